Context: an optimization exercise on an open-source flow, tuned for a short achievable clock period and few clock cycles per item. The choices shown serve that exercise and are no tape-out recipe. The RTL was checked by simulation tests, not by an equivalence proof against the original design. The runs stand in the order in which they began. Some may have run side by side, so a run need not build on the results above it, and the first need not be the original design. The series may have gaps, and a smaller design here may also do less where the tests do not look. Power is estimated from default activity; no workload was simulated.

==> flow/design.v <==
module mips_multicycle #(
  parameter int unsigned IMEM_DEPTH = 32,
  parameter int unsigned DMEM_DEPTH = 32
) (
  input  logic                          clk,
  input  logic                          Reset,
  input  logic                          imem_we,
  input  logic [$clog2(IMEM_DEPTH)-1:0] imem_waddr,
  input  logic [31:0]                   imem_wdata,
  output logic [31:0]                   ALUResult,
  output logic [31:0]                   pc,
  output logic                          instr_done,
  output logic                          illegal
);
  localparam logic [5:0] OpR    = 6'b000000;
  localparam logic [5:0] OpLw   = 6'b100011;
  localparam logic [5:0] OpSw   = 6'b101011;
  localparam logic [5:0] OpBeq  = 6'b000100;
  localparam logic [5:0] OpBne  = 6'b000110;
  localparam logic [5:0] OpJ    = 6'b100110;
  localparam logic [5:0] OpAddi = 6'b101000;
  logic [31:0] imem_q [32];
  logic [31:0] dmem_q [32];
  logic [31:0] rf_q   [32];
  logic [1:0]  pht_q  [32];    
  logic        rst_q;          
  logic [4:0]  fidx_q;         
  logic        mispred;        
  function automatic logic [42:0] fetch_pred(input logic [31:0] w, input logic [4:0] idx,
                                             input logic [1:0] ctr);
    logic [5:0] op;
    logic       br, pr;
    logic [4:0] seq, tgt, nxt, alt;
    op  = w[31:26];
    br  = (op == OpBeq) || (op == OpBne);
    pr  = br && ctr[1];
    seq = idx + 5'd1;
    tgt = idx + 5'd1 + w[4:0];
    if (op == OpJ) nxt = w[4:0];
    else if (pr)   nxt = tgt;
    else           nxt = seq;
    alt = pr ? seq : tgt;
    fetch_pred = {pr, alt, nxt, w};
  endfunction
  logic [42:0] fp_main, fp_alt, fp;
  logic [4:0]  alt_idx_e;
  assign fp_main = fetch_pred(imem_q[fidx_q], fidx_q, pht_q[fidx_q]);
  assign fp_alt  = fetch_pred(imem_q[alt_idx_e], alt_idx_e, pht_q[alt_idx_e]);
  assign fp      = mispred ? fp_alt : fp_main;
  logic        v_d;
  logic [31:0] ir_d, pc_d;
  logic        pred_d;
  logic [4:0]  alt_idx_d;
  logic [5:0]  op_d, fn_d;
  logic [4:0]  rs_d, rt_d, rd_d;
  logic [31:0] imm_d, pc4_d, brt_d, jt_d, pnext_d, alt_pc_d;
  logic        r_ok_d, is_lw_d, is_sw_d, is_beq_d, is_bne_d, is_j_d, is_addi_d, is_nop_d;
  logic        ill_d, wen_d, sub_d, use_imm_d;
  logic [4:0]  dest_d;
  logic [3:0]  lsel_d;         
  assign op_d  = ir_d[31:26];
  assign fn_d  = ir_d[5:0];
  assign rs_d  = ir_d[25:21];
  assign rt_d  = ir_d[20:16];
  assign rd_d  = ir_d[15:11];
  assign imm_d = {{16{ir_d[15]}}, ir_d[15:0]};
  always_comb begin
    r_ok_d = 1'b0;
    sub_d  = 1'b0;
    lsel_d = 4'b0000;
    if (op_d == OpR) begin
      r_ok_d = 1'b1;
      case (fn_d)
        6'b100000: ;
        6'b100010: sub_d = 1'b1;
        6'b100100: lsel_d = 4'b0001;
        6'b100101: lsel_d = 4'b0010;
        6'b100111: lsel_d = 4'b0100;
        6'b101010: begin lsel_d = 4'b1000; sub_d = 1'b1; end
        default:   r_ok_d = 1'b0;
      endcase
    end
  end
  assign is_lw_d   = (op_d == OpLw);
  assign is_sw_d   = (op_d == OpSw);
  assign is_beq_d  = (op_d == OpBeq);
  assign is_bne_d  = (op_d == OpBne);
  assign is_j_d    = (op_d == OpJ);
  assign is_addi_d = (op_d == OpAddi);
  assign is_nop_d  = (ir_d == 32'h0);
  assign ill_d     = !(r_ok_d | is_lw_d | is_sw_d | is_beq_d | is_bne_d | is_j_d |
                       is_addi_d | is_nop_d);
  assign use_imm_d = is_lw_d | is_sw_d | is_addi_d;
  assign dest_d    = r_ok_d ? rd_d : rt_d;
  assign wen_d     = (r_ok_d | is_lw_d | is_addi_d) && (dest_d != 5'd0);
  assign pc4_d    = pc_d + 32'd4;
  assign brt_d    = pc4_d + {imm_d[29:0], 2'b00};
  assign jt_d     = {pc4_d[31:28], ir_d[25:0], 2'b00};
  assign pnext_d  = is_j_d ? jt_d : (pred_d ? brt_d : pc4_d);
  assign alt_pc_d = pred_d ? pc4_d : brt_d;
  logic        v_e, ill_e, pred_e, wen_e, sub_e, is_lw_e, is_sw_e, is_beq_e, is_bne_e;
  logic        upd_alu_e;
  logic [3:0]  lsel_e;
  logic [4:0]  dest_e, idx_e;
  logic [31:0] a_e, b_e, sd_e, pnext_e, alt_pc_e;
  logic [31:0] bx_e, sum_e, alu_e, ld_e, res_e;
  logic [6:0]  ma_e;
  logic        slt_e, eq_e, taken_e;
  assign bx_e  = b_e ^ {32{sub_e}};
  assign sum_e = a_e + bx_e + {31'b0, sub_e};
  assign slt_e = (a_e[31] & ~b_e[31]) | (~(a_e[31] ^ b_e[31]) & sum_e[31]);
  always_comb begin
    case (1'b1)
      lsel_e[0]: alu_e = a_e & b_e;
      lsel_e[1]: alu_e = a_e | b_e;
      lsel_e[2]: alu_e = ~(a_e | b_e);
      lsel_e[3]: alu_e = {31'b0, slt_e};
      default:   alu_e = sum_e;
    endcase
  end
  assign ma_e  = a_e[6:0] + b_e[6:0];
  assign ld_e  = dmem_q[ma_e[6:2]];
  assign res_e = is_lw_e ? ld_e : alu_e;
  assign eq_e    = (a_e == sd_e);
  assign taken_e = (is_beq_e & eq_e) | (is_bne_e & ~eq_e);
  assign mispred = v_e & (is_beq_e | is_bne_e) & (taken_e != pred_e);
  logic [31:0] rs_v, rt_v;
  logic        fwd_a, fwd_b;
  assign fwd_a = v_e & wen_e & (dest_e == rs_d);
  assign fwd_b = v_e & wen_e & (dest_e == rt_d);
  assign rs_v  = fwd_a ? res_e : rf_q[rs_d];
  assign rt_v  = fwd_b ? res_e : rf_q[rt_d];
  always_ff @(posedge clk) rst_q <= Reset;
  always_ff @(posedge clk) begin
    if (!Reset) begin
      fidx_q    <= '0;
      v_d       <= 1'b0;
      pc_d      <= '0;
      v_e       <= 1'b0;
      ill_e     <= 1'b0;
      pc        <= '0;
      ALUResult <= '0;
      for (int i = 0; i < 32; i++) pht_q[i] <= 2'b01;
    end else begin
      fidx_q    <= fp[36:32];
      v_d       <= 1'b1;
      if (mispred)  pc_d <= alt_pc_e;
      else if (v_d) pc_d <= pnext_d;
      v_e   <= v_d & ~mispred;
      ill_e <= v_d & ~mispred & ill_d;
      if (v_e) begin
        pc <= mispred ? alt_pc_e : pnext_e;
        if (upd_alu_e) ALUResult <= alu_e;
        if (is_beq_e | is_bne_e) begin
          if (taken_e && pht_q[idx_e] != 2'b11) pht_q[idx_e] <= pht_q[idx_e] + 2'd1;
          if (!taken_e && pht_q[idx_e] != 2'b00) pht_q[idx_e] <= pht_q[idx_e] - 2'd1;
        end
      end
    end
  end
  always_ff @(posedge clk) begin
    ir_d      <= fp[31:0];
    pred_d    <= fp[42];
    alt_idx_d <= fp[41:37];
    pred_e    <= pred_d;
    wen_e     <= wen_d;
    sub_e     <= sub_d | is_beq_d | is_bne_d;
    lsel_e    <= lsel_d;
    is_lw_e   <= is_lw_d;
    is_sw_e   <= is_sw_d;
    is_beq_e  <= is_beq_d;
    is_bne_e  <= is_bne_d;
    upd_alu_e <= r_ok_d | is_lw_d | is_sw_d | is_addi_d | is_beq_d | is_bne_d;
    dest_e    <= dest_d;
    idx_e     <= pc_d[6:2];
    alt_idx_e <= alt_idx_d;
    pnext_e   <= pnext_d;
    alt_pc_e  <= alt_pc_d;
    a_e       <= rs_v;
    b_e       <= use_imm_d ? imm_d : rt_v;
    sd_e      <= rt_v;
  end
  always_ff @(posedge clk) begin
    if (!rst_q) begin
      for (int i = 0; i < 32; i++) rf_q[i] <= '0;
    end else if (v_e && wen_e) begin
      rf_q[dest_e] <= res_e;
    end
  end
  always_ff @(posedge clk) begin
    if (v_e && is_sw_e) dmem_q[ma_e[6:2]] <= sd_e;
  end
  always_ff @(posedge clk) begin
    if (!Reset && imem_we) imem_q[imem_waddr] <= imem_wdata;
  end
  assign instr_done = v_e;
  assign illegal    = ill_e;
endmodule
==> flow/run.sh <==
#!/bin/bash
# synth_recipe.tcl (not shown) runs the flow's synth.tcl, then flattens the netlist and writes it again
# the make line also repeats each setting of config.mk as NAME=value (left out here)
make -C /OpenROAD-flow-scripts/flow DESIGN_CONFIG=/design/flow/config.mk WORK_HOME=/design/flow/orfs CLKGATE_MAP_FILE= SYNTH_SCRIPT=/design/flow/synth_recipe.tcl finish
==> flow/config.mk <==
export PLATFORM = sky130hd
export DESIGN_NAME = mips_multicycle
export DESIGN_NICKNAME = mips_multicycle
export VERILOG_FILES = /design/flow/design.v
export SDC_FILE = /design/flow/constraint.sdc
export NUM_CORES = 4
export LEC_CHECK = 0
export CAP_MARGIN = 20
export CORE_MARGIN = 2
export CORE_UTILIZATION = 40
export PLACE_DENSITY = 0.6
export SLEW_MARGIN = 20
==> flow/constraint.sdc <==
create_clock -name core_clock -period 7.0 [get_ports {clk}]
set_input_delay 1.4000 -clock core_clock [delete_from_list [all_inputs] [get_ports {clk}]]
set_output_delay 1.4000 -clock core_clock [all_outputs]
set_load 0.01 [all_outputs]
==> results of run 1 <==
-- synth_stat cells (all sizes together) (12+ instances only) --
| cell | n | share of area (%) |
|---|---|---|
| a31oi | 19 | 0.075 |
| nor2b | 28 | 0.11 |
| or3 | 16 | 0.063 |
| a22o | 34 | 0.19 |
| mux2 | 112 | 0.79 |
| o31ai | 28 | 0.13 |
| mux2i | 170 | 1.1 |
| o21ai | 250 | 0.79 |
| ha | 85 | 0.67 |
| nand3 | 56 | 0.18 |
| xor2 | 75 | 0.41 |
| xnor2 | 91 | 0.51 |
| nand4 | 56 | 0.22 |
| and3 | 40 | 0.16 |
| nor2 | 1369 | 3.2 |
| o21a | 20 | 0.094 |
| dfxtp | 329 | 4.1 |
| buf | 313 | 0.92 |
| mux4 | 1496 | 21 |
| o221ai | 28 | 0.15 |
| nor3b | 12 | 0.060 |
| a221oi | 54 | 0.30 |
| inv | 75 | 0.18 |
| a21o | 40 | 0.19 |
| a211oi | 61 | 0.29 |
| nor4 | 18 | 0.071 |
| o211ai | 28 | 0.13 |
| nand3b | 12 | 0.057 |
| a22oi | 61 | 0.29 |
| clkbuf | 452 | 1.1 |
| edfxtp | 3136 | 59 |
| a21oi | 260 | 0.83 |
| nand2 | 401 | 0.95 |
| and2 | 19 | 0.075 |
| nor3 | 84 | 0.27 |
| o22ai | 26 | 0.10 |
| or2 | 15 | 0.059 |
-- logic make-up (layout without fill, tap and decap cells) --
family	Yosys count	after routing	synth area share [%]
muxes	1778	1778	23.06
DFF	3465	3465	63.39
other	0	7	0
adders and majority gates	89	89	0.7195
and+or+nand+nor	2168	2168	5.705
xor gates and xnor gates	166	166	0.9241
buffers and inverters	842	1180	2.170
AOI/OAI and AO/OA	990	990	4.032
-- metal layers --
layer | up-vias | track usage, %
met1 | 51130 | 33.34
met5 | - | 0
li1 | 38280 | -
met3 | 1260 | 4.095
met2 | 5554 | 41.84
met4 | 10 | 12.75
-- through the flow --
stage / worst slack (ps) / total power, W / std cells
3_3_place_gp: 1671 / 0.06521 / 14420
6_report: 1358 / 0.08473 / 15090
5_1_grt: 1227 / 0.08753 / 15080
2_1_floorplan: 2440 / 0.05167 / 9498
4_1_cts: 1517 / 0.08452 / 15080
3_5_place_dp: 1605 / 0.06562 / 14420
-- layout make-up --
class	count	area [sq um]	share of cell area, %
clock buffer	487	9935	5.549
tap	5242	6559	3.664
sequential	3465	100900	56.34
clock inverter	164	1589	0.8876
antenna	7	17.52	0.009784
timing repair buffer	452	4041	2.257
multi-input combinational	5191	55730	31.13
inverter	77	289.0	0.1614
-- power breakdown --
group	internal (W)	switching, W	total [W]
Combinational	0.0157	0.0233	0.0390
Sequential	0.0243	0.00235	0.0267
Clock	0.0109	0.00823	0.0191
-- registers in the layout, indices dropped and copies added, names as in the netlist, 4 cells and up --
signal,cells
dmem_q,1024
imem_q,1024
rf_q,1024
pht_q,64
ALUResult,32
a_e,32
alt_pc_e,32
b_e,32
ir_d,32
pc,32
pc_d,32
pnext_e,32
sd_e,32
alt_idx_d,5
alt_idx_e,5
dest_e,5
fidx_q,5
idx_e,5
lsel_e,4
-- worst paths after layout --
kind	startpoint	end	slack, ps	cells after the start
min reg2reg	alt_idx_d[0]	alt_idx_e[0]	320	0
max	sub_e	rf_q[2][18]	1360	13
max reg2reg	sub_e	rf_q[2][18]	1360	13
min	alt_idx_d[0]	alt_idx_e[0]	320	0
==> metrics.sh, run 1 <==
TIMING.HOLD.WORST.CLASS='reg -> reg'
AVGSYNTHCELLAREA_SQ_UM=16.74
ANTENNA_FOUND_INITIAL=27
TIMING.SETUP.CRITICAL_PATH_CLASS='reg -> reg'
FINAL_MAX_SLEW_VIOL_COUNT=0
CTS_HOLD_REPAIR.BUFFERS=0
PORTBUFFERS=105
FIN_SETUP_TNS_PS=0
DIE_H_UM=634.4
DRIVE_ABOVE_1_SHARE_PCT=27.69
TOTAL_LEAKAGE_POWER_nW=59.17
PLACEMENT.CELL_AREA_SQ_UM=167400
FIN_NETS=9672
HIGHEST_LAYER='met5'
WORST-PATH-BUF-INV=1
DIE_X_UM=634.4
ASYNC_RESET_FF_SHARE_PCT=0
DETAIL-ROUTE-ANTENNA-NETS=0
GRT_PASS1_WL_UM=729800
CRITICAL-PATH-TOP-CELL-BY-COUNT='a21oi_1'
CTS_ROOT_BUFFER='clkbuf_16'
SYNTH.YOSYS.SEQ_AREA_SHARE_PCT=63.39
ROUTED-WL-MET3_UM=47240
CTS.SINKS=3465
UNREPAIRED_SETUP_ENDPOINTS_AFTER_GLOBAL_ROUTING='false'
FINALHOLDVIOLCOUNT=0
FINAL_GP_CONGESTION=0.9159
ROUTED_WIRELENGTH_UM=520900
SETUP_VIOLATIONS=0
LAYOUT_COMMON_CELLS='3136 x edfxtp_1, 1496 x mux4_2, 1304 x nor2_1'
FIRST_PASS_ITERS=6
CELLS_AFTER_SYNTH=9498
CRIT_PATH_TOP_DELAY_CELL='mux2_2'
SYNTH.YOSYS.WARNINGS=1
MET2_LENGTH_UM=250700
TIMING.CRITICAL_PATH.TO_TYPE='flip-flop'
YOSYSUNIQUECELLTYPES=88
TIMING.MAX_CAP.VIOLATIONS=0
LAYOUT.CELLS.MOST_COMMON='edfxtp_1'
DETAIL_ROUTE.ITER0.VIOLATIONS=13190
CORE_AREA_SQ_UM=395700
DIE_AREA_SQ_UM=402400
TIMING.CRITICAL_PATH.SLOWEST_CELL_DELAY_PS=930
YS_SEQ_ELEMENTS=3465
INITIAL_UTILIZATION_PCT=40.17
DRT_DRC_VIOLATIONS_LEFT=0
CRITPATHLAUNCHTYPE='flip-flop'
N_FILL_CELL=33680
CLK_LATENCY_WORST_SKEW_PAIR_PS=980
POSTLAYOUTCOREUTIL_PCT=45.25
HTREE_LEVELS=5
VIAS_PER_CELL=6.380
HOLD_SLACK_PS=324.2
CTS_TREE='built'
PERIOD_MINUS_SLACK_PS=5642
PLACEMENT_ROWS=231
POWER_DENSITY_nW_PER_UM2=473.3
POST-CTS-SETUP-BUFFER-COUNT=0
FINAL_DESIGN_AREA_NO_FILL_SQ_UM=179000
MAX-SLEW-MARGIN-REL_PCT=16.86
GRT-OVFL-TOTAL=0
VIA_COUNT_OF_THE_FIRST_GLOBAL_ROUTING_PASS=97450
TRACK_USAGE_PCT=25.61
WORST_PATH_DOMINANT_CELL_FAMILY='compound AO/OA/AOI/OAI gates'
CP_DATA_ARRIVAL_TIME_PS=6270
ROUTED_LENGTH_PER_INSTANCE_UM=34.53
DP_HPWL_UM=304200
SYNTH-MAIN-FF-CELL='edfxtp_1'
GRT_START_MAX_NET_PINS=96
PERIOD_SHARE_PCT=80.60
IRDROPWORSTVDD_mV=0.4567
CLOCK.FMAX_GHz=0.1772
WORST_SLEW_PIN_SLEW_PS=1240
CP_MAX_FO=35
MAX-CLOCK-PATH-BUFFERS=4
RUN_STATUS='complete, no violations'
CLK_PIN_SLEW_WORST_PATHS_PS=60
SYN_AREA_SQ_UM=158900
TIMING.CLOCK.SKEW_PS=86.50
DESIGN.PORTCOUNT=106
AREA_GROWTH_SYN_TO_LAYOUT_PCT=12.63
SYNTH_EDF_COUNT=3136
POST_CTS_RESIZE_COUNT=0
CTS_INSERTED_BUFFERS=356
CRIT_PATH_CELL_TRACE='buf_4 > xor2_1 > fa_1 > a21oi_1 > o21ai_0 > a211o_1 > a21oi_1 > o21bai_1 > a21oi_1 > xnor2_1 > a221oi_1 > mux2_2 > nor2_1'
ROUTE.LAYER.MET1.WL_UM=193100
ROUTE.VIAS.TOTAL=96240
CP.REQUIRED_PS=7630
Testbench counts, summed over its fixed seeds: cycles 14,574, instrs 14,400.
==> inputs of run 2 (changes only) <==
==> flow/design.v (replaced) <==
module mips_multicycle #(
  parameter int unsigned IMEM_DEPTH = 32,
  parameter int unsigned DMEM_DEPTH = 32
) (
  input  logic                          clk,
  input  logic                          Reset,
  input  logic                          imem_we,
  input  logic [$clog2(IMEM_DEPTH)-1:0] imem_waddr,
  input  logic [31:0]                   imem_wdata,
  output logic [31:0]                   ALUResult,
  output logic [31:0]                   pc,
  output logic                          instr_done,
  output logic                          illegal
);
  localparam logic [5:0] OpR    = 6'b000000;
  localparam logic [5:0] OpLw   = 6'b100011;
  localparam logic [5:0] OpSw   = 6'b101011;
  localparam logic [5:0] OpBeq  = 6'b000100;
  localparam logic [5:0] OpBne  = 6'b000110;
  localparam logic [5:0] OpJ    = 6'b100110;
  localparam logic [5:0] OpAddi = 6'b101000;
  logic [31:0] imem_q [32];
  logic [4:0]  itgt_q [32];    
  logic        ibr_q  [32];    
  logic        ij_q   [32];    
  logic [11:0] ihd_q  [32];    
  logic [31:0] dmem_q [32];
  logic [31:0] rf_q   [32];
  logic [1:0]  pht_q  [32];    
  logic        rst_q;          
  logic [56:0] fw [32];
  always_comb begin
    for (int j = 0; j < 32; j++) begin
      logic pr;
      pr = ibr_q[j] & pht_q[j][1];
      fw[j][56:55] = pht_q[j];
      fw[j][54:43] = ihd_q[j];
      fw[j][31:0]  = imem_q[j];
      fw[j][36:32] = ij_q[j] ? imem_q[j][4:0] : (pr ? itgt_q[j] : 5'(j + 1));
      fw[j][41:37] = pr ? 5'(j + 1) : itgt_q[j];
      fw[j][42]    = pr;
    end
  end
  logic [31:0] foh_q;          
  logic [4:0]  fbin_q;         
  logic [31:0] aoh_e;          
  logic [4:0]  aidx_e;         
  logic        mispred;        
  logic        stall;          
  logic [56:0] fp;
  logic [31:0] noh_main;
  always_comb begin
    fp = '0;
    for (int j = 0; j < 32; j++) fp |= fw[j] & {57{foh_q[j]}};
    for (int j = 0; j < 32; j++) noh_main[j] = (fp[36:32] == 5'(j));
  end
  logic [31:0] f_rs_oh, f_rt_oh;
  always_comb begin
    for (int j = 0; j < 32; j++) begin
      f_rs_oh[j] = (fp[25:21] == 5'(j));
      f_rt_oh[j] = (fp[20:16] == 5'(j));
    end
  end
  logic        v_d;
  logic [31:0] ir_d, rs_oh_d, rt_oh_d;
  logic [24:0] hi_d;           
  logic [4:0]  idx_d;          
  logic        pred_d;
  logic [4:0]  nidx_d, alt_idx_d;
  logic [11:0] hd_d;
  logic [1:0]  ctr_d;          
  logic [31:0] idx_oh_d;
  logic [5:0]  op_d, fn_d;
  logic [4:0]  rs_d, rt_d, rd_d;
  logic [31:0] imm_d;
  logic        r_ok_d, is_lw_d, is_sw_d, is_beq_d, is_bne_d, is_j_d, is_addi_d, is_nop_d;
  logic        ill_d, wen_d, sub_d, use_imm_d;
  logic [4:0]  dest_d;
  logic [3:0]  lsel_d;         
  assign op_d  = ir_d[31:26];
  assign fn_d  = ir_d[5:0];
  assign rs_d  = ir_d[25:21];
  assign rt_d  = ir_d[20:16];
  assign rd_d  = ir_d[15:11];
  assign imm_d = {{16{ir_d[15]}}, ir_d[15:0]};
  always_comb begin
    r_ok_d = 1'b0;
    sub_d  = 1'b0;
    lsel_d = 4'b0000;
    if (op_d == OpR) begin
      r_ok_d = 1'b1;
      case (fn_d)
        6'b100000: ;
        6'b100010: sub_d = 1'b1;
        6'b100100: lsel_d = 4'b0001;
        6'b100101: lsel_d = 4'b0010;
        6'b100111: lsel_d = 4'b0100;
        6'b101010: begin lsel_d = 4'b1000; sub_d = 1'b1; end
        default:   r_ok_d = 1'b0;
      endcase
    end
  end
  assign is_lw_d   = (op_d == OpLw);
  assign is_sw_d   = (op_d == OpSw);
  assign is_beq_d  = (op_d == OpBeq);
  assign is_bne_d  = (op_d == OpBne);
  assign is_j_d    = (op_d == OpJ);
  assign is_addi_d = (op_d == OpAddi);
  assign is_nop_d  = (ir_d == 32'h0);
  assign ill_d     = !(r_ok_d | is_lw_d | is_sw_d | is_beq_d | is_bne_d | is_j_d |
                       is_addi_d | is_nop_d);
  assign use_imm_d = is_lw_d | is_sw_d | is_addi_d;
  assign dest_d    = r_ok_d ? rd_d : rt_d;
  assign wen_d     = (r_ok_d | is_lw_d | is_addi_d) && (dest_d != 5'd0);
  logic        cs_d;
  logic [24:0] hi_seq_d, hi_tk_d, hi_j_d, hi_pred_d, hi_alt_d;
  assign cs_d      = (idx_d == 5'd31);
  assign hi_seq_d  = hi_d + {24'b0, cs_d};
  assign hi_tk_d   = hi_d + {{13{hd_d[11]}}, hd_d};
  assign hi_j_d    = {hi_seq_d[24:21], ir_d[25:5]};
  assign hi_pred_d = is_j_d ? hi_j_d : (pred_d ? hi_tk_d : hi_seq_d);
  assign hi_alt_d  = pred_d ? hi_seq_d : hi_tk_d;
  logic        v_e, ill_e, pred_e, sub_e, is_lw_e, is_beq_e, is_bne_e;
  logic        wok_e, bok_e, sok_e, aok_e;    
  logic [3:0]  lsel_e;
  logic [4:0]  dest_e;
  logic [1:0]  ctr_e;
  logic [31:0] idx_oh_e;
  logic [31:0] wen_oh_e, ma_oh_e, sw_oh_e;
  logic [31:0] a_e, bx_e, sd_e;
  logic [24:0] hi_pred_e, hi_alt_e;
  logic [4:0]  nidx_e;
  logic [31:0] sum_e, alu_e, ld_e, res_e;
  logic        slt_e, eq_e, taken_e;
  assign sum_e = a_e + bx_e + {31'b0, sub_e};
  assign slt_e = (a_e[31] & ~sd_e[31]) | (~(a_e[31] ^ sd_e[31]) & sum_e[31]);
  always_comb begin
    case (1'b1)
      lsel_e[0]: alu_e = a_e & sd_e;
      lsel_e[1]: alu_e = a_e | sd_e;
      lsel_e[2]: alu_e = ~(a_e | sd_e);
      lsel_e[3]: alu_e = {31'b0, slt_e};
      default:   alu_e = sum_e;
    endcase
  end
  always_comb begin
    ld_e = '0;
    for (int j = 0; j < 32; j++) ld_e |= dmem_q[j] & {32{ma_oh_e[j]}};
  end
  assign res_e = is_lw_e ? ld_e : alu_e;
  assign eq_e    = (a_e == sd_e);
  assign taken_e = (is_beq_e & eq_e) | (is_bne_e & ~eq_e);
  assign mispred = bok_e & (taken_e != pred_e);
  logic [1:0] ctr_up_e;
  always_comb begin
    ctr_up_e = ctr_e;
    if (taken_e && ctr_e != 2'b11)  ctr_up_e = ctr_e + 2'd1;
    if (!taken_e && ctr_e != 2'b00) ctr_up_e = ctr_e - 2'd1;
  end
  logic [31:0] res_w, wen_oh_w;
  logic [4:0]  dest_w;
  logic        wen_w;
  logic [31:0] rf_rs, rf_rt, rs_w, rt_w, rs_v, rt_v;
  logic        fwe_a, fwe_b, fww_a, fww_b;
  logic [6:0]  ma_d;
  logic [31:0] ma_oh_d;
  always_comb begin
    rf_rs = '0;
    rf_rt = '0;
    for (int j = 1; j < 32; j++) begin
      rf_rs |= rf_q[j] & {32{rs_oh_d[j]}};
      rf_rt |= rf_q[j] & {32{rt_oh_d[j]}};
    end
  end
  assign fwe_a = wok_e & (dest_e == rs_d);
  assign fwe_b = wok_e & (dest_e == rt_d);
  assign fww_a = wen_w & (dest_w == rs_d);
  assign fww_b = wen_w & (dest_w == rt_d);
  assign rs_w  = fww_a ? res_w : rf_rs;
  assign rt_w  = fww_b ? res_w : rf_rt;
  assign rs_v  = fwe_a ? res_e : rs_w;
  assign rt_v  = fwe_b ? res_e : rt_w;
  assign ma_d  = rs_w[6:0] + ir_d[6:0];
  always_comb begin
    for (int j = 0; j < 32; j++) ma_oh_d[j] = (ma_d[6:2] == 5'(j));
  end
  assign stall = v_d & (is_lw_d | is_sw_d) & fwe_a;
  logic adv_d, go_e;
  assign adv_d = v_d & ~stall;                
  assign go_e  = adv_d & ~mispred;            
  always_ff @(posedge clk) rst_q <= Reset;
  always_ff @(posedge clk) begin
    if (!Reset) begin
      foh_q     <= 32'h1;
      fbin_q    <= '0;
      v_d       <= 1'b0;
      hi_d      <= '0;
      v_e       <= 1'b0;
      ill_e     <= 1'b0;
      wok_e     <= 1'b0;
      bok_e     <= 1'b0;
      sok_e     <= 1'b0;
      aok_e     <= 1'b0;
      wen_oh_e  <= '0;
      sw_oh_e   <= '0;
      wen_w     <= 1'b0;
      wen_oh_w  <= '0;
      pc        <= '0;
      ALUResult <= '0;
      for (int i = 0; i < 32; i++) pht_q[i] <= 2'b01;
    end else begin
      if (mispred) begin
        foh_q  <= aoh_e;
        fbin_q <= aidx_e;
      end else if (!stall) begin
        foh_q  <= noh_main;
        fbin_q <= fp[36:32];
      end
      v_d <= ~mispred;
      if (mispred)    hi_d <= hi_alt_e;
      else if (adv_d) hi_d <= hi_pred_d;
      v_e      <= go_e;
      ill_e    <= go_e & ill_d;
      wok_e    <= go_e & wen_d;
      bok_e    <= go_e & (is_beq_d | is_bne_d);
      sok_e    <= go_e & is_sw_d;
      aok_e    <= go_e & (r_ok_d | is_lw_d | is_sw_d | is_addi_d | is_beq_d | is_bne_d);
      wen_oh_e <= ({31'b0, adv_d & wen_d} << dest_d);
      sw_oh_e  <= ma_oh_d & {32{adv_d & is_sw_d}};
      wen_w    <= wok_e;
      wen_oh_w <= wen_oh_e & {32{wok_e}};
      pc <= mispred ? {hi_alt_e, aidx_e, 2'b00} : {hi_pred_e, nidx_e, 2'b00};
      if (aok_e) ALUResult <= alu_e;
      for (int j = 0; j < 32; j++) begin
        if (bok_e && idx_oh_e[j]) pht_q[j] <= ctr_up_e;
      end
    end
  end
  always_ff @(posedge clk) begin
    if (!stall) begin
      ir_d      <= fp[31:0];
      hd_d      <= fp[54:43];
      ctr_d     <= fp[56:55];
      pred_d    <= fp[42];
      nidx_d    <= fp[36:32];
      alt_idx_d <= fp[41:37];
      idx_d     <= fbin_q;
      rs_oh_d   <= f_rs_oh;
      rt_oh_d   <= f_rt_oh;
    end
    pred_e    <= pred_d;
    sub_e     <= sub_d | is_beq_d | is_bne_d;
    lsel_e    <= lsel_d;
    is_lw_e   <= is_lw_d;
    is_beq_e  <= is_beq_d;
    is_bne_e  <= is_bne_d;
    dest_e    <= dest_d;
    ctr_e     <= ctr_d;
    for (int j = 0; j < 32; j++) idx_oh_e[j] <= (idx_d == 5'(j));
    ma_oh_e   <= ma_oh_d;
    aidx_e    <= alt_idx_d;
    for (int j = 0; j < 32; j++) aoh_e[j] <= (alt_idx_d == 5'(j));
    nidx_e    <= nidx_d;
    hi_pred_e <= hi_pred_d;
    hi_alt_e  <= hi_alt_d;
    a_e       <= rs_v;
    bx_e      <= use_imm_d ? imm_d : ((sub_d | is_beq_d | is_bne_d) ? ~rt_v : rt_v);
    sd_e      <= rt_v;
    res_w     <= res_e;
    dest_w    <= dest_e;
  end
  always_ff @(posedge clk) begin
    for (int i = 0; i < 32; i++) begin
      if (!rst_q)           rf_q[i] <= '0;
      else if (wen_oh_w[i]) rf_q[i] <= res_w;
    end
  end
  always_ff @(posedge clk) begin
    for (int i = 0; i < 32; i++) if (sok_e && sw_oh_e[i]) dmem_q[i] <= sd_e;
  end
  logic [5:0] ld_tgt;
  assign ld_tgt = {1'b0, imem_waddr} + 6'd1 + {1'b0, imem_wdata[4:0]};
  always_ff @(posedge clk) begin
    if (!Reset && imem_we) begin
      imem_q[imem_waddr] <= imem_wdata;
      itgt_q[imem_waddr] <= ld_tgt[4:0];
      ibr_q[imem_waddr]  <= (imem_wdata[31:26] == OpBeq) || (imem_wdata[31:26] == OpBne);
      ij_q[imem_waddr]   <= (imem_wdata[31:26] == OpJ);
      ihd_q[imem_waddr]  <= {imem_wdata[15], imem_wdata[15:5]} + 12'(ld_tgt[5]);
    end
  end
  assign instr_done = v_e;
  assign illegal    = ill_e;
endmodule
--- a/flow/config.mk
+++ b/flow/config.mk
@@ -5,8 +5,11 @@
 export SDC_FILE = /design/flow/constraint.sdc
 export NUM_CORES = 4
 export LEC_CHECK = 0
+export ABC_CLOCK_PERIOD_IN_PS = 2500
 export CAP_MARGIN = 20
 export CORE_MARGIN = 2
 export CORE_UTILIZATION = 40
 export PLACE_DENSITY = 0.6
+export SETUP_SLACK_MARGIN = 4.3
 export SLEW_MARGIN = 20
+export TNS_END_PERCENT = 100
==> metrics.sh, run 2 <==
PLACE.DETAILED.INSTANCES=18880  # was 14.42k
REPORT.POWER.TOTAL_W=0.07974  # was 0.08473 W
CELLS_AFTER_SYNTH=13530  # was 9498
TOTAL_LEAKAGE_POWER_nW=69.10  # was 59.17 nW
PERIOD_MINUS_SLACK_PS=3692  # was 5642 ps
UNREPAIRED_SETUP_ENDPOINTS_AFTER_GLOBAL_ROUTING='true'  # was false
SYNTHMOSTINSTANTIATEDCELL='edfxtp_1'  # unchanged
N_FILL_CELL=37520  # was 33.68k
ASYNC_RESET_FF_SHARE_PCT=0  # unchanged
CRIT_PATH_CELL_TRACE='buf_4 > a221oi_2 > nand3_1 > nor3_4 > a21oi_2 > ha_1 > nand2_2 > a311oi_4 > buf_4 > o211a_1 > o211ai_1 > o211ai_1 > buf_4 > nand2_2 > nor3_2'  # was buf_4 > xor2_1 > fa_1 > a21oi_1 > o21ai_0 > a211o_1 > a21oi_1 > o21bai_1 > a21oi_1 > xnor2_1 > a221oi_1 > mux2_2 > nor2_1
SETUP_VIOLATIONS=0  # unchanged
GRT_START_MAX_NET_PINS=248  # was 96
CRIT_PATH_TOP_DELAY_CELL='edfxtp_1'  # was mux2_2
FIN_NETS=14510  # was 9672
SYN_AREA_SQ_UM=176500  # was 158900 sq um
RUN_STATUS='complete, no violations'  # unchanged
HOLD_SLACK_PS=336.4  # was 324.2 ps
INITIAL_UTILIZATION_PCT=40.24  # was 40.17%
DRIVE_ABOVE_1_SHARE_PCT=22.76  # was 27.69%
ROUTED_WIRELENGTH_UM=800100  # was 520900 um
TRACK_USAGE_PCT=34.08  # was 25.61%
POST_SYNTHESIS_SHARE_OF_CELL_AREA_SPENT_ON_FULL_ADDERS_HALF_ADDERS_AND_MAJORITY_GATES_PCT=1.002  # was 0.7195%
CORE_AREA_SQ_UM=438700  # was 395700 sq um
POWER_DENSITY_nW_PER_UM2=365.3  # was 473.3 nW/um^2
TIMING.MAX_CAP.VIOLATIONS=0  # unchanged
FINAL_MAX_SLEW_VIOL_COUNT=0  # unchanged
HTREE_LEVELS=5  # unchanged
TIMING.CRITICAL_PATH.SLOWEST_CELL_DELAY_PS=430  # was 930 ps
DIE_X_UM=668.3  # was 634.4 um
CLK_PIN_SLEW_WORST_PATHS_PS=70  # was 60 ps
DETAIL_ROUTE.ITER0.VIOLATIONS=26220  # was 13.19k
SYNTH_TOP_CELLS_BY_AREA='edfxtp_1 47%, dfxtp_1 18%, mux2i_1 5.9%'  # was edfxtp_1 59%, mux4_2 21%, dfxtp_1 4.1%
ROUTE.VIAS.TOTAL=139700  # was 96.24k
PERIOD_SHARE_PCT=52.74  # was 80.60%
SYNTH-MAIN-FF-CELL='edfxtp_1'  # unchanged
FRACTION_OF_THE_MAPPED_NETLIST_AREA_IN_COMPOUND_GATES_PCT=14.18  # was 4.032%
CRITPATHLAUNCHTYPE='flip-flop'  # unchanged
SYNTH.YOSYS.WARNINGS=5  # was 1
FINALHOLDVIOLCOUNT=0  # unchanged
REG2REG_SLACK_PS=3310  # was 1360 ps
POST_SYNTH_AND_OR_NAND_NOR_AREA_FRACTION_PCT=10.45  # was 5.705%
CLK_LATENCY_WORST_SKEW_PAIR_PS=1070  # was 980 ps
CP.REQUIRED_PS=8000  # was 7630 ps
PORTBUFFERS=103  # was 105
CTS_INSERTED_BUFFERS=441  # was 356
YOSYS.AREA_SHARE.XOR_XNOR_PCT=0.5110  # was 0.9241%
CRITICAL-PATH-TOP-CELL-BY-COUNT='buf_4'  # was a21oi_1
DP_HPWL_UM=417900  # was 304200 um
CTS_ROOT_BUFFER='clkbuf_16'  # unchanged
TIMING.CLOCK.SKEW_PS=104.5  # was 86.50 ps
DESIGN.PORTCOUNT=106  # unchanged
ROUTED_LENGTH_PER_INSTANCE_UM=38.82  # was 34.53 um
POST-SYNTH-TOP-AREA-FRACTION_PCT=47.29  # was 59.25%
DIE_AREA_SQ_UM=446700  # was 402400 sq um
DRT_DRC_VIOLATIONS_LEFT=0  # unchanged
DIE_H_UM=668.3  # was 634.4 um
TIMING.SETUP.CRITICAL_PATH_CLASS='reg -> reg'  # unchanged
GRT_PASS1_WL_UM=1065000  # was 729800 um
AVGSYNTHCELLAREA_SQ_UM=13.05  # was 16.74 sq um
SYNTH.YOSYS.SEQ_AREA_SHARE_PCT=65.29  # was 63.39%
CTS.SINKS=4368  # was 3465
FINAL_GP_CONGESTION=1.010  # was 0.9159
PLACEMENT_ROWS=243  # was 231
AREA_GROWTH_SYN_TO_LAYOUT_PCT=23.64  # was 12.63%
CLOCK.FMAX_GHz=0.2709  # was 0.1772 GHz
FIN_SETUP_TNS_PS=0  # unchanged
CP_DATA_ARRIVAL_TIME_PS=4690  # was 6270 ps
SYNTH_EDF_COUNT=2780  # was 3136
LAYOUTNONFILLERINSTCOUNT=20610  # was 15.09k
SETUP_SLACK_PS=3308  # was 1358 ps
TIMING.CRITICAL_PATH.TO_TYPE='flip-flop'  # unchanged
SYNTH_COMB_AREA_LEADER='compound AO/OA/AOI/OAI gates'  # was multiplexers
CP_MAX_FO=13  # was 35
IRDROPWORSTVDD_mV=0.4607  # was 0.4567 mV
MAX-CLOCK-PATH-BUFFERS=4  # unchanged
CTS_TREE='built'  # unchanged
NETLIST.TOP_CELL.BY_AREA='edfxtp_1'  # unchanged
FIRST_PASS_ITERS=14  # was 6
TIMING.HOLD.WORST.CLASS='reg -> reg'  # unchanged
VIA_COUNT_OF_THE_FIRST_GLOBAL_ROUTING_PASS=128500  # was 97.45k
DETAIL-ROUTE-ANTENNA-NETS=0  # unchanged
NETLIST_TOP_CELLS_COUNT='2780 x edfxtp_1, 1588 x dfxtp_1, 1044 x mux2i_1'  # was 3136 x edfxtp_1, 1496 x mux4_2, 1369 x nor2_1
GRT-OVFL-TOTAL=0  # unchanged
POST_SYNTH_MUX_AREA_SHARE_PCT=5.970  # was 23.06%
MAX-SLEW-MARGIN-REL_PCT=14.37  # was 16.86%
YOSYSUNIQUECELLTYPES=91  # was 88
VIAS_PER_CELL=6.776  # was 6.380
WORST_SLEW_PIN_SLEW_PS=1284  # was 1240 ps
YS_SEQ_ELEMENTS=4368  # was 3465
ANTENNA_FOUND_INITIAL=47  # was 27
LAYOUT.CELLS.MOST_COMMON='edfxtp_1'  # unchanged
PLACE_WS_PS=1607  # was 1605 ps
LAYOUT_COMMON_CELLS='2780 x edfxtp_1, 1340 x dfxtp_1, 1033 x mux2i_1'  # was 3136 x edfxtp_1, 1496 x mux4_2, 1304 x nor2_1
run 2: changes by cell type in the layout (fill, tap and decap cells not counted), sizes merged, moves of 874 or more:
| cell | delta |
|---|---|
| dfxtp | +1259 |
| mux4 | -1496 |
| nor2 | -884 |
| nor2b | +992 |
| buf | +972 |
| a22oi | +960 |
| mux2i | +874 |
run 2: timing repair:
action	CTS	global route
resized for setup	1622	741
setup buffers	608	195
endpoints found under the setup margin	2876	1305
pin swaps	340	434
hold endpoints to repair	0	0
gates cloned	67	14
hold buffers	0	0
run 2: cell type report:
class                      count  area (sq um)  area share (%)
tap                         5880          7357           3.371
inverter                     152         644.4          0.2952
multi-input combinational   7980         64320           29.47
clock inverter               214          2088          0.9567
clock buffer                 602         12330           5.650
timing repair buffer        1388         15480           7.090
sequential                  4368        116000           53.14
antenna                       29         72.57         0.03325
run 2: worst paths after layout:
path,depth (start not counted),startpoint,to
worst min register to register,0,nidx_d[2],nidx_e[2]
worst min-delay path,0,nidx_d[2],nidx_e[2]
worst max-delay path,15,rs_oh_d[4],sw_oh_e[1]
worst max register to register,15,rs_oh_d[4],sw_oh_e[1]
run 2: power breakdown:
part	leakage (nW)	internal, W	total (W)	switching [W]
clock	7.07	0.0135	0.0240	0.0105
sequential	36.0	0.0286	0.0301	0.00147
combinational	26.0	0.00881	0.0257	0.0169
total	69.1	0.0509	0.0797	0.0288
run 2: kinds of logic after synthesis:
| kind of cell | Yosys count |
|---|---|
| flops | 4368 |
| compound gates | 3228 |
| fa+ha+maj | 139 |
| xor+xnor | 103 |
| simple gates | 3430 |
| mux | 1052 |
| other cells | 1 |
| buf+inv | 1209 |
run 2: critical path: cells and delay by family (launching register included):
kind / cells / cell delay [ps]
fa+ha+maj: 1 / 300
simple gates: 5 / 960
compound gates: 6 / 1160
flops: 1 / 430
buf+inv: 3 / 750
run 2: routing by layer:
metal  wire length [um]  GRT usage (%)
met4              58760          19.02
met3             116700          11.10
met5                596         0.1519
met1             287000          44.28
met2             337100          50.07
run 2: through the flow:
step                util [%]  area [sq um]
floorplan                  -        177900
global placement       42.42        186100
detailed placement     42.45        186300
CTS                    48.54        213000
global route           49.74        218200
finish                 49.75        218300
Testbench counts for the RTL of run 2, summed over its fixed seeds: cycles 14,870, instrs 14,400.
==> inputs of run 3 (changes only) <==
--- a/flow/design.v
+++ b/flow/design.v
@@ -48,12 +48,14 @@
   logic        mispred;        
   logic        stall;          
   logic [56:0] fp;
+  logic [4:0]  fnx;
   logic [31:0] noh_main;
   always_comb begin
-    fp = '0;
-    for (int j = 0; j < 32; j++) fp |= fw[j] & {57{foh_q[j]}};
-    for (int j = 0; j < 32; j++) noh_main[j] = (fp[36:32] == 5'(j));
+    fnx = '0;
+    for (int j = 0; j < 32; j++) fnx |= fw[j][36:32] & {5{foh_q[j]}};
+    for (int j = 0; j < 32; j++) noh_main[j] = (fnx == 5'(j));
   end
+  assign fp = fw[fbin_q];
   logic [31:0] f_rs_oh, f_rt_oh;
   always_comb begin
     for (int j = 0; j < 32; j++) begin
@@ -115,8 +117,17 @@
   logic        cs_d;
   logic [24:0] hi_seq_d, hi_tk_d, hi_j_d, hi_pred_d, hi_alt_d;
   assign cs_d      = (idx_d == 5'd31);
-  assign hi_seq_d  = hi_d + {24'b0, cs_d};
-  assign hi_tk_d   = hi_d + {{13{hd_d[11]}}, hd_d};
+  logic [12:0] lo_tk_d;
+  logic [12:0] up_inc_d, up_dec_d, up_tk_d;
+  logic [24:0] hi_inc_d;
+  assign hi_inc_d  = hi_d + 25'd1;
+  assign hi_seq_d  = cs_d ? hi_inc_d : hi_d;
+  assign lo_tk_d   = {1'b0, hi_d[11:0]} + {1'b0, hd_d};
+  assign up_inc_d  = hi_d[24:12] + 13'd1;
+  assign up_dec_d  = hi_d[24:12] - 13'd1;
+  assign up_tk_d   = hd_d[11] ? (lo_tk_d[12] ? hi_d[24:12] : up_dec_d)
+                              : (lo_tk_d[12] ? up_inc_d : hi_d[24:12]);
+  assign hi_tk_d   = {up_tk_d, lo_tk_d[11:0]};
   assign hi_j_d    = {hi_seq_d[24:21], ir_d[25:5]};
   assign hi_pred_d = is_j_d ? hi_j_d : (pred_d ? hi_tk_d : hi_seq_d);
   assign hi_alt_d  = pred_d ? hi_seq_d : hi_tk_d;
@@ -126,11 +137,13 @@
   logic [4:0]  dest_e;
   logic [1:0]  ctr_e;
   logic [31:0] idx_oh_e;
-  logic [31:0] wen_oh_e, ma_oh_e, sw_oh_e;
+  logic [31:0] wen_oh_e;
   logic [31:0] a_e, bx_e, sd_e;
   logic [24:0] hi_pred_e, hi_alt_e;
   logic [4:0]  nidx_e;
-  logic [31:0] sum_e, alu_e, ld_e, res_e;
+  logic [31:0] sum_e, alu_e;
+  logic [6:0]  ma_e;
+  logic [31:0] ma_oh_e;
   logic        slt_e, eq_e, taken_e;
   assign sum_e = a_e + bx_e + {31'b0, sub_e};
   assign slt_e = (a_e[31] & ~sd_e[31]) | (~(a_e[31] ^ sd_e[31]) & sum_e[31]);
@@ -143,11 +156,10 @@
       default:   alu_e = sum_e;
     endcase
   end
+  assign ma_e = a_e[6:0] + bx_e[6:0];
   always_comb begin
-    ld_e = '0;
-    for (int j = 0; j < 32; j++) ld_e |= dmem_q[j] & {32{ma_oh_e[j]}};
+    for (int j = 0; j < 32; j++) ma_oh_e[j] = (ma_e[6:2] == 5'(j));
   end
-  assign res_e = is_lw_e ? ld_e : alu_e;
   assign eq_e    = (a_e == sd_e);
   assign taken_e = (is_beq_e & eq_e) | (is_bne_e & ~eq_e);
   assign mispred = bok_e & (taken_e != pred_e);
@@ -157,13 +169,16 @@
     if (taken_e && ctr_e != 2'b11)  ctr_up_e = ctr_e + 2'd1;
     if (!taken_e && ctr_e != 2'b00) ctr_up_e = ctr_e - 2'd1;
   end
-  logic [31:0] res_w, wen_oh_w;
+  logic [31:0] res_w, wen_oh_w, ma_oh_w, sd_w, ld_w, val_w;
   logic [4:0]  dest_w;
-  logic        wen_w;
+  logic        wen_w, lw_w, sok_w;
+  always_comb begin
+    ld_w = '0;
+    for (int j = 0; j < 32; j++) ld_w |= dmem_q[j] & {32{ma_oh_w[j]}};
+  end
+  assign val_w = lw_w ? ld_w : res_w;
   logic [31:0] rf_rs, rf_rt, rs_w, rt_w, rs_v, rt_v;
-  logic        fwe_a, fwe_b, fww_a, fww_b;
-  logic [6:0]  ma_d;
-  logic [31:0] ma_oh_d;
+  logic        fwe_a, fwe_b, fww_a, fww_b, use_rs_d, use_rt_d;
   always_comb begin
     rf_rs = '0;
     rf_rt = '0;
@@ -176,15 +191,13 @@
   assign fwe_b = wok_e & (dest_e == rt_d);
   assign fww_a = wen_w & (dest_w == rs_d);
   assign fww_b = wen_w & (dest_w == rt_d);
-  assign rs_w  = fww_a ? res_w : rf_rs;
-  assign rt_w  = fww_b ? res_w : rf_rt;
-  assign rs_v  = fwe_a ? res_e : rs_w;
-  assign rt_v  = fwe_b ? res_e : rt_w;
-  assign ma_d  = rs_w[6:0] + ir_d[6:0];
-  always_comb begin
-    for (int j = 0; j < 32; j++) ma_oh_d[j] = (ma_d[6:2] == 5'(j));
-  end
-  assign stall = v_d & (is_lw_d | is_sw_d) & fwe_a;
+  assign rs_w  = fww_a ? val_w : rf_rs;
+  assign rt_w  = fww_b ? val_w : rf_rt;
+  assign rs_v  = fwe_a ? alu_e : rs_w;
+  assign rt_v  = fwe_b ? alu_e : rt_w;
+  assign use_rs_d = r_ok_d | is_lw_d | is_sw_d | is_addi_d | is_beq_d | is_bne_d;
+  assign use_rt_d = r_ok_d | is_sw_d | is_beq_d | is_bne_d;
+  assign stall = v_d & is_lw_e & ((use_rs_d & fwe_a) | (use_rt_d & fwe_b));
   logic adv_d, go_e;
   assign adv_d = v_d & ~stall;                
   assign go_e  = adv_d & ~mispred;            
@@ -202,8 +215,8 @@
       sok_e     <= 1'b0;
       aok_e     <= 1'b0;
       wen_oh_e  <= '0;
-      sw_oh_e   <= '0;
       wen_w     <= 1'b0;
+      sok_w     <= 1'b0;
       wen_oh_w  <= '0;
       pc        <= '0;
       ALUResult <= '0;
@@ -214,7 +227,7 @@
         fbin_q <= aidx_e;
       end else if (!stall) begin
         foh_q  <= noh_main;
-        fbin_q <= fp[36:32];
+        fbin_q <= fnx;
       end
       v_d <= ~mispred;
       if (mispred)    hi_d <= hi_alt_e;
@@ -226,8 +239,8 @@
       sok_e    <= go_e & is_sw_d;
       aok_e    <= go_e & (r_ok_d | is_lw_d | is_sw_d | is_addi_d | is_beq_d | is_bne_d);
       wen_oh_e <= ({31'b0, adv_d & wen_d} << dest_d);
-      sw_oh_e  <= ma_oh_d & {32{adv_d & is_sw_d}};
       wen_w    <= wok_e;
+      sok_w    <= sok_e;
       wen_oh_w <= wen_oh_e & {32{wok_e}};
       pc <= mispred ? {hi_alt_e, aidx_e, 2'b00} : {hi_pred_e, nidx_e, 2'b00};
       if (aok_e) ALUResult <= alu_e;
@@ -257,7 +270,6 @@
     dest_e    <= dest_d;
     ctr_e     <= ctr_d;
     for (int j = 0; j < 32; j++) idx_oh_e[j] <= (idx_d == 5'(j));
-    ma_oh_e   <= ma_oh_d;
     aidx_e    <= alt_idx_d;
     for (int j = 0; j < 32; j++) aoh_e[j] <= (alt_idx_d == 5'(j));
     nidx_e    <= nidx_d;
@@ -266,17 +278,20 @@
     a_e       <= rs_v;
     bx_e      <= use_imm_d ? imm_d : ((sub_d | is_beq_d | is_bne_d) ? ~rt_v : rt_v);
     sd_e      <= rt_v;
-    res_w     <= res_e;
+    res_w     <= alu_e;
     dest_w    <= dest_e;
+    lw_w      <= is_lw_e;
+    ma_oh_w   <= ma_oh_e;
+    sd_w      <= sd_e;
   end
   always_ff @(posedge clk) begin
     for (int i = 0; i < 32; i++) begin
       if (!rst_q)           rf_q[i] <= '0;
-      else if (wen_oh_w[i]) rf_q[i] <= res_w;
+      else if (wen_oh_w[i]) rf_q[i] <= val_w;
     end
   end
   always_ff @(posedge clk) begin
-    for (int i = 0; i < 32; i++) if (sok_e && sw_oh_e[i]) dmem_q[i] <= sd_e;
+    for (int i = 0; i < 32; i++) if (sok_w && ma_oh_w[i]) dmem_q[i] <= sd_w;
   end
   logic [5:0] ld_tgt;
   assign ld_tgt = {1'b0, imem_waddr} + 6'd1 + {1'b0, imem_wdata[4:0]};
==> metrics.sh, run 3 <==
RUN_STATUS='complete, but fails checks'  # was complete, no violations
SO_FAULTS='max-capacitance violations, max-slew violations'
POWER.SWITCHING_W=0.02772  # was 0.02883 W
SYNTHMOSTINSTANTIATEDCELL='edfxtp_1'  # unchanged
TIMING.HOLD.WORST.CLASS='reg -> reg'  # unchanged
NETLIST.TOP_CELL.BY_AREA='edfxtp_1'  # unchanged
HTREE_LEVELS=5  # unchanged
CRITPATHLAUNCHTYPE='flip-flop'  # unchanged
REPORT.POWER.TOTAL_W=0.07756  # was 0.07974 W
CTS_HOLD_REPAIR.BUFFERS=0  # unchanged
SHARE_COMB_OF_TOTAL_POWER_PCT=30.2  # was 32.2%
POWER.INTERNAL_W=0.04984  # was 0.05091 W
CTS.SINKS=4370  # was 4368
DRT_DRC_VIOLATIONS_LEFT=0  # unchanged
SETUP_VIOLATIONS=0  # unchanged
NETLIST_TOP_CELLS_COUNT='2780 x edfxtp_1, 1590 x dfxtp_1, 1043 x mux2i_1'  # was 2780 x edfxtp_1, 1588 x dfxtp_1, 1044 x mux2i_1
POST-SYNTH-TOP-AREA-FRACTION_PCT=47.09  # was 47.29%
TIMING.MAX_CAP.VIOLATIONS=1  # was 0
CLK_LATENCY_WORST_SKEW_PAIR_PS=1030  # was 1070 ps
WORST_R2R_ENDPOINT='foh_q[2]'  # was sw_oh_e[1]
HOLD_PATH_STARTPOINT='ctr_d[1]'  # was nidx_d[2]
CLK_PIN_SLEW_WORST_PATHS_PS=60  # was 70 ps
MAX-SLEW-MARGIN-REL_PCT=-59.67  # was 14.37%
AVGSYNTHCELLAREA_SQ_UM=13.03  # was 13.05 sq um
PERIOD_MINUS_SLACK_PS=4194  # was 3692 ps
GRT-OVFL-TOTAL=0  # unchanged
ROUTED_LENGTH_PER_INSTANCE_UM=41.62  # was 38.82 um
PORTBUFFERS=103  # unchanged
ROUTED_WIRELENGTH_UM=874000  # was 800100 um
REG2REG_SLACK_PS=2810  # was 3310 ps
DETAIL_ROUTE.ITER0.VIOLATIONS=26840  # was 26.22k
DIE_H_UM=669.7  # was 668.3 um
TIMING.CRITICAL_PATH.FROM='pht_q[3][1]'  # was rs_oh_d[4]
PLACEMENT_ROWS=244  # was 243
SWITCHING_SHARE_PCT=35.74  # was 36.15%
SYNTH_EDF_COUNT=2780  # unchanged
FINAL_MAX_SLEW_VIOL_COUNT=2  # was 0
DETAIL-ROUTE-ANTENNA-NETS=0  # unchanged
POWER.SHARE.SEQUENTIAL_PCT=38.4  # was 37.7%
SYNTH.YOSYS.WARNINGS=5  # unchanged
LAYOUT.CELLS.MOST_COMMON='edfxtp_1'  # unchanged
POWER_DENSITY_nW_PER_UM2=345.2  # was 365.3 nW/um^2
CELLS_AFTER_SYNTH=13600  # was 13.53k
LAYOUTNONFILLERINSTCOUNT=21000  # was 20.61k
ANTENNA_FOUND_INITIAL=68  # was 47
FIRST_PASS_ITERS=12  # was 14
AREA_GROWTH_SYN_TO_LAYOUT_PCT=26.74  # was 23.64%
CP_DATA_ARRIVAL_TIME_PS=5160  # was 4690 ps
DESIGN.PORTCOUNT=106  # unchanged
INITIAL_UTILIZATION_PCT=40.16  # was 40.24%
SYN_AREA_SQ_UM=177300  # was 176500 sq um
FIN_SETUP_TNS_PS=0  # unchanged
GRT_PASS1_WL_UM=1148000  # was 1065000 um
DIE_X_UM=669.7  # was 668.3 um
WORSTREG2REGSTART='pht_q[3][1]'  # was rs_oh_d[4]
UNREPAIRED_SETUP_ENDPOINTS_AFTER_GLOBAL_ROUTING='true'  # unchanged
SYNTH-MAIN-FF-CELL='edfxtp_1'  # unchanged
TIMING.CLOCK.SKEW_PS=52.02  # was 104.5 ps
CRIT_END='foh_q[2]'  # was sw_oh_e[1]
LAYOUT_COMMON_CELLS='2780 x edfxtp_1, 1388 x dfxtp_1, 1031 x mux2i_1'  # was 2780 x edfxtp_1, 1340 x dfxtp_1, 1033 x mux2i_1
CP_MAX_FO=5  # was 13
PLACE.DETAILED.INSTANCES=19070  # was 18.88k
CORE_AREA_SQ_UM=441500  # was 438700 sq um
CP.REQUIRED_PS=7960  # was 8000 ps
CTS_INSERTED_BUFFERS=448  # was 441
FIN_NETS=14850  # was 14.51k
ASYNC_RESET_FF_SHARE_PCT=0  # unchanged
CTS_ROOT_BUFFER='clkbuf_16'  # unchanged
DP_HPWL_UM=474900  # was 417900 um
DIE_AREA_SQ_UM=448500  # was 446700 sq um
GRT_START_MAX_NET_PINS=306  # was 248
PERIOD_SHARE_PCT=59.92  # was 52.74%
SYNTH.YOSYS.SEQ_AREA_SHARE_PCT=65.05  # was 65.29%
TRACK_USAGE_PCT=36.91  # was 34.08%
IRDROPWORSTVDD_mV=0.3665  # was 0.4607 mV
TIMING.SETUP.CRITICAL_PATH_CLASS='reg -> reg'  # unchanged
TIMING.CRITICAL_PATH.TO_TYPE='flip-flop'  # unchanged
CTS_TREE='built'  # unchanged
ROUTE.VIAS.TOTAL=144200  # was 139.7k
FINALHOLDVIOLCOUNT=0  # unchanged
VIA_COUNT_OF_THE_FIRST_GLOBAL_ROUTING_PASS=131200  # was 128.5k
DRIVE_ABOVE_1_SHARE_PCT=25.00  # was 22.76%
FINAL_GP_CONGESTION=1.090  # was 1.010
WORST_SLEW_PIN_SLEW_PS=2365  # was 1284 ps
MAX-CLOCK-PATH-BUFFERS=4  # unchanged
SYNTH_TOP_CELLS_BY_AREA='edfxtp_1 47%, dfxtp_1 18%, mux2i_1 5.9%'  # unchanged
VIAS_PER_CELL=6.865  # was 6.776
YOSYSUNIQUECELLTYPES=97  # was 91
POWER_FRAC_CLOCK_PCT=31.3  # was 30.1%
TOTAL_LEAKAGE_POWER_nW=74.31  # was 69.10 nW
CLOCK.FMAX_GHz=0.2384  # was 0.2709 GHz
WORST-R2R-CELL-COUNT=10  # was 15
YS_SEQ_ELEMENTS=4370  # was 4368
## run 3: worst max-delay path, stage by stage (launching register included)
cell and delay [ps]:
dfxtp_1 640, nand2_1 170, o311ai_0 1860, nand4_1 180
nor2_1 230, nand3_2 90, buf_4 200, or2_2 340
nor2_4 190, a221oi_1 100, nor2_1 110
## run 3: cell type report
class                      count  area (sq um)
antenna                       36         90.09
clock buffer                 595         12260
clock inverter               224          2331
fill                       37140        216800
inverter                     153         663.1
multi-input combinational   8074         66450
sequential                  4370        115900
tap                         5904          7387
timing repair buffer        1640         19580
timing repair inverter         3         37.54
## run 3: through the flow
step	utilization, %	cell area (sq um)	hold WS [ps]	setup WS (ps)
detailed placement	42.49	187600	328.5	1940
global placement	42.49	187600	325.3	1858
floorplan	-	178200	323.3	3475
CTS	49.64	219100	342.5	3653
global route	50.87	224600	351.5	2895
finish	50.89	224700	342.4	2806
## run 3: timing repair
action,in CTS,in global routing
setup buffers,728,226
gates cloned,98,24
pin swaps,556,457
setup endpoints to repair,3753,1345
resized for setup,2256,625
## run 3: how the worst min path moves through the flow
stage / slack [ps] / end / cells after the start
floorplan: 320 / ctr_e[0] / 0
global placement: 330 / ctr_e[1] / 0
detailed placement: 330 / ctr_e[1] / 0
CTS: 340 / ctr_e[1] / 0
global route: 350 / ctr_e[1] / 0
finish: 340 / ctr_e[1] / 0
## run 3: cell families (layout without fill, tap and decap cells)
family,Yosys count,after routing,synth area share (%)
AOI/OAI and AO/OA,3326,3332,14.67
xor gates and xnor gates,112,121,0.5534
adders and majority gates,124,124,0.8921
buffers and inverters,1189,2615,2.585
DFF,4370,4370,65.05
muxes,1063,1063,6.016
other,1,38,0.002115
and+or+nand+nor,3415,3432,10.23
## run 3: power by group through the flow
stage	Combinational, W	Sequential, W	Clock (W)
finish	0.0235	0.0298	0.0243
global route	0.0231	0.0298	0.0253
CTS	0.0204	0.0297	0.0242
detailed placement	0.0151	0.0305	0
global placement	0.0151	0.0305	0
floorplan	0.00741	0.0295	0
## run 3: routing by layer
layer	GRT usage (%)	wire, um
met5	0.1807	479
met3	12.37	125700
met2	53.48	363100
met1	46.11	304400
met4	26.51	80430
Testbench counts for the RTL of run 3, summed over its fixed seeds: cycles 14,868, instrs 14,400.
==> inputs of run 4 (changes only) <==
--- a/flow/config.mk
+++ b/flow/config.mk
@@ -10,6 +10,6 @@
 export CORE_MARGIN = 2
 export CORE_UTILIZATION = 40
 export PLACE_DENSITY = 0.6
-export SETUP_SLACK_MARGIN = 4.3
+export SETUP_SLACK_MARGIN = 3.8
 export SLEW_MARGIN = 20
 export TNS_END_PERCENT = 100
==> metrics.sh, run 4 <==
RUN_STATUS='complete, no violations'  # was complete, but fails checks
FIN_SETUP_TNS_PS=0  # unchanged
TRACK_USAGE_PCT=35.22  # was 36.91%
IRDROPWORSTVDD_mV=0.3836  # was 0.3665 mV
DRIVE_ABOVE_1_SHARE_PCT=16.90  # was 25.00%
SYNTHMOSTINSTANTIATEDCELL='edfxtp_1'  # unchanged
CORE_AREA_SQ_UM=441500  # unchanged
TOTAL_LEAKAGE_POWER_nW=68.13  # was 74.31 nW
GRT_PASS1_WL_UM=1100000  # was 1148000 um
CRIT_PATH_CELL_TRACE='inv_1 > ha_4 > nor4_4 > nand4_1 > nor2_4 > mux2i_4 > buf_12 > xnor2_4 > and2_4 > or3_4 > nor2_4 > buf_4 > a221oi_4 > nor2_1'  # was nand2_1 > o311ai_0 > nand4_1 > nor2_1 > nand3_2 > buf_4 > or2_2 > nor2_4 > a221oi_1 > nor2_1
WORST-PATH-BUF-INV=3  # was 1
DESIGN.PORTCOUNT=106  # unchanged
CTS_TREE='built'  # unchanged
TIMING.SETUP.CRITICAL_PATH_CLASS='reg -> reg'  # unchanged
SYN_AREA_SQ_UM=177300  # unchanged
CRIT_PATH_TOP_DELAY_CELL='or3_4'  # was o311ai_0
REG2REG_SLACK_PS=3570  # was 2810 ps
CLK_LATENCY_WORST_SKEW_PAIR_PS=1040  # was 1030 ps
HTREE_LEVELS=5  # unchanged
PERIOD_MINUS_SLACK_PS=3429  # was 4194 ps
DIE_X_UM=669.7  # unchanged
PORTBUFFERS=103  # unchanged
ASYNC_RESET_FF_SHARE_PCT=0  # unchanged
FINAL_MAX_SLEW_VIOL_COUNT=0  # was 2
VIA_COUNT_OF_THE_FIRST_GLOBAL_ROUTING_PASS=126900  # was 131.2k
SYNTH.YOSYS.WARNINGS=5  # unchanged
FINAL_GP_CONGESTION=1.045  # was 1.090
CTS.SINKS=4370  # unchanged
ROUTE.VIAS.TOTAL=137700  # was 144.2k
CRITPATHLAUNCHTYPE='flip-flop'  # unchanged
HOLD-PATH-CELL-COUNT=0  # unchanged
CLOCK.FMAX_GHz=0.2916  # was 0.2384 GHz
LAYOUT_COMMON_CELLS='2780 x edfxtp_1, 1419 x dfxtp_1, 1033 x mux2i_1'  # was 2780 x edfxtp_1, 1388 x dfxtp_1, 1031 x mux2i_1
TIMING.CRITICAL_PATH.SLOWEST_CELL_DELAY_PS=450  # was 1860 ps
SYNTH_EDF_COUNT=2780  # unchanged
AVGSYNTHCELLAREA_SQ_UM=13.03  # unchanged
SYNTH_COMB_AREA_LEADER='compound AO/OA/AOI/OAI gates'  # unchanged
INITIAL_UTILIZATION_PCT=40.16  # unchanged
CP.REQUIRED_PS=7900  # was 7960 ps
TIMING.CLOCK.SKEW_PS=72.75  # was 52.02 ps
REPORT.POWER.TOTAL_W=0.07267  # was 0.07756 W
AREA_GROWTH_SYN_TO_LAYOUT_PCT=18.41  # was 26.74%
DIE_AREA_SQ_UM=448500  # unchanged
LAYOUT.CELLS.MOST_COMMON='edfxtp_1'  # unchanged
DETAIL_ROUTE.ITER0.VIOLATIONS=25290  # was 26.84k
DP_HPWL_UM=482400  # was 474900 um
FRACTION_OF_THE_MAPPED_NETLIST_AREA_IN_COMPOUND_GATES_PCT=14.67  # unchanged
POST_SYNTH_MUX_AREA_SHARE_PCT=6.016  # unchanged
PERIOD_SHARE_PCT=48.99  # was 59.92%
POST_SYNTHESIS_SHARE_OF_CELL_AREA_SPENT_ON_FULL_ADDERS_HALF_ADDERS_AND_MAJORITY_GATES_PCT=0.8921  # unchanged
WORST_PATH_DOMINANT_CELL_FAMILY='simple AND/OR/NAND/NOR gates'  # was compound AO/OA/AOI/OAI gates
CELLS_AFTER_SYNTH=13600  # unchanged
YS_SEQ_ELEMENTS=4370  # unchanged
TIMING.HOLD.WORST.CLASS='reg -> reg'  # unchanged
SYNTH-MAIN-FF-CELL='edfxtp_1'  # unchanged
HOLD_PATH_STARTPOINT='ctr_d[1]'  # unchanged
POWER_DENSITY_nW_PER_UM2=346.2  # was 345.2 nW/um^2
POSTLAYOUTCOREUTIL_PCT=47.55  # was 50.89%
HOLD_SLACK_PS=348.1  # was 342.4 ps
ANTENNA_FOUND_INITIAL=53  # was 68
CTS_INSERTED_BUFFERS=446  # was 448
YOSYS.AREA_SHARE.XOR_XNOR_PCT=0.5534  # unchanged
POST-SYNTH-TOP-AREA-FRACTION_PCT=47.09  # unchanged
ROUTED_LENGTH_PER_INSTANCE_UM=40.77  # was 41.62 um
UNREPAIRED_SETUP_ENDPOINTS_AFTER_GLOBAL_ROUTING='true'  # unchanged
CP_DATA_ARRIVAL_TIME_PS=4330  # was 5160 ps
FIRST_PASS_ITERS=11  # was 12
WORSTREG2REGSTART='a_e[21]'  # was pht_q[3][1]
CP_MAX_FO=4  # was 5
MAX-SLEW-MARGIN-REL_PCT=14.64  # was -59.67%
DETAIL-ROUTE-ANTENNA-NETS=0  # unchanged
N_FILL_CELL=38870  # was 37.14k
PLACEMENT_ROWS=244  # unchanged
ROUTED_WIRELENGTH_UM=829100  # was 874000 um
FINALHOLDVIOLCOUNT=0  # unchanged
TIMING.CRITICAL_PATH.TO_TYPE='flip-flop'  # unchanged
DRT_DRC_VIOLATIONS_LEFT=0  # unchanged
VIAS_PER_CELL=6.772  # was 6.865
YOSYSUNIQUECELLTYPES=97  # unchanged
SETUP_VIOLATIONS=0  # unchanged
POST_SYNTH_AND_OR_NAND_NOR_AREA_FRACTION_PCT=10.23  # unchanged
HOLD_PATH_END='ctr_e[1]'  # unchanged
DIE_H_UM=669.7  # unchanged
SYNTH.YOSYS.SEQ_AREA_SHARE_PCT=65.05  # unchanged
GRT_START_MAX_NET_PINS=250  # was 306
FIN_NETS=14190  # was 14.85k
CRITICAL-PATH-TOP-CELL-BY-COUNT='nor2_4'  # was nor2_1
SYNTH_TOP_CELLS_BY_AREA='edfxtp_1 47%, dfxtp_1 18%, mux2i_1 5.9%'  # unchanged
TIMING.MAX_CAP.VIOLATIONS=0  # was 1
WORST_SLEW_PIN_SLEW_PS=1276  # was 2365 ps
NETLIST.TOP_CELL.BY_AREA='edfxtp_1'  # unchanged
WORST_R2R_ENDPOINT='foh_q[11]'  # was foh_q[2]
CLK_PIN_SLEW_WORST_PATHS_PS=70  # was 60 ps
MAX-CLOCK-PATH-BUFFERS=4  # unchanged
WORST-R2R-CELL-COUNT=14  # was 10
GRT-OVFL-TOTAL=0  # unchanged
CTS_ROOT_BUFFER='clkbuf_16'  # unchanged
NETLIST_TOP_CELLS_COUNT='2780 x edfxtp_1, 1590 x dfxtp_1, 1043 x mux2i_1'  # unchanged
==> run 4: cell counts after synthesis <==
Identical to the previous run, type by type.
==> run 4: timing repair <==
action / CTS / global route
hold endpoints to repair: 0 / 0
hold buffers: 0 / 0
setup buffers: 242 / 101
gates cloned: 32 / 19
endpoints found under the setup margin: 1826 / 853
pin swaps: 162 / 193
gates resized for setup: 685 / 340
==> run 4: layout make-up <==
type	count	area (sq um)	area share, %
clock inverters	249	2278	1.085
diodes	25	62.56	0.02980
repair buffers	994	9719	4.630
inverters	153	615.6	0.2933
clock buffers	580	12230	5.828
flip-flops and latches	4370	115700	55.12
multi-input cells	8063	61910	29.49
well taps	5904	7387	3.519
==> run 4: metal layers <==
layer,vias to the layer above,part of all wire [%],GRT usage (%)
li1,54090,-,-
met1,69150,37,45.21
met2,11600,42,52.14
met3,2853,13,9.718
met4,38,8.3,23.29
met5,-,0.035,0.1594
==> run 4: power breakdown <==
part / internal, W / switching (W)
logic: 0.00511 / 0.0136
registers: 0.0285 / 0.00147
clock network: 0.0133 / 0.0107
total: 0.0469 / 0.0258
==> run 4: worst register-to-register path, cell delays in order, from the launching register on <==
cell	delay, ps
dfxtp_2	340
inv_1	60
ha_4	240
nor4_4	310
nand4_1	360
nor2_4	320
mux2i_4	290
buf_12	160
xnor2_4	110
and2_4	210
or3_4	450
nor2_4	180
buf_4	140
a221oi_4	50
nor2_1	80
==> run 4: stage by stage <==
step | cell area (sq um) | std cells | worst slack, ps
2_1_floorplan | 177800 | 13600 | 3245
3_3_place_gp | 187400 | 19080 | 1714
3_5_place_dp | 187400 | 19090 | 1982
4_1_cts | 207100 | 20190 | 3634
5_1_grt | 209800 | 20320 | 3519
6_report | 209900 | 20340 | 3571
==> run 4: worst max-delay path by stage <==
stage                        from            to  slack [ps]  cells after the start
floorplan           imem_waddr[4]      ibr_q[6]        3240                      2
global placement          a_e[14]         ill_e        1710                     12
detailed placement  imem_wdata[0]  ihd_q[21][8]        1980                     14
CTS                         sub_e      bx_e[14]        3630                     13
global route               a_e[5]      foh_q[8]        3520                     13
finish                    a_e[21]     foh_q[11]        3570                     14
==> run 4: cell families (layout without fill, tap and decap cells) <==
group           count (synthesis)  after routing
xor+xnor                      112            121
other cells                     1             27
simple gates                 3415           3421
buf+inv                      1189           1976
mux                          1063           1063
flops                        4370           4370
fa+ha+maj                     124            124
compound gates               3326           3332
==> inputs of run 5 (changes only) <==
--- a/flow/config.mk
+++ b/flow/config.mk
@@ -10,6 +10,6 @@
 export CORE_MARGIN = 2
 export CORE_UTILIZATION = 40
 export PLACE_DENSITY = 0.6
-export SETUP_SLACK_MARGIN = 3.8
+export SETUP_SLACK_MARGIN = 3.6
 export SLEW_MARGIN = 20
 export TNS_END_PERCENT = 100
==> metrics.sh, run 5 <==
RUN_STATUS='complete, no violations'  # unchanged
POWER_DENSITY_nW_PER_UM2=351.4  # was 346.2 nW/um^2
SETUP_SLACK_PS=3411  # was 3571 ps
POWER.INTERNAL_W=0.04742  # was 0.04690 W
WORST_PATH_DOMINANT_CELL_FAMILY='simple AND/OR/NAND/NOR gates'  # unchanged
LAYOUT.CELLS.MOST_COMMON='edfxtp_1'  # unchanged
TOTAL_LEAKAGE_POWER_nW=67.62  # was 68.13 nW
CRIT_PATH_TOP_DELAY_CELL='nor3_1'  # was or3_4
WORST_SLEW_PIN_SLEW_PS=1287  # was 1276 ps
WORST-R2R-CELL-COUNT=8  # was 14
PERIOD_SHARE_PCT=51.27  # was 48.99%
TIMING.MAX_CAP.VIOLATIONS=0  # unchanged
CLK_PIN_SLEW_WORST_PATHS_PS=70  # about the same
WORST_R2R_ENDPOINT='a_e[9]'  # was foh_q[11]
DIE_X_UM=669.7  # unchanged
TIMING.CLOCK.SKEW_PS=96.06  # was 72.75 ps
SYNTH-MAIN-FF-CELL='edfxtp_1'  # unchanged
GRT_PASS1_WL_UM=1116000  # was 1100000 um
TRACK_USAGE_PCT=35.92  # was 35.22%
HOLD_PATH_STARTPOINT='ctr_d[0]'  # was ctr_d[1]
YS_SEQ_ELEMENTS=4370  # unchanged
FIN_NETS=14090  # was 14.19k
HOLD_SLACK_PS=308.6  # was 348.1 ps
DETAIL-ROUTE-ANTENNA-NETS=0  # unchanged
CP.REQUIRED_PS=7890  # was 7900 ps
UNREPAIRED_SETUP_ENDPOINTS_AFTER_GLOBAL_ROUTING='true'  # unchanged
FINALHOLDVIOLCOUNT=0  # unchanged
VIA_COUNT_OF_THE_FIRST_GLOBAL_ROUTING_PASS=126300  # was 126.9k
POSTLAYOUTCOREUTIL_PCT=47.16  # was 47.55%
N_FILL_CELL=38990  # was 38.87k
CORE_AREA_SQ_UM=441500  # unchanged
ROUTED_WIRELENGTH_UM=839400  # was 829100 um
YOSYSUNIQUECELLTYPES=97  # unchanged
ASYNC_RESET_FF_SHARE_PCT=0  # unchanged
SYN_AREA_SQ_UM=177300  # unchanged
INITIAL_UTILIZATION_PCT=40.16  # unchanged
WORST-PATH-BUF-INV=1  # was 3
DRT_DRC_VIOLATIONS_LEFT=0  # unchanged
SYNTH_TOP_CELLS_BY_AREA='edfxtp_1 47%, dfxtp_1 18%, mux2i_1 5.9%'  # unchanged
TIMING.HOLD.WORST.CLASS='reg -> reg'  # unchanged
IRDROPWORSTVDD_mV=0.3442  # was 0.3836 mV
SETUP_VIOLATIONS=0  # unchanged
CLOCK.FMAX_GHz=0.2786  # was 0.2916 GHz
CP_DATA_ARRIVAL_TIME_PS=4480  # was 4330 ps
DP_HPWL_UM=493500  # was 482400 um
POST-SYNTH-TOP-AREA-FRACTION_PCT=47.09  # unchanged
FIRST_PASS_ITERS=13  # was 11
POST_SYNTH_AND_OR_NAND_NOR_AREA_FRACTION_PCT=10.23  # unchanged
AVGSYNTHCELLAREA_SQ_UM=13.03  # unchanged
MAX-SLEW-MARGIN-REL_PCT=14.17  # was 14.64%
ANTENNA_FOUND_INITIAL=76  # was 53
CTS_TREE='built'  # unchanged
NETLIST.TOP_CELL.BY_AREA='edfxtp_1'  # unchanged
TIMING.SETUP.CRITICAL_PATH_CLASS='reg -> reg'  # unchanged
CELLS_AFTER_SYNTH=13600  # unchanged
FINAL_MAX_SLEW_VIOL_COUNT=0  # unchanged
FIN_SETUP_TNS_PS=0  # unchanged
POST_SYNTH_MUX_AREA_SHARE_PCT=6.016  # unchanged
POWER_FRAC_CLOCK_PCT=34.8  # was 33.1%
PLACE_WS_PS=2221  # was 1982 ps
FINAL_GP_CONGESTION=1.026  # was 1.045
SYNTH.YOSYS.WARNINGS=5  # unchanged
VIAS_PER_CELL=6.762  # was 6.772
CP_MAX_FO=25  # was 4
DESIGN.PORTCOUNT=106  # unchanged
PORTBUFFERS=103  # unchanged
SYNTHMOSTINSTANTIATEDCELL='edfxtp_1'  # unchanged
HOLD_PATH_END='ctr_e[0]'  # was ctr_e[1]
DRIVE_ABOVE_1_SHARE_PCT=15.35  # was 16.90%
TIMING.CRITICAL_PATH.SLOWEST_CELL_DELAY_PS=780  # was 450 ps
YOSYS.AREA_SHARE.XOR_XNOR_PCT=0.5534  # unchanged
GRT-OVFL-TOTAL=0  # unchanged
ROUTED_LENGTH_PER_INSTANCE_UM=41.36  # was 40.77 um
SHARE_COMB_OF_TOTAL_POWER_PCT=23.9  # was 25.7%
CTS_INSERTED_BUFFERS=456  # was 446
CTS.SINKS=4370  # unchanged
CTS_ROOT_BUFFER='clkbuf_16'  # unchanged
SYNTH_COMB_AREA_LEADER='compound AO/OA/AOI/OAI gates'  # unchanged
HTREE_LEVELS=5  # unchanged
LAYOUT_COMMON_CELLS='2780 x edfxtp_1, 1445 x dfxtp_1, 1039 x mux2i_1'  # was 2780 x edfxtp_1, 1419 x dfxtp_1, 1033 x mux2i_1
ROUTE.VIAS.TOTAL=137200  # was 137.7k
DETAIL_ROUTE.ITER0.VIOLATIONS=25210  # was 25.29k
PERIOD_MINUS_SLACK_PS=3589  # was 3429 ps
SYNTH.YOSYS.SEQ_AREA_SHARE_PCT=65.05  # unchanged
GRT_START_MAX_NET_PINS=265  # was 250
AREA_GROWTH_SYN_TO_LAYOUT_PCT=17.45  # was 18.41%
PLACEMENT_ROWS=244  # unchanged
DIE_AREA_SQ_UM=448500  # unchanged
DIE_H_UM=669.7  # unchanged
CLK_LATENCY_WORST_SKEW_PAIR_PS=1060  # was 1040 ps
SWITCHING_SHARE_PCT=35.18  # was 35.46%
POST_SYNTHESIS_SHARE_OF_CELL_AREA_SPENT_ON_FULL_ADDERS_HALF_ADDERS_AND_MAJORITY_GATES_PCT=0.8921  # unchanged
POWER.SWITCHING_W=0.02573  # was 0.02577 W
TIMING.CRITICAL_PATH.TO_TYPE='flip-flop'  # unchanged
CRIT_PATH_CELL_TRACE='buf_4 > a22o_1 > a221oi_1 > nand4_1 > nor3_1 > nand2_1 > o211ai_1 > o21ai_0'  # was inv_1 > ha_4 > nor4_4 > nand4_1 > nor2_4 > mux2i_4 > buf_12 > xnor2_4 > and2_4 > or3_4 > nor2_4 > buf_4 > a221oi_4 > nor2_1
CRITPATHLAUNCHTYPE='flip-flop'  # unchanged
FRACTION_OF_THE_MAPPED_NETLIST_AREA_IN_COMPOUND_GATES_PCT=14.67  # unchanged
MAX-CLOCK-PATH-BUFFERS=4  # unchanged
REG2REG_SLACK_PS=3410  # was 3570 ps
POWER.SHARE.SEQUENTIAL_PCT=41.2  # about the same
SYNTH_EDF_COUNT=2780  # unchanged
HOLD-PATH-CELL-COUNT=0  # unchanged
NETLIST_TOP_CELLS_COUNT='2780 x edfxtp_1, 1590 x dfxtp_1, 1043 x mux2i_1'  # unchanged
WORSTREG2REGSTART='rs_oh_d[19]'  # was a_e[21]
## run 5: cell types whose count changed in the layout (fill, tap and decap cells not counted), sizes merged, moves of 11 or more
cell / before / now
buf: 885 / 785
diode: 25 / 62
clkdlybuf4s50: 20 / 47
bufinv: 26 / 49
clkdlybuf4s15: 13 / 0
dlygate4sd2: 50 / 39
## run 5: worst register-to-register path: cells and delay by family, from the launching register on
| family | cells | cell delay (ps) |
|---|---|---|
| and+or+nand+nor | 3 | 1060 |
| buffers and inverters | 1 | 570 |
| DFF | 1 | 760 |
| AOI/OAI and AO/OA | 4 | 1040 |
## run 5: worst max path at each step
| stage | startpoint | end | cells after the start |
|---|---|---|---|
| after floorplan | Reset | ibr_q[8] | 5 |
| after global placement | a_e[22] | foh_q[15] | 12 |
| after detailed placement | imem_wdata[0] | ihd_q[6][10] | 13 |
| after CTS | a_e[29] | foh_q[1] | 14 |
| after global routing | hd_d[0] | hi_d[13] | 16 |
| final | rs_oh_d[19] | a_e[9] | 8 |
## run 5: cells by family (layout without fill, tap and decap cells)
family,count (synthesis),after routing
muxes,1063,1063
xor gates and xnor gates,112,119
other,1,64
DFF,4370,4370
and+or+nand+nor,3415,3424
AOI/OAI and AO/OA,3326,3332
adders and majority gates,124,124
buffers and inverters,1189,1893
## run 5: power by group through the flow
stage          registers, W  logic [W]  clock network (W)
2_1_floorplan        0.0295    0.00733                  0
3_3_place_gp         0.0307     0.0152                  0
3_5_place_dp         0.0307     0.0151                  0
4_1_cts              0.0301     0.0159             0.0255
5_1_grt              0.0301     0.0173             0.0266
6_report             0.0302     0.0175             0.0255
## run 5: routing by layer
layer | wire, um | track usage (%) | up-vias
li1 | - | - | 53970
met1 | 309500 | 46.53 | 69230
met2 | 360200 | 53.50 | 11240
met3 | 102600 | 9.015 | 2741
met4 | 66890 | 23.49 | 36
met5 | 276 | 0.03189 | -
## run 5: area by class of cell
cell class                 instances  area (sq um)  area share [%]
inverter                         153         601.8          0.2890
clock inverter                   264          2937           1.410
antenna                           62         155.1         0.07452
sequential                      4370        115600           55.54
tap                             5904          7387           3.548
clock buffer                     596         12680           6.092
timing repair buffer             880          8102           3.891
multi-input combinational       8064         60700           29.16
## run 5: through the flow
stage	cells	power, W	area, sq um
2_1_floorplan	13600	0.03688	177600
3_3_place_gp	19070	0.04584	187400
3_5_place_dp	19070	0.04580	187400
4_1_cts	20120	0.07151	206000
5_1_grt	20250	0.07398	208100
6_report	20290	0.07316	208200
## run 5: repair_timing
action                     4_1_cts  5_1_grt
gates resized for setup        318      241
hold buffers                     0        0
setup endpoints to repair     1226      646
setup buffers                  168      102
pin swaps                       85       71
hold endpoints to repair         0        0
gates cloned                    22        5

==> re-timing with driven ports <==
The results above use ideal ports. As a check the final layouts listed here were re-extracted and re-timed, cells and wires unchanged.
Step 1 assumes that a clkbuf_16 drives the clock port and a buf_2 every other input.
Step 2 adds t to the input delays and takes it off the output delays; t is the mean of the earliest and latest rising clock arrival at the registers after step 1. Input paths then give back, and output paths get back, about the clock's delay inside the block.
Three values: ideal ports, drivers, drivers and shift; two values: the first two.
run	t (ns)	slack for setup (ns)	worst setup path after step 2	worst register clock-pin slew, ns	worst slew at a driven data input, ns
run 1	1.066	1.358 / 1.358 / 1.358	register to register	0.07 / 0.07	0.21
run 2	1.126	3.308 / 3.308 / 2.979	input to register	0.07 / 0.07	0.10
run 3	1.135	2.806 / 2.806 / 2.806	register to register	0.08 / 0.08	0.39
run 4	1.113	3.571 / 3.571 / 2.695	input to register	0.07 / 0.07	0.28
run 5	1.136	3.411 / 3.411 / 2.481	input to register	0.07 / 0.07	0.26
The setup slack of run 5, which loses most, moves by 0.000 ns with the drivers and by -0.930 ns with both steps.
